This is an optimization exercise on Yosys and OpenROAD, whose aim is small area, not a production implementation. Where RTL was checked, it was by simulation tests only, not by an equivalence proof against the original. The runs stand in the order in which they began. Some may have run side by side, so a run need not build on the results above it, and the first need not be the original design. Some runs may be left out. An edit can pass the tests and still lose a function that they never use. Only the layout flow was run in runs 1, 4 to 7 and 9; the RTL was not checked for function there. Power is estimated from default activity; no workload was simulated.

--- config.mk ---
export PLATFORM = sky130hd
export DESIGN_NAME = keypad_top
export DESIGN_NICKNAME = keypad_top
export VERILOG_FILES = /design/flow/design.v
export SDC_FILE = /design/flow/constraint.sdc
export NUM_CORES = 4
export LEC_CHECK = 0
export CAP_MARGIN = 20
export CORE_MARGIN = 2
export CORE_UTILIZATION = 20
export SLEW_MARGIN = 20
--- constraint.sdc ---
create_clock -name core_clock -period 5.0 [get_ports {clk}]
set_input_delay 1.0000 -clock core_clock [delete_from_list [all_inputs] [get_ports {clk}]]
set_output_delay 1.0000 -clock core_clock [all_outputs]
set_load 0.01 [all_outputs]
--- design.v ---
`timescale 1ns/1ps
package keypad_pkg;
    typedef enum logic {
        PAGE_NUMBERS,
        PAGE_FUNCTIONS
    } page_t;
    typedef enum logic [2:0] {
        NAV_NONE,
        NAV_UP,
        NAV_DOWN,
        NAV_LEFT,
        NAV_RIGHT,
        NAV_SELECT
    } nav_cmd_t;
    typedef enum logic [4:0] {
        KEY_0, KEY_1, KEY_2, KEY_3, KEY_4,
        KEY_5, KEY_6, KEY_7, KEY_8, KEY_9,
        KEY_DOT, KEY_POW, KEY_SQRT,
        KEY_DIV, KEY_MUL, KEY_SUB, KEY_ADD,
        KEY_CLEAR, KEY_DELETE, KEY_EQUALS,
        KEY_SIN, KEY_COS, KEY_TAN,
        KEY_LPAREN, KEY_RPAREN, KEY_FACT,
        KEY_LN, KEY_PI, KEY_E
    } key_t;
    typedef struct packed {
        page_t                page;
        logic [3-1:0]    row;
        logic [3-1:0]    col;
    } selection_t;
    typedef struct packed {
        logic                 valid;
        key_t                 key;
    } key_event_t;
    typedef struct packed {
        logic [2:0][8-1:0]            chars;
        logic [1:0]                         count;
    } spelling_t;
    typedef struct packed {
        logic [32-1:0][8-1:0] chars;
        logic [6-1:0]                   len;
    } expression_t;
endpackage
`timescale 1ns/1ps
module keypad_top
(
    input  logic        clk,
    input  logic        reset,
    input  logic [4:0]  btn,             
    output logic [6:0]  selection,
    output logic [261:0] expr_out,
    output logic        expr_valid,
    output logic        expr_complete
);
    localparam logic [2:0] C_NONE = 3'd0, C_UP = 3'd1, C_DOWN = 3'd2,
                           C_LEFT = 3'd3, C_RIGHT = 3'd4, C_SEL = 3'd5;
    logic [4:0] btn_prev;
    logic [4:0] pressed;
    logic [2:0] cmd;
    assign pressed = ~btn & btn_prev;
    always_ff @(posedge clk) begin
        if (reset) begin
            btn_prev <= '1;
            cmd      <= C_NONE;
        end else begin
            btn_prev <= btn;
            if (pressed[1])      cmd <= C_UP;
            else if (pressed[4]) cmd <= C_DOWN;
            else if (pressed[2]) cmd <= C_LEFT;
            else if (pressed[3]) cmd <= C_RIGHT;
            else if (pressed[0]) cmd <= C_SEL;
            else                 cmd <= C_NONE;
        end
    end
    logic       page;
    logic [1:0] row;
    logic [2:0] col;
    logic       kv;       
    assign selection = {page, 1'b0, row, col};
    always_ff @(posedge clk) begin
        if (reset) begin
            page <= 1'b0;
            row  <= '0;
            col  <= '0;
            kv   <= 1'b0;
        end else begin
            kv <= (cmd == C_SEL);
            case (cmd)
                C_UP:   if (row != 0) row <= row - 1'b1;
                C_DOWN: if (page ? (row != 2'd2) : (row != 2'd3)) row <= row + 1'b1;
                C_LEFT: begin
                    if (page && col == 0) begin
                        page <= 1'b0;
                        row  <= '0;
                        col  <= 3'd4;
                    end else if (col != 0) col <= col - 1'b1;
                end
                C_RIGHT: begin
                    if (!page && col == 3'd4) begin
                        page <= 1'b1;
                        row  <= '0;
                        col  <= '0;
                    end else if (page ? (col != 3'd2) : (col != 3'd4)) col <= col + 1'b1;
                end
                default: ;
            endcase
        end
    end
    logic [7:0] c0, c1, c2;
    logic [1:0] n;           
    logic       k_op, k_eq, k_clr, k_del;
    always_comb begin
        c0 = 8'h00; c1 = 8'h00; c2 = 8'h00; n = 2'd1;
        k_op = 1'b0; k_eq = 1'b0; k_clr = 1'b0; k_del = 1'b0;
        if (!page) begin
            case ({row, col})
                5'o00: c0 = "7";
                5'o01: c0 = "8";
                5'o02: c0 = "9";
                5'o03: begin c0 = "/"; k_op = 1'b1; n = 2'd0; end
                5'o04: begin k_clr = 1'b1; n = 2'd0; end
                5'o10: c0 = "4";
                5'o11: c0 = "5";
                5'o12: c0 = "6";
                5'o13: begin c0 = "*"; k_op = 1'b1; n = 2'd0; end
                5'o14: begin k_del = 1'b1; n = 2'd0; end
                5'o20: c0 = "1";
                5'o21: c0 = "2";
                5'o22: c0 = "3";
                5'o23: begin c0 = "-"; k_op = 1'b1; n = 2'd0; end
                5'o24: begin c0 = "+"; k_op = 1'b1; n = 2'd0; end
                5'o30: c0 = "0";
                5'o31: c0 = ".";
                5'o32: c0 = "^";
                5'o33: c0 = 8'hFB;
                5'o34: begin k_eq = 1'b1; n = 2'd0; end
                default: begin c0 = 8'hxx; c1 = 8'hxx; c2 = 8'hxx; n = 2'bxx;
                    k_op = 1'bx; k_eq = 1'bx; k_clr = 1'bx; k_del = 1'bx; end
            endcase
        end else begin
            case ({row, col})
                5'o00: begin c0 = "s"; c1 = "i"; c2 = "n"; n = 2'd3; end
                5'o01: begin c0 = "c"; c1 = "o"; c2 = "s"; n = 2'd3; end
                5'o02: begin c0 = "t"; c1 = "a"; c2 = "n"; n = 2'd3; end
                5'o10: c0 = "(";
                5'o11: c0 = ")";
                5'o12: c0 = "!";
                5'o20: begin c0 = "l"; c1 = "n"; n = 2'd2; end
                5'o21: c0 = 8'hE3;
                5'o22: c0 = "e";
                default: begin c0 = 8'hxx; c1 = 8'hxx; c2 = 8'hxx; n = 2'bxx;
                    k_op = 1'bx; k_eq = 1'bx; k_clr = 1'bx; k_del = 1'bx; end
            endcase
        end
    end
    logic [4:0]      len;
    logic [7:0]      chars [0:30];
    logic [1:0]      op;        
    logic [5:0]      grown;
    logic            append;
    logic [7:0]      opc;
    logic [7:0]      r [0:2];   
    logic [1:0]      lm3;
    assign grown  = {1'b0, len} + {4'b0, n};
    assign append = kv && !k_op && !k_eq && !k_clr && !k_del && (grown <= 6'd31);
    always_comb begin
        case (op)
            2'd0: opc = "/";
            2'd1: opc = "*";
            2'd2: opc = "-";
            default: opc = "+";
        endcase
    end
    assign lm3 = 2'(len % 5'd3);
    always_comb begin
        case (lm3)
            2'd0: begin r[0] = c0; r[1] = c1; r[2] = c2; end
            2'd1: begin r[1] = c0; r[2] = c1; r[0] = c2; end
            default: begin r[2] = c0; r[0] = c1; r[1] = c2; end
        endcase
    end
    always_ff @(posedge clk) begin
        if (reset) begin
            len           <= '0;
            expr_valid    <= 1'b0;
            expr_complete <= 1'b0;
        end else begin
            expr_valid    <= 1'b0;
            expr_complete <= 1'b0;
            if (expr_valid)    len <= 5'd1;
            if (expr_complete) len <= 5'd0;
            if (kv) begin
                if (k_clr) len <= '0;
                if (k_del && len != 0) len <= len - 1'b1;
                if (k_op && len != 0) expr_valid <= 1'b1;
                if (k_eq && len != 0) expr_complete <= 1'b1;
                if (append) len <= grown[4:0];
            end
        end
    end
    always_ff @(posedge clk) begin
        if (kv && k_op) op <= {row == 2'd2, col[2] | (row == 2'd1)};
    end
    always_ff @(posedge clk) begin
        if (expr_valid) chars[0] <= opc;
        else if (append && len == 0) chars[0] <= r[0];
        for (int i = 1; i < 31; i++) begin
            if (append && ((len == 5'(i)) || (len == 5'(i - 1) && n[1]) || (len == 5'(i - 2) && n == 2'd3)))
                chars[i] <= r[i % 3];
        end
    end
    always_comb begin
        expr_out = '0;
        expr_out[4:0] = len;
        for (int i = 0; i < 31; i++) expr_out[6 + 8*i +: 8] = chars[i];
    end
endmodule
--- flow/run.sh ---
#!/bin/bash
# Standard ORFS layout with small port buffers and a lighter clock tree.
set -o pipefail
export BUFFER_PORTS_ARGS="-buffer_cell sky130_fd_sc_hd__buf_1"
export CTS_ARGS="-sink_clustering_enable -repair_clock_nets -dont_use_dummy_load -buf_list {sky130_fd_sc_hd__clkbuf_4 sky130_fd_sc_hd__clkbuf_8}"
bash standard.sh > standard.log 2>&1
--- standard.sh ---
#!/bin/bash
# synth_recipe.tcl (not shown) runs the flow's synth.tcl, then flattens the netlist and writes it again
# the make line also repeats each setting of config.mk as NAME=value (left out here)
make -C /OpenROAD-flow-scripts/flow DESIGN_CONFIG=/design/flow/config.mk WORK_HOME=/design/flow/orfs CLKGATE_MAP_FILE= SYNTH_SCRIPT=/design/flow/synth_recipe.tcl "${@:-finish}"
==> results of run 1 <==
## sequential cells by signal, summed over array words and instances (netlist names), 2 cells and up
| register | cells |
|---|---|
| len | 5 |
| col | 3 |
| op | 2 |
| btn_prev | 5 |
| cmd | 3 |
| chars | 248 |
| row | 2 |
## area by class of cell
type	count	area [um^2]	share of cell area
flip-flops and latches	272	7950	0.591
multi-input cells	384	2470	0.184
repair buffers	325	1440	0.107
well taps	688	861	0.0641
clock buffers	47	647	0.0481
inverters	19	71.3	0.00531
## per-stage QoR
stage / cells / cell area, um^2 / setup WS [ns]
after floorplan: 712 / 10700 / 0.641
after global placement: 1687 / 12800 / 0.580
after detailed placement: 1688 / 12800 / 0.460
after CTS: 1735 / 13400 / 0.468
after global routing: 1735 / 13400 / 0.0865
final: 1735 / 13400 / 0.492
## routing by layer
metal / global-route usage / share of wire / vias to the layer above
met2: 0.190 / 0.46 / 412
met5: 0 / 0 / -
met1: 0.164 / 0.43 / 3726
li1: - / - / 3349
met4: 0.0330 / 0.018 / 0
met3: 0.0374 / 0.091 / 50
## power by group through the flow
stage,registers [uW],logic (uW),clock network [uW]
final,2500,190,1610
after global routing,2500,211,1790
after CTS,2500,187,1710
after detailed placement,2540,186,0
after global placement,2540,182,0
after floorplan,2540,119,0
## cell usage in the layout, fill, tap and decap left out, types with 5 or more instances in the layout
cell type / synthesis / layout
nor3_1: 14 / 14
o22ai_1: 5 / 5
a21oi_1: 24 / 24
ha_1: 22 / 22
nor2b_1: 9 / 9
o221ai_1: 12 / 12
a211oi_1: 6 / 6
dfxtp_1: 22 / 22
nand2b_1: 12 / 12
o211ai_1: 9 / 9
nand3_1: 10 / 10
a21o_1: 5 / 5
o21ai_0: 23 / 22
buf_1: 4 / 267
o31ai_1: 5 / 5
a31oi_1: 11 / 11
buf_4: 13 / 57
or2_2: 9 / 9
inv_1: 17 / 17
edfxtp_1: 250 / 250
a2111oi_0: 5 / 5
nand2_1: 53 / 53
conb_1: 1 / 10
nor2_1: 57 / 55
clkbuf_8: 0 / 47
a22oi_1: 5 / 5
## cells by family (layout without fill, tap and decap cells)
| family | after synthesis | after routing | share of synthesized area |
|---|---|---|---|
| AND/OR/NAND/NOR | 198 | 198 | 0.0934 |
| AO/OA/AOI/OAI | 146 | 146 | 0.0996 |
| flip-flops | 272 | 272 | 0.746 |
| buffers and inverters | 56 | 391 | 0.0259 |
| XOR/XNOR | 2 | 2 | 0.00165 |
| adder cells (fa/ha/maj) | 23 | 23 | 0.0277 |
| multiplexers | 5 | 5 | 0.00494 |
| other | 1 | 10 | 0.000352 |
## critical path, stage by stage (launching register included)
cell and delay, ns:
dfxtp_1 0.42, ha_1 0.31, mux2i_1 0.31, nor2_1 0.16, o211a_1 0.18, nor3_2 0.43
inv_1 0.09, ha_1 0.23, or2_2 0.28, a311o_1 0.31, o31ai_4 0.27, mux2i_1 0.24
buf_4 0.16, buf_4 0.11, a2bb2oi_1 0.20, nand2_1 0.40
## final timing paths
kind | from | endpoint | slack (ns) | cells after the start
worst max-delay path | len[3] | chars[27][0] | 0.49 | 15
worst min-delay path | btn_prev[3] | cmd[2] | 0.49 | 2
worst max register to register | len[3] | chars[27][0] | 0.49 | 15
worst min register to register | btn_prev[3] | cmd[2] | 0.49 | 2
==> notes.md, run 1 <==
Core Box Area: 0.0526 mm^2
vias in the first global route: 7343
CTS hold repair buffers: 0
CP Capture Type: register
ys async rst share: 0
largest net degree at the start of global routing: 28
WHS: 0.492 ns
sequential area share after synthesis: 0.746
Clock Sinks: 272
final slew viol count: 0
detailed-route wire length per cell: 20.0 um
Worst-path clk slew: 0.05 ns
switching share of power: 0.217
GR Util All Layers: 0.122
cts bufs inserted: 47
Max clock buf depth: 3
Pint: 3370 uW
share of post-route cells with drive strength above 1: 0.123
Starting Density: 0.203
Final min period: 4.51 ns
most frequent cell after synthesis: edfxtp_1
FP Rows: 84
ANT cells: 0
Ports: 278
Yosys top cell by area: edfxtp_1
hold crit path type: reg -> reg
top post-synthesis cells by count: edfxtp_1, nor2_1, nand2_1
DRC violations left: 0
die width: 235 um
Sw Pwr: 932 uW
Hold Fails Final Rpt: 0
area of the die: 0.0551 mm^2
FILL cells: 5504
Synth Cell Area: 0.0106 mm^2
Worst-Margin Slew: 1.04 ns
Area Growth Syn to Fin: 26.2%
RSZ-0062 raised after global routing: no
skew final: 0.0641 ns
Flop pwr share: 0.581
Final Cycle Share: 0.902
1st-iter DRT viols: 665
Comb pwr share: 0.044
top cell type's share of synthesized area: 0.705
Setup Fix Bufs, Post-CTS: 0
CTS resizes: 0
pwr dens: 320 mW/mm^2
CTS root buffer: clkbuf_8
synthesized area per cell: 15.1 um^2
Crit path required time: 5.13 ns
initial antenna violation count: 0
nets: 1079
Slew headroom: 0.309
Design Power: 4300 uW
Detail Placement HPWL: 24900 um
final antenna-violating net count: 0
port bufs: 267
routability cong.: 0.916
#FFs+latches synth: 272
ranking of synthesized cells by area: edfxtp_1, dfxtp_1, ha_1
Synth Instances: 703
drt pass-1 iters: 5
clock power share: 0.375
Leak Pwr: 0.00439 uW
count of cell types in the netlist: 74
Util after Layout: 0.256
CP startpoint kind: register
EDFF count, synth: 250
Setup Crit Path Kind: reg -> reg
via/cell ratio: 4.34
crit path DAT: 4.64 ns
vias: 7537
IR drop worst, VDD: 0.120 mV
number of H-tree levels: 2
CTS tree: done
aggregate global routing overflow: 0
first-pass GRT wire length: 50400 um
final WL: 34700 um
status: finished clean
crit-path max FO: 10
final setup vio count: 0
fmax: 222 MHz
Skew-Pair Late Insertion Delay: 0.60 ns
Die Y: 235 um
# Max-Cap Violations: 0
Synth Warn #: 3
Final TNS setup: 0 ns
prevailing post-synth register cell: edfxtp_1
==> inputs of run 2 (changes only) <==
==> design.v (replaced) <==
`timescale 1ns/1ps
package keypad_pkg;
    typedef enum logic {
        PAGE_NUMBERS,
        PAGE_FUNCTIONS
    } page_t;
    typedef enum logic [2:0] {
        NAV_NONE,
        NAV_UP,
        NAV_DOWN,
        NAV_LEFT,
        NAV_RIGHT,
        NAV_SELECT
    } nav_cmd_t;
    typedef enum logic [4:0] {
        KEY_0, KEY_1, KEY_2, KEY_3, KEY_4,
        KEY_5, KEY_6, KEY_7, KEY_8, KEY_9,
        KEY_DOT, KEY_POW, KEY_SQRT,
        KEY_DIV, KEY_MUL, KEY_SUB, KEY_ADD,
        KEY_CLEAR, KEY_DELETE, KEY_EQUALS,
        KEY_SIN, KEY_COS, KEY_TAN,
        KEY_LPAREN, KEY_RPAREN, KEY_FACT,
        KEY_LN, KEY_PI, KEY_E
    } key_t;
    typedef struct packed {
        page_t                page;
        logic [3-1:0]    row;
        logic [3-1:0]    col;
    } selection_t;
    typedef struct packed {
        logic                 valid;
        key_t                 key;
    } key_event_t;
    typedef struct packed {
        logic [2:0][8-1:0]            chars;
        logic [1:0]                         count;
    } spelling_t;
    typedef struct packed {
        logic [32-1:0][8-1:0] chars;
        logic [6-1:0]                   len;
    } expression_t;
endpackage
`timescale 1ns/1ps
module kp_char_dec
(
    input  logic [5:0] c,
    output logic [7:0] a
);
    logic b7;
    assign b7 = !c[5] && c[1] && (c[4] == c[3]);
    assign a  = {b7, c[5] | b7, !(c[5] && c[4] && c[2] && c[1]), c[4], c[3:0]};
endmodule
module kp_nav
(
    input  logic       clk,
    input  logic       reset,
    input  logic [4:0] btn,
    output logic       page,
    output logic [1:0] row,
    output logic [2:0] col,
    output logic       kv       
);
    localparam logic [2:0] C_NONE = 3'd0, C_UP = 3'd1, C_DOWN = 3'd2,
                           C_LEFT = 3'd3, C_RIGHT = 3'd4, C_SEL = 3'd5;
    logic [4:0] btn_prev;
    logic [4:0] pressed;
    logic [2:0] cmd;
    assign pressed = ~btn & btn_prev;
    always_ff @(posedge clk) begin
        if (reset) begin
            btn_prev <= '1;
            cmd      <= C_NONE;
        end else begin
            btn_prev <= btn;
            if (pressed[1])      cmd <= C_UP;
            else if (pressed[4]) cmd <= C_DOWN;
            else if (pressed[2]) cmd <= C_LEFT;
            else if (pressed[3]) cmd <= C_RIGHT;
            else if (pressed[0]) cmd <= C_SEL;
            else                 cmd <= C_NONE;
        end
    end
    logic [1:0] row_up, row_dn;
    logic [2:0] col_lt, col_rt;
    logic       row_last, col_last;
    always_comb begin
        case (row)
            2'd0: begin row_up = 2'd0; row_dn = 2'd1; end
            2'd1: begin row_up = 2'd0; row_dn = 2'd2; end
            2'd2: begin row_up = 2'd1; row_dn = 2'd3; end
            default: begin row_up = 2'd2; row_dn = 2'bxx; end
        endcase
        case (col)
            3'd0: begin col_lt = 3'd0; col_rt = 3'd1; end
            3'd1: begin col_lt = 3'd0; col_rt = 3'd2; end
            3'd2: begin col_lt = 3'd1; col_rt = 3'd3; end
            3'd3: begin col_lt = 3'd2; col_rt = 3'd4; end
            3'd4: begin col_lt = 3'd3; col_rt = 3'bxxx; end
            default: begin col_lt = 3'bxxx; col_rt = 3'bxxx; end
        endcase
        row_last = page ? (row == 2'd2) : (row == 2'd3);
        col_last = page ? (col == 3'd2) : (col == 3'd4);
    end
    always_ff @(posedge clk) begin
        if (reset) begin
            page <= 1'b0;
            row  <= '0;
            col  <= '0;
            kv   <= 1'b0;
        end else begin
            kv <= (cmd == C_SEL);
            case (cmd)
                C_UP:   row <= row_up;
                C_DOWN: if (!row_last) row <= row_dn;
                C_LEFT: begin
                    if (page && col == 0) begin
                        page <= 1'b0;
                        row  <= '0;
                        col  <= 3'd4;
                    end else col <= col_lt;
                end
                C_RIGHT: begin
                    if (!page && col_last) begin
                        page <= 1'b1;
                        row  <= '0;
                        col  <= '0;
                    end else if (!col_last) col <= col_rt;
                end
                default: ;
            endcase
        end
    end
endmodule
module kp_keys
(
    input  logic       page,
    input  logic [1:0] row,
    input  logic [2:0] col,
    input  logic [1:0] lpos,     
    output logic [3:0][5:0] lane,
    output logic [1:0] n,        
    output logic       k_op,
    output logic       k_eq,
    output logic       k_clr,
    output logic       k_del
);
    function automatic logic [5:0] enc(input logic [7:0] a);
        enc = {a[6] ^ a[7], a[4], a[3:0]};
    endfunction
    logic [5:0] c0, c1, c2;
    always_comb begin
        c0 = 'x; c1 = 'x; c2 = 'x; n = 2'd1;
        k_op = 1'b0; k_eq = 1'b0; k_clr = 1'b0; k_del = 1'b0;
        if (!page) begin
            case ({row, col})
                5'o00: c0 = enc("7");
                5'o01: c0 = enc("8");
                5'o02: c0 = enc("9");
                5'o03: begin k_op = 1'b1; n = 2'd0; end
                5'o04: begin k_clr = 1'b1; n = 2'd0; end
                5'o10: c0 = enc("4");
                5'o11: c0 = enc("5");
                5'o12: c0 = enc("6");
                5'o13: begin k_op = 1'b1; n = 2'd0; end
                5'o14: begin k_del = 1'b1; n = 2'd0; end
                5'o20: c0 = enc("1");
                5'o21: c0 = enc("2");
                5'o22: c0 = enc("3");
                5'o23: begin k_op = 1'b1; n = 2'd0; end
                5'o24: begin k_op = 1'b1; n = 2'd0; end
                5'o30: c0 = enc("0");
                5'o31: c0 = enc(".");
                5'o32: c0 = enc("^");
                5'o33: c0 = enc(8'hFB);
                5'o34: begin k_eq = 1'b1; n = 2'd0; end
                default: begin n = 2'bxx;
                    k_op = 1'bx; k_eq = 1'bx; k_clr = 1'bx; k_del = 1'bx; end
            endcase
        end else begin
            case ({row, col})
                5'o00: begin c0 = enc("s"); c1 = enc("i"); c2 = enc("n"); n = 2'd3; end
                5'o01: begin c0 = enc("c"); c1 = enc("o"); c2 = enc("s"); n = 2'd3; end
                5'o02: begin c0 = enc("t"); c1 = enc("a"); c2 = enc("n"); n = 2'd3; end
                5'o10: c0 = enc("(");
                5'o11: c0 = enc(")");
                5'o12: c0 = enc("!");
                5'o20: begin c0 = enc("l"); c1 = enc("n"); n = 2'd2; end
                5'o21: c0 = enc(8'hE3);
                5'o22: c0 = enc("e");
                default: begin n = 2'bxx;
                    k_op = 1'bx; k_eq = 1'bx; k_clr = 1'bx; k_del = 1'bx; end
            endcase
        end
    end
    always_comb begin
        for (int m = 0; m < 4; m++) begin
            case (2'(m - lpos))
                2'd0: lane[m] = c0;
                2'd1: lane[m] = c1;
                2'd2: lane[m] = c2;
                default: lane[m] = 'x;
            endcase
        end
    end
endmodule
module kp_editor
(
    input  logic       clk,
    input  logic       reset,
    input  logic       kv,
    input  logic [1:0] row,
    input  logic [2:0] col,
    input  logic [1:0] n,
    input  logic       k_op,
    input  logic       k_eq,
    input  logic       k_clr,
    input  logic       k_del,
    input  logic [3:0][5:0] lane,
    output logic [4:0] len,
    output logic [30:0][5:0] chars,
    output logic       expr_valid,
    output logic       expr_complete
);
    function automatic logic [5:0] enc(input logic [7:0] a);
        enc = {a[6] ^ a[7], a[4], a[3:0]};
    endfunction
    logic [1:0] op;         
    logic [5:0] opc;
    logic       fits, append;
    logic [7:0] qhot;       
    logic [3:0] wa;         
    logic [1:0] wb;         
    logic [30:0] we;        
    assign fits   = !(&len[4:2]) || (n <= ~len[1:0]);
    assign append = kv && !k_op && !k_eq && !k_clr && !k_del && fits;
    always_comb begin
        for (int q = 0; q < 8; q++) qhot[q] = (len[4:2] == 3'(q));
        for (int m = 0; m < 4; m++)
            wa[m] = append && (m >= len[1:0]) && (3'(m) < {1'b0, len[1:0]} + {1'b0, n});
        wb[0] = append && ((len[1:0] == 2'd3 && n >= 2'd2) || (len[1:0] == 2'd2 && n == 2'd3));
        wb[1] = append && (len[1:0] == 2'd3 && n == 2'd3);
        for (int i = 0; i < 31; i++)
            we[i] = (qhot[i / 4] && wa[i % 4]) || (i >= 4 && i % 4 < 2 && qhot[(i / 4 + 7) % 8] && wb[i % 4 % 2]);
    end
    always_comb begin
        case (op)
            2'd0: opc = enc("/");
            2'd1: opc = enc("*");
            2'd2: opc = enc("-");
            default: opc = enc("+");
        endcase
    end
    logic [4:0] len_dec, len_add;
    logic [4:1] cy, bw;
    always_comb begin
        bw[1] = !len[0];
        for (int b = 2; b < 5; b++) bw[b] = bw[b-1] && !len[b-1];
        len_dec[0] = !len[0];
        for (int b = 1; b < 5; b++) len_dec[b] = len[b] ^ bw[b];
        len_add[0] = len[0] ^ n[0];
        cy[1] = len[0] && n[0];
        len_add[1] = len[1] ^ n[1] ^ cy[1];
        cy[2] = (len[1] && n[1]) || (cy[1] && (len[1] || n[1]));
        for (int b = 3; b < 5; b++) cy[b] = cy[b-1] && len[b-1];
        for (int b = 2; b < 5; b++) len_add[b] = len[b] ^ cy[b];
    end
    always_ff @(posedge clk) begin
        if (reset) begin
            len           <= '0;
            expr_valid    <= 1'b0;
            expr_complete <= 1'b0;
        end else begin
            expr_valid    <= kv && k_op && (len != 0);
            expr_complete <= kv && k_eq && (len != 0);
            if (expr_valid)    len <= 5'd1;
            if (expr_complete) len <= 5'd0;
            if (kv) begin
                if (k_clr) len <= '0;
                if (k_del && len != 0) len <= len_dec;
                if (append) len <= len_add;
            end
        end
    end
    always_ff @(posedge clk) begin
        if (kv && k_op) op <= {row == 2'd2, col[2] | (row == 2'd1)};
    end
    always_ff @(posedge clk) begin
        if (expr_valid) chars[0] <= opc;
        else if (we[0]) chars[0] <= lane[0];
        for (int i = 1; i < 31; i++)
            if (we[i]) chars[i] <= lane[i % 4];
    end
endmodule
module keypad_top
(
    input  logic        clk,
    input  logic        reset,
    input  logic [4:0]  btn,             
    output logic [6:0]  selection,
    output logic [261:0] expr_out,
    output logic        expr_valid,
    output logic        expr_complete
);
    logic       page, kv;
    logic [1:0] row, n;
    logic [2:0] col;
    logic       k_op, k_eq, k_clr, k_del;
    logic [3:0][5:0] lane;
    logic [4:0] len;
    logic [30:0][5:0] chars;
    kp_nav nav_i (
        .clk (clk), .reset (reset), .btn (btn),
        .page (page), .row (row), .col (col), .kv (kv)
    );
    kp_keys keys_i (
        .page (page), .row (row), .col (col), .lpos (len[1:0]),
        .lane (lane), .n (n),
        .k_op (k_op), .k_eq (k_eq), .k_clr (k_clr), .k_del (k_del)
    );
    kp_editor editor_i (
        .clk (clk), .reset (reset), .kv (kv), .row (row), .col (col), .n (n),
        .k_op (k_op), .k_eq (k_eq), .k_clr (k_clr), .k_del (k_del),
        .lane (lane), .len (len), .chars (chars),
        .expr_valid (expr_valid), .expr_complete (expr_complete)
    );
    assign selection = {page, 1'b0, row, col};
    assign expr_out[5:0]     = {1'b0, len};
    assign expr_out[261:254] = '0;
    for (genvar i = 0; i < 31; i++) begin : g_dec
        kp_char_dec dec_i (.c (chars[i]), .a (expr_out[6 + 8*i +: 8]));
    end
endmodule
==> flow/run.sh (replaced) <==
#!/bin/bash
# Standard ORFS layout with three changes that only affect cell area:
#  - synthesis maps logic with an area-oriented ABC script (same registers);
#  - port buffers are the smallest buffer;
#  - a lighter clock tree (no dummy loads, small clusters of clkbuf_4).
set -o pipefail
cp -r "$FLOW_HOME/scripts" ./scripts_area
printf 'strash\nifraig\nscorr\ndc2\nstrash\ndch -f\nmap -a\ntopo\n' > scripts_area/abc_speed.script
export BUFFER_PORTS_ARGS="-buffer_cell sky130_fd_sc_hd__buf_1"
export CTS_ARGS="-sink_clustering_enable -repair_clock_nets -dont_use_dummy_load -buf_list {sky130_fd_sc_hd__clkbuf_4} -sink_clustering_size 10 -sink_clustering_max_diameter 40"
export REMOVE_ABC_BUFFERS=1
SCRIPTS_DIR=$PWD/scripts_area bash standard.sh synth > synth.log 2>&1 || exit 1
bash standard.sh > layout.log 2>&1
--- a/config.mk
+++ b/config.mk
@@ -8,4 +8,5 @@
 export CAP_MARGIN = 20
 export CORE_MARGIN = 2
 export CORE_UTILIZATION = 20
+export GPL_TIMING_DRIVEN = 0
 export SLEW_MARGIN = 20
==> run 2 against run 1 <==
Utilization down 3.8 points. Via count down 8.8%. Total power down 26%. Highest routed layer unchanged.
==> notes.md, run 2 <==
status: finished clean
Detail Placement HPWL: 21800 um
Clock Sinks: 210
crit-path cells: clkinv_1 > ha_1 > clkinv_1 > nor2_1 > clkinv_1 > nor2_1 > a31oi_1 > clkinv_1 > ha_1 > clkinv_1 > o221ai_1 > nand3_1 > clkinv_1 > a41oi_1 > o22ai_1
Adder-Cell Fraction of Synth Area: 0.0300
Max clock buf depth: 3
synthesized area per cell: 11.4 um^2
detailed-route wire length per cell: 16.9 um
share of post-route cells with drive strength above 1: 0.0775
top cell type's share of synthesized area: 0.550
CTS resizes: 0
Setup Crit Path Kind: reg -> reg
most frequent cells in the layout: buf_1, edfxtp_1, clkinv_1
Leak Pwr: 0.00332 uW
Starting Density: 0.204
routability cong.: 0.874
Final min period: 4.52 ns
Worst path slowest cell: a41oi_1
count of cell types in the netlist: 30
vias in the first global route: 6459
Synth Instances: 899
Hold Fails Final Rpt: 0
Largest Register: editor_i.chars
most frequent cell after synthesis: buf_4
main combinational cell family by area after synthesis: buffers and inverters
crit-path max FO: 9
GRT met2 Usage: 0.165
CTS root buffer: clkbuf_4
cell area after layout: 0.0110 mm^2
Setup Fix Bufs, Post-CTS: 0
CTS hold repair buffers: 0
top post-synthesis cells by count: buf_4, edfxtp_1, clkinv_1
Skew-Pair Late Insertion Delay: 0.68 ns
drt pass-1 iters: 5
Area Growth Syn to Fin: 7.09%
sequential area share after synthesis: 0.593
Yosys top cell by area: edfxtp_1
Crit path required time: 5.28 ns
1st-iter DRT viols: 395
Synth Warn #: 3
met1 Track Usage GR: 0.134
#FFs+latches synth: 210
via/cell ratio: 4.06
Ports: 278
prevailing post-synth register cell: edfxtp_1
Worst-path clk slew: 0.08 ns
area of the die: 0.0531 mm^2
Die Y: 230 um
Final TNS setup: 0 ns
EDFF count, synth: 188
final setup vio count: 0
crit-path max cell delay: 0.75 ns
mux share of post-synthesis cell area: 0
xor/xnor cell area share of the yosys netlist: 0.00171
ranking of synthesized cells by area: edfxtp_1, buf_4, dfxtp_1
pwr dens: 289 mW/mm^2
port bufs: 267
# Max-Cap Violations: 0
final WL: 28700 um
simple-gate share of the synthesized area: 0.0961
Worst-Margin Slew: 1.08 ns
cts bufs inserted: 37
CTS tree: done
IR drop worst, VDD: 0.110 mV
Core Box Area: 0.0504 mm^2
Slew headroom: 0.283
Worst path most repeated cell: clkinv_1
Final Cycle Share: 0.905
final slew viol count: 0
largest net degree at the start of global routing: 15
max FFs per register: 186
initial antenna violation count: 3
GRT busiest layer: met2
FP Rows: 82
aggregate global routing overflow: 0
hold crit path type: reg -> reg
Top Registers: editor_i.chars: 186 flops, editor_i.len: 5 flops, nav_i.btn_prev: 5 flops
GR Util All Layers: 0.104
Post-DP Area: 0.0107 mm^2
vias: 6872
die width: 230 um
skew final: 0.0855 ns
fmax: 221 MHz
RSZ-0062 raised after global routing: no
compound-cell area share of the yosys netlist: 0.101
met3 Use GR: 0.0362
DRC violations left: 0
Synth Cell Area: 0.0103 mm^2
crit path DAT: 4.80 ns
ys async rst share: 0
number of H-tree levels: 2
nets: 1052
final antenna-violating net count: 0
CP startpoint kind: register
most common cell after layout, fill and taps aside: buf_1
first-pass GRT wire length: 41100 um
CP Capture Type: register
[run 2: cell families after synthesis]
group / after synthesis
AO/OA/AOI/OAI: 167
flip-flops: 210
AND/OR/NAND/NOR: 206
other: 1
adder cells (fa/ha/maj): 24
XOR/XNOR: 2
buffers and inverters: 289
[run 2: per-stage QoR]
| step | hold slack (ns) | worst slack [ns] | total power (uW) | cells | util |
|---|---|---|---|---|---|
| 6_report | 0.456 | 0.475 | 3170 | 1693 | 0.218 |
| 5_1_grt | 0.464 | 0.121 | 3350 | 1693 | 0.218 |
| 4_1_cts | 0.457 | 0.554 | 3250 | 1690 | 0.218 |
| 3_5_place_dp | 0.468 | 0.580 | 2320 | 1653 | 0.212 |
| 3_3_place_gp | 0.469 | 0.662 | 2310 | 1650 | 0.212 |
| 2_1_floorplan | 0.433 | 1.51 | 2160 | 711 | - |
[run 2: path summary, 6_finish.rpt]
check	start	end	slack [ns]	depth (start not counted)
setup / recovery	nav_i.col[1]	editor_i.chars[123]	0.48	15
hold / removal	nav_i.btn_prev[1]	nav_i.cmd[0]	0.46	2
setup reg to reg	nav_i.col[1]	editor_i.chars[123]	0.48	15
hold reg to reg	nav_i.btn_prev[1]	nav_i.cmd[0]	0.46	2
[run 2: metal layers]
layer	vias to the layer above	routed length [um]	part of all wire
li1	3242	-	-
met1	3300	12700	0.44
met5	-	0	0
met4	0	537	0.019
met2	292	13000	0.45
met3	38	2460	0.086
[run 2: cell type report]
| type | instances | area (um^2) |
|---|---|---|
| Fill cell | 5400 | 39400 |
| Sequential cell | 210 | 6090 |
| Multi-Input combinational cell | 409 | 2390 |
| Timing Repair Buffer | 271 | 1040 |
| Tap cell | 672 | 841 |
| Inverter | 92 | 345 |
| Clock buffer | 37 | 278 |
| Antenna cell | 2 | 5.00 |
[run 2: critical path, delay by kind of cell (launching register included)]
family / cells / cell delay [ns]
AND/OR/NAND/NOR: 3 / 0.32
buffers and inverters: 6 / 0.87
AO/OA/AOI/OAI: 4 / 1.70
adder cells (fa/ha/maj): 2 / 0.68
flip-flops: 1 / 0.55
[run 2: power breakdown]
| part | switching, uW | leakage, uW | internal [uW] |
|---|---|---|---|
| Combinational | 228 | 0.00128 | 66.6 |
| Clock | 559 | 0.000170 | 338 |
| Sequential | 11.2 | 0.00187 | 1970 |
==> inputs of run 3 (changes only) <==
==> flow/run.sh (replaced) <==
#!/bin/bash
# Standard ORFS layout with changes that only affect cell area:
#  - synthesis maps logic with an area-oriented ABC script and without the
#    adder-cell extraction (same registers, same names and cell types);
#  - port buffers are the smallest buffer;
#  - a lighter clock tree (no dummy loads, small clusters of clkbuf_4).
set -o pipefail
cp -r "$FLOW_HOME/scripts" ./scripts_area
printf 'strash\n&get -n\n&deepsyn -T 30\n&put\ndch -f\nmap -a\ntopo\n' > scripts_area/abc_speed.script
export BUFFER_PORTS_ARGS="-buffer_cell sky130_fd_sc_hd__buf_1"
export CTS_ARGS="-sink_clustering_enable -repair_clock_nets -dont_use_dummy_load -buf_list {sky130_fd_sc_hd__clkbuf_4} -sink_clustering_size 10 -sink_clustering_max_diameter 40"
export REMOVE_ABC_BUFFERS=1
SCRIPTS_DIR=$PWD/scripts_area ADDER_MAP_FILE= bash standard.sh synth > synth.log 2>&1 || exit 1
bash standard.sh > layout.log 2>&1
==> run 3 against run 2 <==
Still clean on timing, DRC and antenna. Highest routed layer unchanged. Largest cell class unchanged. Sequential cell count unchanged. Routed wire length fell by 6.6%. Combinational power fell by about 60%. Global-route usage down 0.46 points. Total power down 7.4%. Critical endpoint is now editor_i.chars[59]. Utilization is 0.10 points lower. Register-to-register slack got worse by 0.03 ns. First-iteration DRC count rose by 7.3%.
==> notes.md, run 3 <==
port bufs: 267
critical path depth: 18
max FFs per register: 186
Detail Placement HPWL: 20600 um
crit-path cells: clkinv_1 > nor2_1 > clkinv_1 > nand2_1 > nand2_1 > a21oi_1 > nor2_1 > clkinv_1 > or2_2 > nand2_1 > a31oi_1 > clkinv_1 > nor2_1 > clkinv_1 > nor2_1 > clkinv_1 > nor2_1 > nor3_1
Crit path required time: 5.30 ns
final WL: 26800 um
Adder-Cell Fraction of Synth Area: 0
Slew headroom: 0.235
Setup Fix Bufs, Post-CTS: 0
Area Growth Syn to Fin: 7.09%
CTS tree: done
mux share of post-synthesis cell area: 0
crit path from: nav_i.row[1]
reg2reg path depth: 18
initial antenna violation count: 3
hold crit path type: reg -> reg
final setup vio count: 0
vias: 6621
area of the die: 0.0514 mm^2
aggregate global routing overflow: 0
largest net degree at the start of global routing: 17
number of H-tree levels: 2
WP buf/inv: 6
skew final: 0.0633 ns
die width: 227 um
status: finished clean
drt pass-1 iters: 5
routability cong.: 0.904
RSZ-0062 raised after global routing: no
detailed-route wire length per cell: 15.7 um
1st-iter DRT viols: 424
Worst setup endpoint: editor_i.chars[59]
sequential area share after synthesis: 0.613
Top Registers: editor_i.chars: 186 flops, editor_i.len: 5 flops, nav_i.btn_prev: 5 flops
crit path DAT: 4.86 ns
Final TNS setup: 0 ns
share of post-route cells with drive strength above 1: 0.0474
Skew-Pair Late Insertion Delay: 0.69 ns
Hold Fails Final Rpt: 0
WHS Path Cells: 2
Clock Sinks: 210
synthesized area per cell: 10.8 um^2
crit-path max FO: 8
most frequent cell after synthesis: buf_4
count of cell types in the netlist: 28
Yosys top cell by area: edfxtp_1
simple-gate share of the synthesized area: 0.127
CP startpoint kind: register
prevailing post-synth register cell: edfxtp_1
Ports: 278
# Max-Cap Violations: 0
first-pass GRT wire length: 37000 um
compound-cell area share of the yosys netlist: 0.0478
fmax: 219 MHz
Worst-Margin Slew: 1.15 ns
IR drop worst, VDD: 0.0973 mV
Max clock buf depth: 3
Core Box Area: 0.0490 mm^2
FP Rows: 81
pwr dens: 277 mW/mm^2
xor/xnor cell area share of the yosys netlist: 0.0274
Starting Density: 0.203
Worst path slowest cell: nor2_1
main combinational cell family by area after synthesis: buffers and inverters
Synth Warn #: 3
DRC violations left: 0
final slew viol count: 0
Setup Crit Path Kind: reg -> reg
Worst-path clk slew: 0.08 ns
Final Cycle Share: 0.912
crit-path max cell delay: 0.63 ns
EDFF count, synth: 188
Top delay family on crit path: simple AND/OR/NAND/NOR gates
Leak Pwr: 0.00328 uW
ys async rst share: 0
Die Y: 227 um
CP Capture Type: register
nets: 1043
CTS resizes: 0
Util after Layout: 0.217
r2r setup slk: 0.44 ns
Synth Instances: 917
vias in the first global route: 6083
Largest Register: editor_i.chars
via/cell ratio: 3.89
top cell type's share of synthesized area: 0.569
CTS hold repair buffers: 0
CTS root buffer: clkbuf_4
GR Util All Layers: 0.0997
most frequent cells in the layout: buf_1, edfxtp_1, nand2_1
Worst path most repeated cell: clkinv_1
ranking of synthesized cells by area: edfxtp_1, buf_4, nand2_1
Critical R2R Capture: editor_i.chars[59]
Final min period: 4.56 ns
most common cell after layout, fill and taps aside: buf_1
R2R Path Start: nav_i.row[1]
Synth Cell Area: 0.00992 mm^2
top post-synthesis cells by count: buf_4, edfxtp_1, nand2_1
final antenna-violating net count: 0
#FFs+latches synth: 210
cts bufs inserted: 36
run 3: cell types whose count changed in the layout (fill, tap and decap cells not counted), moves of 12 or more:
| cell | change |
|---|---|
| a211oi_1 | -32 |
| ha_1 | -23 |
| nand2_1 | +72 |
| nor2_1 | +63 |
| o21ai_0 | -31 |
| o22ai_1 | -12 |
| or2_2 | -32 |
| xnor2_1 | +29 |
run 3: stage by stage:
step           power [uW]  worst slack [ns]  cells  hold WS (ns)  instance area (um^2)
6_report             2940             0.442   1700         0.473                 10600
3_5_place_dp         2080             0.586   1662         0.468                 10300
2_1_floorplan        2020              1.73    729         0.444                  8480
5_1_grt              3080            0.0735   1700         0.495                 10600
3_3_place_gp         2080             0.657   1660         0.472                 10300
4_1_cts              3000             0.534   1698         0.476                 10600
run 3: kinds of logic after synthesis:
| group | Yosys count |
|---|---|
| xor+xnor | 31 |
| compound gates | 83 |
| flops | 210 |
| buf+inv | 289 |
| simple gates | 303 |
| other cells | 1 |
run 3: worst register-to-register path: stages, from the launching register on:
cell      delay (ns)
dfxtp_1         0.54
clkinv_1        0.32
nor2_1          0.21
clkinv_1        0.13
nand2_1         0.10
nand2_1         0.08
a21oi_1         0.21
nor2_1          0.07
clkinv_1        0.06
or2_2           0.12
nand2_1         0.14
a31oi_1         0.27
clkinv_1        0.16
nor2_1          0.33
clkinv_1        0.15
nor2_1          0.17
clkinv_1        0.17
nor2_1          0.63
nor3_1          0.33
run 3: final cells by class:
type / instances / area (um^2)
fill: 5336 / 38300
sequential: 210 / 6090
multi-input combinational: 427 / 2070
timing repair buffer: 269 / 1020
tap: 664 / 831
inverter: 92 / 345
clock buffer: 36 / 270
antenna: 2 / 5.00
run 3: routing by layer:
metal	global-route usage	up-vias	wire, um
met5	0	-	0
met4	0.0446	0	838
met3	0.0364	53	2480
met2	0.166	282	12700
met1	0.114	3169	10700
li1	-	3117	-
run 3: how the worst min path moves through the flow:
stage                      startpoint                end  slack [ns]
global placement    nav_i.btn_prev[1]       nav_i.cmd[0]        0.47
finish              nav_i.btn_prev[1]       nav_i.cmd[0]        0.47
floorplan           nav_i.btn_prev[1]       nav_i.cmd[0]        0.44
detailed placement  nav_i.btn_prev[1]       nav_i.cmd[0]        0.47
CTS                            btn[2]  nav_i.btn_prev[2]        0.48
global route        nav_i.btn_prev[1]       nav_i.cmd[0]        0.49
run 3: where the power goes:
part	switching, uW	internal (uW)
clock	566	329
sequential	6.88	1920
combinational	94.7	23.1
==> inputs of run 4 (changes only) <==
--- a/design.v
+++ b/design.v
@@ -60,8 +60,8 @@
     output logic [2:0] col,
     output logic       kv       
 );
-    localparam logic [2:0] C_NONE = 3'd0, C_UP = 3'd1, C_DOWN = 3'd2,
-                           C_LEFT = 3'd3, C_RIGHT = 3'd4, C_SEL = 3'd5;
+    localparam logic [2:0] C_NONE = 3'b000, C_UP = 3'b100, C_DOWN = 3'b101,
+                           C_LEFT = 3'b110, C_RIGHT = 3'b111, C_SEL = 3'b001;
     logic [4:0] btn_prev;
     logic [4:0] pressed;
     logic [2:0] cmd;
--- a/flow/run.sh
+++ b/flow/run.sh
@@ -6,7 +6,7 @@
 #  - a lighter clock tree (no dummy loads, small clusters of clkbuf_4).
 set -o pipefail
 cp -r "$FLOW_HOME/scripts" ./scripts_area
-printf 'strash\n&get -n\n&deepsyn -T 30\n&put\ndch -f\nmap -a\ntopo\n' > scripts_area/abc_speed.script
+printf 'strash\n&get -n\n&deepsyn -T 120\n&nf -R 1000 -p\n&put\ntopo\n' > scripts_area/abc_speed.script
 export BUFFER_PORTS_ARGS="-buffer_cell sky130_fd_sc_hd__buf_1"
 export CTS_ARGS="-sink_clustering_enable -repair_clock_nets -dont_use_dummy_load -buf_list {sky130_fd_sc_hd__clkbuf_4} -sink_clustering_size 10 -sink_clustering_max_diameter 40"
 export REMOVE_ABC_BUFFERS=1
--- a/config.mk
+++ b/config.mk
@@ -7,6 +7,7 @@
 export LEC_CHECK = 0
 export CAP_MARGIN = 20
 export CORE_MARGIN = 2
-export CORE_UTILIZATION = 20
+export CORE_UTILIZATION = 25
 export GPL_TIMING_DRIVEN = 0
+export PLACE_DENSITY = 0.8
 export SLEW_MARGIN = 20
==> run 4 against run 3 <==
Count of clock-buffer cells in the layout shrank 6. Combinational power rose by 14%. Largest cell class unchanged. Register-to-register slack better by 1.1 ns. Largest power group unchanged. Critical path type unchanged. Highest routed layer is now met5. Synthesized cell count down 11%. Sequential cell count unchanged. Hold slack better by 0.0040 ns. Total power is 2.4% lower. Still clean on timing, DRC and antenna. Non-clock buffer count fell by 1. Routed wire length decreased by 8.9%. Synthesized area decreased by 0.95%. Sequential power about the same. Maximum frequency increased by 33%.
==> notes.md, run 4 <==
Placed Cells incl. Taps: 1416
Util after Layout: 0.265
Max clock buf depth: 3
Worst setup endpoint: editor_i.chars[102]
CP startpoint kind: register
most frequent cells in the layout: buf_1, edfxtp_1, nor2_1
Ports: 278
Synth Instances: 818
Synth Warn #: 3
Worst-path clk slew: 0.08 ns
EDFF count, synth: 188
die width: 202 um
Synth Cell Area: 0.00983 mm^2
Setup Fix Bufs, Post-CTS: 0
count of cell types in the netlist: 45
Starting Density: 0.254
Largest Register: editor_i.chars
crit-path max FO: 12
CTS root buffer: clkbuf_4
number of H-tree levels: 1
aggregate global routing overflow: 0
vias in the first global route: 5815
status: finished clean
final slew viol count: 0
1st-iter DRT viols: 601
largest net degree at the start of global routing: 21
detailed-route wire length per cell: 16.9 um
Critical R2R Capture: editor_i.chars[102]
top cell type's share of synthesized area: 0.574
most common cell after layout, fill and taps aside: buf_1
sequential area share after synthesis: 0.619
final non-filler cell total: 1446
Yosys top cell by area: edfxtp_1
# Max-Cap Violations: 0
via/cell ratio: 4.28
final setup vio count: 0
area of the die: 0.0409 mm^2
port bufs: 267
max FFs per register: 186
FP Rows: 72
Top Registers: editor_i.chars: 186 flops, editor_i.len: 5 flops, nav_i.btn_prev: 5 flops
RSZ-0062 raised after global routing: no
fmax: 292 MHz
share of post-route cells with drive strength above 1: 0.0356
CTS tree: done
reg2reg path depth: 9
CP Capture Type: register
WHS: 0.477 ns
ys async rst share: 0
GR Util All Layers: 0.113
Die Y: 202 um
IR drop worst, VDD: 0.180 mV
initial antenna violation count: 1
Worst-Margin Slew: 1.26 ns
Skew-Pair Late Insertion Delay: 0.70 ns
final antenna-violating net count: 0
Area Growth Syn to Fin: 4.58%
ANT cells: 0
#FFs+latches synth: 210
drt pass-1 iters: 5
top post-synthesis cells by count: buf_4, edfxtp_1, nor2_1
CTS hold repair buffers: 0
r2r setup slk: 1.57 ns
crit path DAT: 3.73 ns
CTS resizes: 0
final WL: 24400 um
Detail Placement HPWL: 18400 um
nets: 937
most frequent cell after synthesis: buf_4
Final TNS setup: 0 ns
Slew headroom: 0.150
skew final: 0.0511 ns
hold crit path type: reg -> reg
Crit path required time: 5.31 ns
R2R Path Start: nav_i.row[1]
Clock Sinks: 210
routability cong.: 0.907
Leak Pwr: 0.00312 uW
crit path from: nav_i.row[1]
ranking of synthesized cells by area: edfxtp_1, buf_4, dfxtp_1
Setup Crit Path Kind: reg -> reg
Final Cycle Share: 0.685
pwr dens: 279 mW/mm^2
Design Power: 2870 uW
Core Box Area: 0.0387 mm^2
Final min period: 3.43 ns
prevailing post-synth register cell: edfxtp_1
Hold Fails Final Rpt: 0
vias: 6196
synthesized area per cell: 12.0 um^2
first-pass GRT wire length: 35000 um
DRC violations left: 0
cts bufs inserted: 30
## run 4: cell types whose count changed in the layout (fill, tap and decap cells not counted), moves of 4 or more
cell	before	now
xnor2_1	31	36
or2_2	4	0
nor2_1	120	85
a21oi_1	28	23
nor2b_1	0	10
nand2_1	124	76
clkbuf_4	36	30
nand2b_1	0	41
nor3_1	13	6
o21ai_0	17	11
o21ai_1	9	2
or2_0	0	11
clkinv_1	92	8
## run 4: where the power goes
group / internal (uW) / total, uW / switching, uW / leakage, uW
Clock: 273 / 791 / 519 / 0.000138
Combinational: 30.5 / 134 / 103 / 0.00112
Sequential: 1930 / 1940 / 10.3 / 0.00186
Total: 2230 / 2870 / 632 / 0.00312
## run 4: stage by stage
stage,worst slack [ns],area [um^2]
6_report,1.57,10300
5_1_grt,1.36,10300
4_1_cts,1.67,10300
3_5_place_dp,1.70,10000
3_3_place_gp,1.78,10000
2_1_floorplan,2.44,8380
## run 4: cells by family (layout without fill, tap and decap cells)
| logic type | after synthesis | in the layout | share of synthesized area |
|---|---|---|---|
| simple gates | 283 | 283 | 0.138 |
| flops | 210 | 210 | 0.619 |
| buf+inv | 205 | 306 | 0.154 |
| compound gates | 79 | 79 | 0.0526 |
| xor+xnor | 36 | 36 | 0.0321 |
| mux | 4 | 4 | 0.00433 |
| other cells | 1 | 10 | 0.000382 |
## run 4: cell type report
cell class	instances	area [um^2]
fill	4046	28500
sequential	210	6090
multi-input combinational	412	2280
timing repair buffer	268	1010
tap	518	648
clock buffer	30	225
inverter	8	30.0
## run 4: how the worst min path moves through the flow
stage | from | cells after the start | to
6_report | nav_i.cmd[2] | 1 | nav_i.kv
2_1_floorplan | nav_i.cmd[2] | 1 | nav_i.kv
5_1_grt | btn[0] | 2 | nav_i.btn_prev[0]
3_5_place_dp | nav_i.cmd[2] | 1 | nav_i.kv
4_1_cts | btn[1] | 2 | nav_i.btn_prev[1]
3_3_place_gp | nav_i.cmd[2] | 1 | nav_i.kv
## run 4: per-layer routing
| layer | vias to the layer above | global-route usage | wire [um] |
|---|---|---|---|
| li1 | 2895 | - | - |
| met3 | 54 | 0.0343 | 1890 |
| met1 | 2947 | 0.138 | 9950 |
| met5 | - | 0 | 13 |
| met2 | 298 | 0.191 | 11700 |
| met4 | 2 | 0.0365 | 823 |
## run 4: worst max-delay path: stages, from the launching register on
cell and delay (ns):
dfxtp_1 0.53, nor2b_1 0.37, nand2_1 0.17, nand3_1 0.19, nand2_1 0.08, o21ai_0 0.15, and2_0 0.30, nand2_1 0.19
or2_0 0.35, o22ai_1 0.73
==> inputs of run 5 (changes only) <==
--- a/config.mk
+++ b/config.mk
@@ -7,7 +7,6 @@
 export LEC_CHECK = 0
 export CAP_MARGIN = 20
 export CORE_MARGIN = 2
-export CORE_UTILIZATION = 25
+export CORE_UTILIZATION = 20
 export GPL_TIMING_DRIVEN = 0
-export PLACE_DENSITY = 0.8
 export SLEW_MARGIN = 20
==> run 5 against run 4 <==
Still clean on timing, DRC and antenna. Setup slack better by 0.043 ns. Count of clock-buffer cells in the layout up 8. Synthesized area unchanged. Routed wire length up 5.1%. Hold slack better by 0.016 ns. Highest routed layer is now met4.
==> notes.md, run 5 <==
Area Growth Syn to Fin: 7.30%
1st-iter DRT viols: 408
most frequent cells in the layout: buf_1, edfxtp_1, nor2_1
Die Y: 226 um
sequential area share after synthesis: 0.619
Setup Fix Bufs, Post-CTS: 0
crit-path max FO: 12
port bufs: 267
CP Capture Type: register
fmax: 295 MHz
# Max-Cap Violations: 0
Starting Density: 0.202
compound-cell area share of the yosys netlist: 0.0526
Final TNS setup: 0 ns
simple-gate share of the synthesized area: 0.138
IR drop worst, VDD: 0.159 mV
Core Box Area: 0.0487 mm^2
xor/xnor cell area share of the yosys netlist: 0.0321
Placed Cells incl. Taps: 1563
Adder-Cell Fraction of Synth Area: 0
detailed-route wire length per cell: 16.0 um
largest net degree at the start of global routing: 21
Worst-Margin Slew: 1.01 ns
Detail Placement HPWL: 19400 um
mux share of post-synthesis cell area: 0.00433
status: finished clean
RSZ-0062 raised after global routing: no
final WL: 25600 um
Skew-Pair Late Insertion Delay: 0.71 ns
Yosys top cell by area: edfxtp_1
FP Rows: 81
final antenna-violating net count: 0
initial antenna violation count: 7
vias: 6238
Final Cycle Share: 0.677
Clock Sinks: 210
drt pass-1 iters: 5
most frequent cell after synthesis: buf_4
Synth Instances: 818
FILL cells: 5237
most common cell after layout, fill and taps aside: buf_1
die width: 226 um
final slew viol count: 0
EDFF count, synth: 188
GR Util All Layers: 0.0966
final non-filler cell total: 1603
area of the die: 0.0509 mm^2
CTS tree: done
first-pass GRT wire length: 35700 um
crit path DAT: 3.66 ns
Largest Register: editor_i.chars
vias in the first global route: 5649
Hold Fails Final Rpt: 0
Leak Pwr: 0.00316 uW
ys async rst share: 0
share of post-route cells with drive strength above 1: 0.0470
final setup vio count: 0
max FFs per register: 186
Slew headroom: 0.325
Setup Crit Path Kind: reg -> reg
number of H-tree levels: 2
prevailing post-synth register cell: edfxtp_1
main combinational cell family by area after synthesis: buffers and inverters
pwr dens: 284 mW/mm^2
skew final: 0.0924 ns
count of cell types in the netlist: 45
Top Registers: editor_i.chars: 186 flops, editor_i.len: 5 flops, nav_i.btn_prev: 5 flops
Final min period: 3.38 ns
CTS resizes: 0
Ports: 278
CP startpoint kind: register
top post-synthesis cells by count: buf_4, edfxtp_1, nor2_1
hold crit path type: reg -> reg
Synth Cell Area: 0.00983 mm^2
synthesized area per cell: 12.0 um^2
Crit path required time: 5.28 ns
cts bufs inserted: 38
routability cong.: 0.851
nets: 946
DRC violations left: 0
CTS hold repair buffers: 0
via/cell ratio: 3.89
Synth Warn #: 3
Worst-path clk slew: 0.08 ns
Max clock buf depth: 3
aggregate global routing overflow: 0
CTS root buffer: clkbuf_4
#FFs+latches synth: 210
top cell type's share of synthesized area: 0.574
ranking of synthesized cells by area: edfxtp_1, buf_4, dfxtp_1
==> run 5: cell counts after synthesis <==
Identical to the previous run, type by type.
==> run 5: per-stage QoR <==
stage	total power (uW)	setup WS (ns)	area [um^2]	utilization	hold WS, ns
global route	3150	1.30	10500	0.216	0.469
detailed placement	2120	1.64	10200	0.210	0.445
global placement	2120	1.68	10200	0.210	0.443
CTS	3060	1.61	10500	0.216	0.459
floorplan	2050	2.44	8380	-	0.403
finish	2990	1.62	10500	0.216	0.493
==> run 5: final cells by class <==
| cell class | instances | area, um^2 | share of cell area |
|---|---|---|---|
| diodes | 2 | 5.00 | 0.000475 |
| clock buffers | 38 | 285 | 0.0271 |
| inverters | 8 | 30.0 | 0.00285 |
| multi-input cells | 412 | 2290 | 0.217 |
| flip-flops and latches | 210 | 6090 | 0.577 |
| well taps | 664 | 831 | 0.0788 |
| repair buffers | 269 | 1020 | 0.0965 |
==> run 5: layer usage <==
metal	global-route usage	part of all wire
met5	0	0
met4	0.0427	0.037
met3	0.0343	0.079
met2	0.157	0.48
met1	0.115	0.40
==> run 5: where the power goes <==
group          internal [uW]  switching [uW]
clock                    346             565
sequential              1930            10.4
combinational           32.2             107
total                   2310             683
==> run 5: logic make-up after synthesis <==
| family | after synthesis |
|---|---|
| flops | 210 |
| compound gates | 79 |
| mux | 4 |
| xor+xnor | 36 |
| simple gates | 283 |
| other cells | 1 |
| buf+inv | 205 |
==> run 5: path summary, 6_finish.rpt <==
| kind | slack [ns] | start | cells past startpoint | endpoint |
|---|---|---|---|---|
| max reg2reg | 1.62 | nav_i.row[0] | 9 | editor_i.chars[102] |
| max | 1.62 | nav_i.row[0] | 9 | editor_i.chars[102] |
| min reg2reg | 0.49 | nav_i.cmd[2] | 1 | nav_i.kv |
| min | 0.49 | nav_i.cmd[2] | 1 | nav_i.kv |
==> run 5: critical path, stage by stage (launching register included) <==
cell	delay [ns]
dfxtp_1	0.42
nor2_1	0.45
nand2_1	0.21
nand3_1	0.21
nand2_1	0.07
o21ai_0	0.15
and2_0	0.31
nand2_1	0.19
or2_0	0.36
o22ai_1	0.63
==> inputs of run 6 (changes only) <==
--- a/config.mk
+++ b/config.mk
@@ -7,6 +7,7 @@
 export LEC_CHECK = 0
 export CAP_MARGIN = 20
 export CORE_MARGIN = 2
-export CORE_UTILIZATION = 20
+export CORE_UTILIZATION = 25
 export GPL_TIMING_DRIVEN = 0
+export PLACE_DENSITY = 0.95
 export SLEW_MARGIN = 20
==> run 6 against run 5 <==
Still clean. Utilization increased by 5.1 points. Maximum frequency rose by 0.98%. Sequential share of layout area grew 1.1 points. Sequential cell count unchanged. Die area fell by 20%. First-iteration DRC count increased by 47%. Total power shrank 0.10%. Sequential power is essentially flat. Synthesized area unchanged. Hold slack got worse by 0.047 ns. Critical path type unchanged. Critical endpoint is now editor_i.chars[106]. Largest power group unchanged. Highest routed layer unchanged.
==> notes.md, run 6 <==
status: finished clean
most frequent cells in the layout: buf_1, edfxtp_1, nor2_1
vias: 6403
RSZ-0062 raised after global routing: no
Ports: 278
GR Util All Layers: 0.123
final WL: 26300 um
Starting Density: 0.254
FILL cells: 4010
Skew-Pair Late Insertion Delay: 0.70 ns
EDFF count, synth: 188
prevailing post-synth register cell: edfxtp_1
port bufs: 267
CTS resizes: 0
CTS hold repair buffers: 0
largest net degree at the start of global routing: 21
final antenna-violating net count: 0
crit path DAT: 3.72 ns
FP Rows: 72
ranking of synthesized cells by area: edfxtp_1, buf_4, dfxtp_1
Final Cycle Share: 0.670
Slew headroom: 0.256
final setup vio count: 0
initial antenna violation count: 0
Worst Hold Launch: nav_i.cmd[1]
sequential standard cell area: 0.00609 mm^2
Crit path required time: 5.37 ns
ANT cells: 0
Setup Crit Path Kind: reg -> reg
hold crit path type: reg -> reg
Setup Fix Bufs, Post-CTS: 0
Synth Warn #: 3
Placed Cells incl. Taps: 1420
Synth Cell Area: 0.00983 mm^2
# Max-Cap Violations: 0
most frequent cell after synthesis: buf_4
sequential area share after synthesis: 0.619
Final TNS setup: 0 ns
multi-input logic area: 0.00228 mm^2
vias in the first global route: 6052
final slew viol count: 0
Worst Hold Path EP: nav_i.kv
Clock Sinks: 210
aggregate global routing overflow: 0
area of the die: 0.0409 mm^2
share of post-route cells with drive strength above 1: 0.0469
IR drop worst, VDD: 0.126 mV
DRC violations left: 0
Leak Pwr: 0.00317 uW
Die Y: 202 um
synthesized area per cell: 12.0 um^2
1st-iter DRT viols: 598
nets: 948
count of cell types in the netlist: 45
Synth Instances: 818
top post-synthesis cells by count: buf_4, edfxtp_1, nor2_1
cell area after layout: 0.0104 mm^2
Critical R2R Capture: editor_i.chars[106]
Yosys top cell by area: edfxtp_1
WHS: 0.446 ns
#FFs+latches synth: 210
die width: 202 um
Detail Placement HPWL: 19400 um
drt pass-1 iters: 6
Core Box Area: 0.0387 mm^2
Worst-path clk slew: 0.09 ns
WHS Path Cells: 1
detailed-route wire length per cell: 18.0 um
skew final: 0.0818 ns
Hold Fails Final Rpt: 0
r2r setup slk: 1.65 ns
Area Growth Syn to Fin: 5.37%
routability cong.: 0.917
R2R Path Start: nav_i.row[1]
max FFs per register: 186
first-pass GRT wire length: 36900 um
most common cell after layout, fill and taps aside: buf_1
cts bufs inserted: 36
final non-filler cell total: 1457
via/cell ratio: 4.39
ys async rst share: 0
Largest Register: editor_i.chars
CP startpoint kind: register
number of H-tree levels: 2
Worst-Margin Slew: 1.10 ns
reg2reg path depth: 10
Post-DP Area: 0.0101 mm^2
CTS root buffer: clkbuf_4
crit-path max FO: 12
Design Power: 2990 uW
fmax: 298 MHz
CTS tree: done
top cell type's share of synthesized area: 0.574
Final min period: 3.35 ns
Top Registers: editor_i.chars: 186 flops, editor_i.len: 5 flops, nav_i.btn_prev: 5 flops
CP Capture Type: register
Max clock buf depth: 3
pwr dens: 289 mW/mm^2
==> run 6: cell counts after synthesis <==
Identical to the previous run, type by type.
==> run 6: worst max path at each step <==
stage,end,cells after the start,from
final,editor_i.chars[106],10,nav_i.row[1]
after global routing,editor_i.chars[105],10,nav_i.row[1]
after CTS,editor_i.chars[106],10,nav_i.row[1]
after detailed placement,editor_i.chars[106],10,nav_i.row[1]
after global placement,editor_i.chars[106],9,nav_i.row[0]
after floorplan,editor_i.chars[102],9,nav_i.row[1]
==> run 6: stage by stage <==
step / util / setup slack, ns
floorplan: - / 2.44
global placement: 0.259 / 1.53
detailed placement: 0.260 / 1.67
CTS: 0.267 / 1.63
global route: 0.267 / 1.39
finish: 0.267 / 1.65
==> run 6: power by group <==
group	switching, uW	internal, uW	total [uW]	leakage [uW]
registers	10.3	1930	1940	0.00186
logic	115	33.5	149	0.00115
clock network	570	330	899	0.000166
total	695	2290	2990	0.00317
==> run 6: worst max-delay path: stages (launching register included) <==
cell and delay (ns):
dfxtp_1 0.54, nor2b_1 0.38, nand2_1 0.18, nand3_1 0.18
nand2_1 0.07, o21ai_0 0.14, and2_0 0.28, nand2_1 0.17
or2_0 0.37, o22ai_1 0.49, buf_4 0.25
==> run 6: cell families after synthesis <==
family / share of synthesized area
and+or+nand+nor: 0.138
DFF: 0.619
buffers and inverters: 0.154
AOI/OAI and AO/OA: 0.0526
xor gates and xnor gates: 0.0321
muxes: 0.00433
other: 0.000382
==> run 6: layout make-up <==
cell class	count	share of cell area
well taps	518	0.0626
inverters	8	0.00290
repair buffers	273	0.101
multi-input cells	412	0.220
flip-flops and latches	210	0.588
clock buffers	36	0.0261
==> run 6: routing by layer <==
layer  up-vias  track usage  wire, um
li1       2935            -         -
met1      3070        0.139     10200
met2       318        0.207     12700
met3        80       0.0319      1950
met4         0       0.0800      1450
met5         -            0         0
==> inputs of run 7 (changes only) <==
--- a/config.mk
+++ b/config.mk
@@ -7,7 +7,7 @@
 export LEC_CHECK = 0
 export CAP_MARGIN = 20
 export CORE_MARGIN = 2
-export CORE_UTILIZATION = 25
+export CORE_UTILIZATION = 30
 export GPL_TIMING_DRIVEN = 0
-export PLACE_DENSITY = 0.95
+export PLACE_DENSITY = 0.9
 export SLEW_MARGIN = 20
==> run 7 against run 6 <==
Still clean. Sequential share of layout area increased by 1.1 points. Setup slack improved by 0.070 ns. Die area decreased by 16%. Maximum frequency increased by 2.1%. Hold slack improved by 0.0059 ns. Combinational power decreased by 13%. Synthesized cell count unchanged. Register-to-register slack improved by 0.07 ns. Critical endpoint is now editor_i.chars[102].
==> notes.md, run 7 <==
status: finished clean
CP Capture Type: register
die width: 185 um
most common cell after layout, fill and taps aside: buf_1
Max clock buf depth: 3
Detail Placement HPWL: 17700 um
detailed-route wire length per cell: 17.2 um
R2R Path Start: editor_i.len[0]
Worst path slowest cell: dfxtp_1
vias: 6326
Hold Fails Final Rpt: 0
Synth Cell Area: 0.00983 mm^2
port bufs: 267
Synth Instances: 818
CP startpoint kind: register
fmax: 305 MHz
first-pass GRT wire length: 32800 um
final slew viol count: 0
max FFs per register: 186
Worst path most repeated cell: nand2_1
area of the die: 0.0342 mm^2
CTS tree: done
most frequent cell after synthesis: buf_4
CTS hold repair buffers: 0
routability cong.: 0.915
RSZ-0062 raised after global routing: no
GR Util All Layers: 0.127
#FFs+latches synth: 210
top post-synthesis cells by count: buf_4, edfxtp_1, nor2_1
WP buf/inv: 1
nets: 936
number of H-tree levels: 1
skew final: 0.0575 ns
Synth Warn #: 3
Slew headroom: 0.302
top cell type's share of synthesized area: 0.574
crit-path cells: clkinv_1 > nand3_1 > nand2_1 > o21ai_0 > and2_0 > nand2_1 > or2_0 > o22ai_1
Area Growth Syn to Fin: 3.51%
count of cell types in the netlist: 45
aggregate global routing overflow: 0
most frequent cells in the layout: buf_1, edfxtp_1, nor2_1
Final min period: 3.28 ns
Placed Cells incl. Taps: 1339
ranking of synthesized cells by area: edfxtp_1, buf_4, dfxtp_1
Worst Hold Launch: nav_i.cmd[2]
FILL cells: 3219
Setup Crit Path Kind: reg -> reg
crit path DAT: 3.52 ns
pwr dens: 279 mW/mm^2
share of post-route cells with drive strength above 1: 0.0334
hold crit path type: reg -> reg
Worst-Margin Slew: 1.04 ns
reg2reg path depth: 8
final antenna-violating net count: 0
Worst-path clk slew: 0.09 ns
Critical R2R Capture: editor_i.chars[102]
final WL: 23500 um
Final Cycle Share: 0.656
Leak Pwr: 0.00312 uW
crit-path max cell delay: 0.69 ns
Setup Fix Bufs, Post-CTS: 0
Skew-Pair Late Insertion Delay: 0.65 ns
CTS root buffer: clkbuf_4
prevailing post-synth register cell: edfxtp_1
CTS resizes: 0
drt pass-1 iters: 5
Core Box Area: 0.0324 mm^2
Die Y: 185 um
Largest Register: editor_i.chars
WHS Path Cells: 1
DRC violations left: 0
Worst Hold Path EP: nav_i.kv
EDFF count, synth: 188
synthesized area per cell: 12.0 um^2
via/cell ratio: 4.62
Final TNS setup: 0 ns
Crit path required time: 5.24 ns
cts bufs inserted: 29
sequential area share after synthesis: 0.619
Clock Sinks: 210
Starting Density: 0.304
Ports: 278
ys async rst share: 0
# Max-Cap Violations: 0
crit-path max FO: 15
Yosys top cell by area: edfxtp_1
final non-filler cell total: 1370
IR drop worst, VDD: 0.127 mV
Top delay family on crit path: simple AND/OR/NAND/NOR gates
vias in the first global route: 5635
final setup vio count: 0
1st-iter DRT viols: 406
initial antenna violation count: 1
Top Registers: editor_i.chars: 186 flops, editor_i.len: 5 flops, nav_i.btn_prev: 5 flops
largest net degree at the start of global routing: 21
r2r setup slk: 1.72 ns
FP Rows: 66
==> run 7: cell counts after synthesis <==
Identical to the previous run, type by type.
==> run 7: worst max-delay path by stage <==
stage,from,end,slack [ns],depth (start not counted)
floorplan,nav_i.row[1],editor_i.chars[102],2.44,9
global placement,editor_i.len[0],editor_i.chars[102],1.86,8
detailed placement,nav_i.row[1],editor_i.chars[104],1.76,9
CTS,nav_i.row[1],editor_i.chars[102],1.70,9
global route,nav_i.row[1],editor_i.chars[102],1.41,9
finish,editor_i.len[0],editor_i.chars[102],1.72,8
==> run 7: cell families (layout without fill, tap and decap cells) <==
kind of cell	after synthesis	in the layout	share of synthesized area
AO/OA/AOI/OAI	79	79	0.0526
XOR/XNOR	36	36	0.0321
buffers and inverters	205	305	0.154
flip-flops	210	210	0.619
multiplexers	4	4	0.00433
other	1	11	0.000382
AND/OR/NAND/NOR	283	283	0.138
==> run 7: layer usage <==
layer,wire [um],global-route usage,vias up
li1,-,-,2906
met5,0,0,-
met4,983,0.0625,0
met3,1820,0.0271,55
met2,11900,0.224,338
met1,8790,0.145,3027
==> run 7: metrics by stage <==
stage / worst slack [ns] / total power [uW] / area (um^2) / utilization / hold WS, ns
floorplan: 2.44 / 2050 / 8380 / - / 0.403
global placement: 1.86 / 2100 / 9940 / 0.307 / 0.435
detailed placement: 1.76 / 2110 / 9940 / 0.307 / 0.434
CTS: 1.70 / 2870 / 10200 / 0.314 / 0.442
global route: 1.41 / 2960 / 10200 / 0.314 / 0.455
finish: 1.72 / 2840 / 10200 / 0.314 / 0.452
==> run 7: power breakdown <==
| part | internal [uW] | switching [uW] |
|---|---|---|
| clock | 264 | 504 |
| combinational | 29.6 | 99.5 |
| sequential | 1930 | 10.2 |
==> run 7: layout make-up <==
cell class | instances | area, um^2 | area share
Antenna cell | 1 | 2.50 | 0.000246
Sequential cell | 210 | 6090 | 0.598
Multi-Input combinational cell | 412 | 2270 | 0.223
Timing Repair Buffer | 268 | 1010 | 0.0993
Clock buffer | 29 | 218 | 0.0214
Inverter | 8 | 30.0 | 0.00295
Tap cell | 442 | 553 | 0.0544
==> inputs of run 8 (changes only) <==
--- a/design.v
+++ b/design.v
@@ -62,16 +62,16 @@
 );
     localparam logic [2:0] C_NONE = 3'b000, C_UP = 3'b100, C_DOWN = 3'b101,
                            C_LEFT = 3'b110, C_RIGHT = 3'b111, C_SEL = 3'b001;
-    logic [4:0] btn_prev;
+    logic [4:0] btn_low;     
     logic [4:0] pressed;
     logic [2:0] cmd;
-    assign pressed = ~btn & btn_prev;
+    assign pressed = ~btn & ~btn_low;
     always_ff @(posedge clk) begin
         if (reset) begin
-            btn_prev <= '1;
+            btn_low  <= '0;
             cmd      <= C_NONE;
         end else begin
-            btn_prev <= btn;
+            btn_low  <= ~btn;
             if (pressed[1])      cmd <= C_UP;
             else if (pressed[4]) cmd <= C_DOWN;
             else if (pressed[2]) cmd <= C_LEFT;
@@ -136,8 +136,9 @@
     input  logic       page,
     input  logic [1:0] row,
     input  logic [2:0] col,
-    input  logic [1:0] lpos,     
-    output logic [3:0][5:0] lane,
+    output logic [5:0] c0,       
+    output logic [5:0] c1,       
+    output logic       third_s,  
     output logic [1:0] n,        
     output logic       k_op,
     output logic       k_eq,
@@ -147,7 +148,7 @@
     function automatic logic [5:0] enc(input logic [7:0] a);
         enc = {a[6] ^ a[7], a[4], a[3:0]};
     endfunction
-    logic [5:0] c0, c1, c2;
+    logic [5:0] c2;
     always_comb begin
         c0 = 'x; c1 = 'x; c2 = 'x; n = 2'd1;
         k_op = 1'b0; k_eq = 1'b0; k_clr = 1'b0; k_del = 1'b0;
@@ -192,16 +193,7 @@
             endcase
         end
     end
-    always_comb begin
-        for (int m = 0; m < 4; m++) begin
-            case (2'(m - lpos))
-                2'd0: lane[m] = c0;
-                2'd1: lane[m] = c1;
-                2'd2: lane[m] = c2;
-                default: lane[m] = 'x;
-            endcase
-        end
-    end
+    assign third_s = col[0];
 endmodule
 module kp_editor
 (
@@ -215,7 +207,9 @@
     input  logic       k_eq,
     input  logic       k_clr,
     input  logic       k_del,
-    input  logic [3:0][5:0] lane,
+    input  logic [5:0] c0,
+    input  logic [5:0] c1,
+    input  logic       third_s,
     output logic [4:0] len,
     output logic [30:0][5:0] chars,
     output logic       expr_valid,
@@ -227,20 +221,29 @@
     logic [1:0] op;         
     logic [5:0] opc;
     logic       fits, append;
+    logic       pend;       
+    logic       pend_s;     
+    logic       w1, w2;     
+    logic [5:0] first;      
+    logic [1:0][5:0] lane;  
     logic [7:0] qhot;       
     logic [3:0] wa;         
-    logic [1:0] wb;         
+    logic       wb;         
     logic [30:0] we;        
     assign fits   = !(&len[4:2]) || (n <= ~len[1:0]);
     assign append = kv && !k_op && !k_eq && !k_clr && !k_del && fits;
+    assign w1     = append || pend;
+    assign w2     = append && n[1];
+    assign first  = pend ? (pend_s ? enc("s") : enc("n")) : c0;
+    assign lane[0] = len[0] ? c1 : first;
+    assign lane[1] = len[0] ? first : c1;
     always_comb begin
         for (int q = 0; q < 8; q++) qhot[q] = (len[4:2] == 3'(q));
         for (int m = 0; m < 4; m++)
-            wa[m] = append && (m >= len[1:0]) && (3'(m) < {1'b0, len[1:0]} + {1'b0, n});
-        wb[0] = append && ((len[1:0] == 2'd3 && n >= 2'd2) || (len[1:0] == 2'd2 && n == 2'd3));
-        wb[1] = append && (len[1:0] == 2'd3 && n == 2'd3);
+            wa[m] = (w1 && len[1:0] == 2'(m)) || (m >= 1 && w2 && len[1:0] == 2'(m - 1));
+        wb = w2 && len[1:0] == 2'd3;
         for (int i = 0; i < 31; i++)
-            we[i] = (qhot[i / 4] && wa[i % 4]) || (i >= 4 && i % 4 < 2 && qhot[(i / 4 + 7) % 8] && wb[i % 4 % 2]);
+            we[i] = (qhot[i / 4] && wa[i % 4]) || (i >= 4 && i % 4 == 0 && qhot[i / 4 - 1] && wb);
     end
     always_comb begin
         case (op)
@@ -251,29 +254,34 @@
         endcase
     end
     logic [4:0] len_dec, len_add;
+    logic [1:0] inc;
     logic [4:1] cy, bw;
     always_comb begin
+        inc = pend ? 2'd1 : (n == 2'd3 ? 2'd2 : n);
         bw[1] = !len[0];
         for (int b = 2; b < 5; b++) bw[b] = bw[b-1] && !len[b-1];
         len_dec[0] = !len[0];
         for (int b = 1; b < 5; b++) len_dec[b] = len[b] ^ bw[b];
-        len_add[0] = len[0] ^ n[0];
-        cy[1] = len[0] && n[0];
-        len_add[1] = len[1] ^ n[1] ^ cy[1];
-        cy[2] = (len[1] && n[1]) || (cy[1] && (len[1] || n[1]));
+        len_add[0] = len[0] ^ inc[0];
+        cy[1] = len[0] && inc[0];
+        len_add[1] = len[1] ^ inc[1] ^ cy[1];
+        cy[2] = (len[1] && inc[1]) || (cy[1] && (len[1] || inc[1]));
         for (int b = 3; b < 5; b++) cy[b] = cy[b-1] && len[b-1];
         for (int b = 2; b < 5; b++) len_add[b] = len[b] ^ cy[b];
     end
     always_ff @(posedge clk) begin
         if (reset) begin
             len           <= '0;
+            pend          <= 1'b0;
             expr_valid    <= 1'b0;
             expr_complete <= 1'b0;
         end else begin
+            pend          <= append && n == 2'd3;
             expr_valid    <= kv && k_op && (len != 0);
             expr_complete <= kv && k_eq && (len != 0);
             if (expr_valid)    len <= 5'd1;
             if (expr_complete) len <= 5'd0;
+            if (pend)          len <= len_add;
             if (kv) begin
                 if (k_clr) len <= '0;
                 if (k_del && len != 0) len <= len_dec;
@@ -282,13 +290,14 @@
         end
     end
     always_ff @(posedge clk) begin
+        pend_s <= third_s;
         if (kv && k_op) op <= {row == 2'd2, col[2] | (row == 2'd1)};
     end
     always_ff @(posedge clk) begin
         if (expr_valid) chars[0] <= opc;
         else if (we[0]) chars[0] <= lane[0];
         for (int i = 1; i < 31; i++)
-            if (we[i]) chars[i] <= lane[i % 4];
+            if (we[i]) chars[i] <= lane[i % 2];
     end
 endmodule
 module keypad_top
@@ -305,7 +314,8 @@
     logic [1:0] row, n;
     logic [2:0] col;
     logic       k_op, k_eq, k_clr, k_del;
-    logic [3:0][5:0] lane;
+    logic [5:0] c0, c1;
+    logic       third_s;
     logic [4:0] len;
     logic [30:0][5:0] chars;
     kp_nav nav_i (
@@ -313,14 +323,14 @@
         .page (page), .row (row), .col (col), .kv (kv)
     );
     kp_keys keys_i (
-        .page (page), .row (row), .col (col), .lpos (len[1:0]),
-        .lane (lane), .n (n),
+        .page (page), .row (row), .col (col),
+        .c0 (c0), .c1 (c1), .third_s (third_s), .n (n),
         .k_op (k_op), .k_eq (k_eq), .k_clr (k_clr), .k_del (k_del)
     );
     kp_editor editor_i (
         .clk (clk), .reset (reset), .kv (kv), .row (row), .col (col), .n (n),
         .k_op (k_op), .k_eq (k_eq), .k_clr (k_clr), .k_del (k_del),
-        .lane (lane), .len (len), .chars (chars),
+        .c0 (c0), .c1 (c1), .third_s (third_s), .len (len), .chars (chars),
         .expr_valid (expr_valid), .expr_complete (expr_complete)
     );
     assign selection = {page, 1'b0, row, col};
--- a/config.mk
+++ b/config.mk
@@ -7,7 +7,7 @@
 export LEC_CHECK = 0
 export CAP_MARGIN = 20
 export CORE_MARGIN = 2
-export CORE_UTILIZATION = 30
+export CORE_UTILIZATION = 25
 export GPL_TIMING_DRIVEN = 0
-export PLACE_DENSITY = 0.9
+export PLACE_DENSITY = 0.8
 export SLEW_MARGIN = 20
==> run 8 against run 7 <==
Routed wire length is 1.5% higher. Register-to-register slack worse by 1.1 ns. Die area is 19% higher. Highest routed layer unchanged.
==> notes.md, run 8 <==
CP Capture Type: register
CTS root buffer: clkbuf_4
DRC violations left: 0
EDFF count, synth: 188
Setup Fix Bufs, Post-CTS: 0
Final Cycle Share: 0.873
routability cong.: 0.840
final antenna-violating net count: 0
# Max-Cap Violations: 0
pwr dens: 279 mW/mm^2
FP Rows: 72
switching share of power: 0.216
sequential standard cell area: 0.00613 mm^2
aggregate global routing overflow: 0
ys async rst share: 0
Hold Fails Final Rpt: 0
Worst-Margin Slew: 0.929 ns
max FFs per register: 186
Synth Warn #: 7
most frequent cells in the layout: buf_1, edfxtp_1, nor2_1
Die Y: 202 um
Critical R2R Capture: editor_i.chars[184]
met3 Use GR: 0.0274
synthesized area per cell: 11.9 um^2
reg2reg path depth: 10
top post-synthesis cells by count: buf_4, edfxtp_1, nor2_1
Flop pwr share: 0.680
Final TNS setup: 0 ns
area of the die: 0.0409 mm^2
top cell type's share of synthesized area: 0.575
GRT busiest layer: met2
drt pass-1 iters: 5
1st-iter DRT viols: 440
CTS resizes: 0
Worst Hold Launch: nav_i.btn_low[1]
crit-path max FO: 9
GR Util All Layers: 0.111
number of H-tree levels: 1
RSZ-0062 raised after global routing: no
clock power share: 0.270
Leak Pwr: 0.00312 uW
Final min period: 4.37 ns
final slew viol count: 0
Starting Density: 0.253
share of post-route cells with drive strength above 1: 0.0468
multi-input logic area: 0.00213 mm^2
final setup vio count: 0
sequential area share after synthesis: 0.624
cts bufs inserted: 30
prevailing post-synth register cell: edfxtp_1
CTS hold repair buffers: 0
most frequent cell after synthesis: buf_4
Detail Placement HPWL: 18000 um
Crit path required time: 5.29 ns
Synth Instances: 826
r2r setup slk: 0.63 ns
most common cell after layout, fill and taps aside: buf_1
Setup Crit Path Kind: reg -> reg
Area Growth Syn to Fin: 5.43%
Design Power: 2890 uW
R2R Path Start: nav_i.row[1]
Skew-Pair Late Insertion Delay: 0.72 ns
skew final: 0.107 ns
WHS Path Cells: 2
port bufs: 267
largest net degree at the start of global routing: 21
hold crit path type: reg -> reg
nets: 949
Clock Sinks: 212
count of cell types in the netlist: 40
Comb pwr share: 0.050
Slew headroom: 0.376
CTS tree: done
Top Registers: editor_i.chars: 186 flops, editor_i.len: 5 flops, nav_i.btn_low: 5 flops
GRT met2 Usage: 0.201
final WL: 23900 um
Ports: 278
#FFs+latches synth: 212
Yosys top cell by area: edfxtp_1
met1 Track Usage GR: 0.127
Core Box Area: 0.0387 mm^2
vias in the first global route: 5881
first-pass GRT wire length: 34400 um
Worst-path clk slew: 0.09 ns
Pint: 2260 uW
ranking of synthesized cells by area: edfxtp_1, buf_4, dfxtp_1
crit path DAT: 4.66 ns
Max clock buf depth: 3
IR drop worst, VDD: 0.143 mV
status: finished clean
via/cell ratio: 4.29
initial antenna violation count: 1
fmax: 229 MHz
detailed-route wire length per cell: 16.4 um
Sw Pwr: 625 uW
CP startpoint kind: register
vias: 6258
die width: 202 um
Largest Register: editor_i.chars
Worst Hold Path EP: nav_i.cmd[0]
Synth Cell Area: 0.00981 mm^2
FILL cells: 4007
==> run 8: worst max path at each step <==
| stage | cells past startpoint | startpoint | endpoint | slack, ns |
|---|---|---|---|---|
| after global routing | 10 | nav_i.row[1] | editor_i.chars[182] | 0.13 |
| final | 10 | nav_i.row[1] | editor_i.chars[184] | 0.63 |
| after CTS | 10 | nav_i.row[1] | editor_i.chars[180] | 0.54 |
| after global placement | 7 | nav_i.row[1] | editor_i.chars[144] | 0.44 |
| after floorplan | 10 | nav_i.row[1] | editor_i.chars[180] | 1.61 |
| after detailed placement | 10 | nav_i.row[1] | editor_i.chars[180] | 0.51 |
==> run 8: per-stage QoR <==
stage / cell area [um^2] / util / instances / setup WS (ns) / hold slack (ns)
2_1_floorplan: 8360 / - / 637 / 1.61 / 0.447
3_3_place_gp: 10000 / 0.258 / 1422 / 0.443 / 0.470
3_5_place_dp: 10100 / 0.261 / 1428 / 0.509 / 0.471
4_1_cts: 10300 / 0.267 / 1458 / 0.545 / 0.470
5_1_grt: 10300 / 0.267 / 1459 / 0.134 / 0.495
6_report: 10300 / 0.267 / 1459 / 0.633 / 0.486
==> run 8: worst max-delay path, stage by stage, from the launching register on <==
cell	delay [ns]
dfxtp_1	0.54
clkinv_1	0.26
nor2_1	0.31
nand2_1	0.08
o21ai_0	0.53
a21oi_1	0.07
or3_1	0.40
a31oi_1	0.47
or3_1	0.29
nand2_1	0.27
nor3_1	0.79
==> run 8: power groups by stage <==
stage               combinational (uW)  clock, uW  sequential, uW
global route                       161        891            1970
detailed placement                 149          0            2010
CTS                                150        828            1970
finish                             145        780            1970
global placement                   125          0            2010
floorplan                         64.6          0            2000
==> run 8: area by class of cell <==
| class | instances | area share |
|---|---|---|
| Inverter | 36 | 0.0131 |
| Multi-Input combinational cell | 389 | 0.206 |
| Sequential cell | 212 | 0.592 |
| Clock buffer | 30 | 0.0218 |
| Timing Repair Buffer | 273 | 0.104 |
| Tap cell | 518 | 0.0626 |
| Antenna cell | 1 | 0.000242 |
==> run 8: kinds of logic after synthesis <==
group / Yosys count / share of synthesized area
simple gates: 248 / 0.125
buf+inv: 234 / 0.165
flops: 212 / 0.624
compound gates: 126 / 0.0803
mux: 3 / 0.00331
xor+xnor: 2 / 0.00179
other cells: 1 / 0.000382
==> run 8: routing by layer <==
layer | wire [um] | vias up | part of all wire
li1 | - | 2955 | -
met1 | 9330 | 3030 | 0.39
met2 | 12400 | 232 | 0.52
met3 | 1410 | 41 | 0.059
met4 | 703 | 0 | 0.029
met5 | 0 | - | 0
==> inputs of run 9 (changes only) <==
--- a/design.v
+++ b/design.v
@@ -291,7 +291,7 @@
     end
     always_ff @(posedge clk) begin
         pend_s <= third_s;
-        if (kv && k_op) op <= {row == 2'd2, col[2] | (row == 2'd1)};
+        op <= {row == 2'd2, col[2] | (row == 2'd1)};
     end
     always_ff @(posedge clk) begin
         if (expr_valid) chars[0] <= opc;
--- a/flow/run.sh
+++ b/flow/run.sh
@@ -6,7 +6,7 @@
 #  - a lighter clock tree (no dummy loads, small clusters of clkbuf_4).
 set -o pipefail
 cp -r "$FLOW_HOME/scripts" ./scripts_area
-printf 'strash\n&get -n\n&deepsyn -T 120\n&nf -R 1000 -p\n&put\ntopo\n' > scripts_area/abc_speed.script
+printf 'strash\n&get -n\n&deepsyn -T 300\n&nf -R 1000 -p\n&put\ntopo\n' > scripts_area/abc_speed.script
 export BUFFER_PORTS_ARGS="-buffer_cell sky130_fd_sc_hd__buf_1"
 export CTS_ARGS="-sink_clustering_enable -repair_clock_nets -dont_use_dummy_load -buf_list {sky130_fd_sc_hd__clkbuf_4} -sink_clustering_size 10 -sink_clustering_max_diameter 40"
 export REMOVE_ABC_BUFFERS=1
==> run 9 against run 8 <==
Combinational power fell by 22%. Routed wire length fell by 4.0%. Via count fell by 3.6%. Total power fell by 0.68%. Synthesized area fell by 1.5%. Register-to-register slack got worse by 0.10 ns. Critical path depth fell by 1. Largest power group unchanged. Still clean on timing, DRC and antenna. Critical endpoint is now editor_i.chars[180]. Sequential power barely moved. Sequential cell count did not move. Global-route usage fell by 0.36 points. Non-clock buffer count fell by 1.
==> notes.md, run 9 <==
Setup Crit Path Kind: reg -> reg
prevailing post-synth register cell: edfxtp_1
skew final: 0.0958 ns
Flop pwr share: 0.680
Crit path required time: 5.30 ns
Detail Placement HPWL: 16900 um
CTS hold repair buffers: 0
top cell type's share of synthesized area: 0.578
final slew viol count: 0
fmax: 224 MHz
Ports: 278
status: finished clean
vias in the first global route: 5669
DRC violations left: 0
Max clock buf depth: 3
first-pass GRT wire length: 33100 um
switching share of power: 0.216
most common cell after layout, fill and taps aside: buf_1
Design Power: 2870 uW
Skew-Pair Late Insertion Delay: 0.74 ns
crit path DAT: 4.77 ns
final antenna-violating net count: 0
EDFF count, synth: 186
met3 Use GR: 0.0278
GRT met2 Usage: 0.193
via/cell ratio: 4.25
synthesized area per cell: 12.3 um^2
Top delay family on crit path: simple AND/OR/NAND/NOR gates
pwr dens: 282 mW/mm^2
Worst-Margin Slew: 1.06 ns
Final min period: 4.47 ns
ranking of synthesized cells by area: edfxtp_1, buf_4, dfxtp_1
Pint: 2250 uW
most frequent cells in the layout: buf_1, edfxtp_1, nor2_1
RSZ-0062 raised after global routing: no
Hold Fails Final Rpt: 0
Synth Instances: 788
#FFs+latches synth: 212
GR Util All Layers: 0.107
Synth Warn #: 7
GRT busiest layer: met2
nets: 911
count of cell types in the netlist: 45
Comb pwr share: 0.039
sequential area share after synthesis: 0.632
largest net degree at the start of global routing: 19
# Max-Cap Violations: 0
final WL: 22900 um
number of H-tree levels: 1
Setup Fix Bufs, Post-CTS: 0
IR drop worst, VDD: 0.196 mV
ys async rst share: 0
max FFs per register: 186
final setup vio count: 0
share of post-route cells with drive strength above 1: 0.0466
Yosys top cell by area: edfxtp_1
routability cong.: 0.848
FP Rows: 72
1st-iter DRT viols: 538
drt pass-1 iters: 5
Post-DP Area: 0.00995 mm^2
CP startpoint kind: register
CP Capture Type: register
Leak Pwr: 0.00310 uW
crit-path max FO: 15
FILL cells: 3967
vias: 6030
clock power share: 0.280
Core Box Area: 0.0384 mm^2
Top Registers: editor_i.chars: 186 flops, editor_i.len: 5 flops, nav_i.btn_low: 5 flops
crit-path cells: nor2_1 > nand3_1 > nand2_1 > nor2_1 > or4_1 > a31oi_1 > nand2b_1 > nand2_1 > a211oi_1
Worst path slowest cell: a211oi_1
aggregate global routing overflow: 0
Synth Cell Area: 0.00967 mm^2
Slew headroom: 0.292
hold crit path type: reg -> reg
Die Y: 201 um
crit-path max cell delay: 0.93 ns
die width: 201 um
Largest Register: editor_i.chars
Starting Density: 0.252
Final TNS setup: 0 ns
Sw Pwr: 621 uW
area of the die: 0.0403 mm^2
Worst-path clk slew: 0.09 ns
Area Growth Syn to Fin: 5.36%
ANT cells: 0
CTS resizes: 0
Final Cycle Share: 0.894
cell area after layout: 0.0102 mm^2
most frequent cell after synthesis: buf_4
detailed-route wire length per cell: 16.1 um
initial antenna violation count: 1
met1 Track Usage GR: 0.122
Clock Sinks: 212
port bufs: 267
cts bufs inserted: 31
CTS root buffer: clkbuf_4
WP buf/inv: 0
CTS tree: done
top post-synthesis cells by count: buf_4, edfxtp_1, nor2_1
## run 9: path summary, 6_finish.rpt
| check | from | depth (start not counted) | end | slack, ns |
|---|---|---|---|---|
| hold / removal | nav_i.cmd[2] | 1 | nav_i.kv | 0.49 |
| setup reg to reg | nav_i.col[0] | 9 | editor_i.chars[180] | 0.53 |
| setup / recovery | nav_i.col[0] | 9 | editor_i.chars[180] | 0.53 |
| hold reg to reg | nav_i.cmd[2] | 1 | nav_i.kv | 0.49 |
## run 9: power groups by stage
stage / Clock, uW / Sequential (uW) / Combinational [uW]
floorplan: 0 / 1990 / 52.8
global placement: 0 / 1990 / 101
detailed placement: 0 / 1990 / 116
CTS: 845 / 1950 / 116
global route: 911 / 1950 / 126
finish: 805 / 1950 / 113
## run 9: cell type report
cell class / instances / area [um^2] / share of cell area
sequential: 212 / 6110 / 0.600
multi-input combinational: 377 / 2100 / 0.206
timing repair buffer: 272 / 1060 / 0.104
tap: 518 / 648 / 0.0636
clock buffer: 31 / 233 / 0.0229
inverter: 10 / 37.5 / 0.00369
## run 9: layer usage
metal  wire [um]  part of all wire
met3        1590             0.070
met1        8630              0.38
met5           0                 0
met2       11900              0.52
met4         786             0.034
## run 9: cell families after synthesis
| family | after synthesis | share of synthesized area |
|---|---|---|
| other cells | 1 | 0.000388 |
| mux | 4 | 0.00453 |
| simple gates | 265 | 0.133 |
| flops | 212 | 0.632 |
| compound gates | 63 | 0.0413 |
| xor+xnor | 35 | 0.0317 |
| buf+inv | 208 | 0.158 |
## run 9: stage by stage
| step | instances | util | hold WS (ns) | setup WS (ns) |
|---|---|---|---|---|
| 4_1_cts | 1420 | 0.265 | 0.459 | 0.585 |
| 5_1_grt | 1420 | 0.265 | 0.469 | 0.307 |
| 6_report | 1420 | 0.265 | 0.488 | 0.530 |
| 3_5_place_dp | 1389 | 0.259 | 0.464 | 0.563 |
| 3_3_place_gp | 1384 | 0.257 | 0.457 | 0.419 |
| 2_1_floorplan | 599 | - | 0.428 | 1.76 |
==> inputs of run 10 (changes only) <==
--- a/design.v
+++ b/design.v
@@ -148,9 +148,8 @@
     function automatic logic [5:0] enc(input logic [7:0] a);
         enc = {a[6] ^ a[7], a[4], a[3:0]};
     endfunction
-    logic [5:0] c2;
     always_comb begin
-        c0 = 'x; c1 = 'x; c2 = 'x; n = 2'd1;
+        c0 = 'x; c1 = 'x; n = 2'd1;
         k_op = 1'b0; k_eq = 1'b0; k_clr = 1'b0; k_del = 1'b0;
         if (!page) begin
             case ({row, col})
@@ -179,9 +178,9 @@
             endcase
         end else begin
             case ({row, col})
-                5'o00: begin c0 = enc("s"); c1 = enc("i"); c2 = enc("n"); n = 2'd3; end
-                5'o01: begin c0 = enc("c"); c1 = enc("o"); c2 = enc("s"); n = 2'd3; end
-                5'o02: begin c0 = enc("t"); c1 = enc("a"); c2 = enc("n"); n = 2'd3; end
+                5'o00: begin c0 = enc("s"); c1 = enc("i"); n = 2'd3; end
+                5'o01: begin c0 = enc("c"); c1 = enc("o"); n = 2'd3; end
+                5'o02: begin c0 = enc("t"); c1 = enc("a"); n = 2'd3; end
                 5'o10: c0 = enc("(");
                 5'o11: c0 = enc(")");
                 5'o12: c0 = enc("!");
@@ -256,19 +255,17 @@
     logic [4:0] len_dec, len_add;
     logic [1:0] inc;
     logic [4:1] cy, bw;
-    always_comb begin
-        inc = pend ? 2'd1 : (n == 2'd3 ? 2'd2 : n);
-        bw[1] = !len[0];
-        for (int b = 2; b < 5; b++) bw[b] = bw[b-1] && !len[b-1];
-        len_dec[0] = !len[0];
-        for (int b = 1; b < 5; b++) len_dec[b] = len[b] ^ bw[b];
-        len_add[0] = len[0] ^ inc[0];
-        cy[1] = len[0] && inc[0];
-        len_add[1] = len[1] ^ inc[1] ^ cy[1];
-        cy[2] = (len[1] && inc[1]) || (cy[1] && (len[1] || inc[1]));
-        for (int b = 3; b < 5; b++) cy[b] = cy[b-1] && len[b-1];
-        for (int b = 2; b < 5; b++) len_add[b] = len[b] ^ cy[b];
-    end
+    assign inc = pend ? 2'd1 : (n == 2'd3 ? 2'd2 : n);
+    assign bw[1] = !len[0];
+    assign bw[2] = bw[1] && !len[1];
+    assign bw[3] = bw[2] && !len[2];
+    assign bw[4] = bw[3] && !len[3];
+    assign len_dec = len ^ {bw, 1'b1};
+    assign cy[1] = len[0] && inc[0];
+    assign cy[2] = (len[1] && inc[1]) || (cy[1] && (len[1] || inc[1]));
+    assign cy[3] = cy[2] && len[2];
+    assign cy[4] = cy[3] && len[3];
+    assign len_add = len ^ {cy[4:2], inc[1] ^ cy[1], inc[0]};
     always_ff @(posedge clk) begin
         if (reset) begin
             len           <= '0;
==> run 10 against run 9 <==
Still clean. Maximum frequency is 23% higher. Critical path depth is 1 lower. Cell area is 1.7% higher. Routed wire length is 7.1% higher. Sequential power hardly changed. Global-route usage is 0.73 points higher. Utilization is 0.21 points higher. Synthesized area is 1.5% higher. Critical endpoint is now editor_i.chars[185].
==> notes.md, run 10 <==
count of cell types in the netlist: 43
CTS tree: done
max FFs per register: 186
final antenna-violating net count: 0
RSZ-0062 raised after global routing: no
Synth Instances: 830
final non-filler cell total: 1468
most frequent cells in the layout: buf_1, edfxtp_1, nor2_1
fmax: 275 MHz
crit-path cells: nor2_1 > a21oi_1 > nand2b_1 > a21oi_1 > o21bai_1 > and2_0 > nand2_1 > nor3_1
Starting Density: 0.253
DRC violations left: 0
vias: 6272
Setup Fix Bufs, Post-CTS: 0
synthesized area per cell: 11.8 um^2
share of post-route cells with drive strength above 1: 0.0485
R2R Path Start: nav_i.row[1]
prevailing post-synth register cell: edfxtp_1
sequential area share after synthesis: 0.622
initial antenna violation count: 1
Area Growth Syn to Fin: 5.57%
FP Rows: 72
cts bufs inserted: 36
EDFF count, synth: 186
vias in the first global route: 5905
Worst-Margin Slew: 1.02 ns
CP Capture Type: register
most frequent cell after synthesis: buf_4
nets: 958
crit path DAT: 3.93 ns
# Max-Cap Violations: 0
CP startpoint kind: register
Largest Register: editor_i.chars
Worst Hold Launch: nav_i.btn_low[1]
ys async rst share: 0
Placed Cells incl. Taps: 1431
aggregate global routing overflow: 0
Worst path most repeated cell: a21oi_1
first-pass GRT wire length: 34700 um
Final Cycle Share: 0.726
port bufs: 267
most common cell after layout, fill and taps aside: buf_1
ranking of synthesized cells by area: edfxtp_1, buf_4, dfxtp_1
skew final: 0.109 ns
via/cell ratio: 4.27
Final min period: 3.63 ns
1st-iter DRT viols: 434
hold crit path type: reg -> reg
IR drop worst, VDD: 0.142 mV
Critical R2R Capture: editor_i.chars[185]
reg2reg path depth: 8
WHS: 0.388 ns
status: finished clean
Final TNS setup: 0 ns
Slew headroom: 0.321
Setup WS pre-CTS: 1.31 ns
detailed-route wire length per cell: 16.7 um
Worst path slowest cell: dfxtp_1
Die Y: 202 um
Synth Warn #: 7
number of H-tree levels: 2
Worst-path clk slew: 0.08 ns
Core Box Area: 0.0387 mm^2
Setup Crit Path Kind: reg -> reg
die width: 202 um
Detail Placement HPWL: 18000 um
Leak Pwr: 0.00315 uW
Clock Sinks: 212
area of the die: 0.0409 mm^2
Ports: 278
Crit path required time: 5.30 ns
Hold Fails Final Rpt: 0
Skew-Pair Late Insertion Delay: 0.69 ns
drt pass-1 iters: 5
final WL: 24500 um
setup ws final: 1.37 ns
top cell type's share of synthesized area: 0.569
Top Registers: editor_i.chars: 186 flops, editor_i.len: 5 flops, nav_i.btn_low: 5 flops
Yosys top cell by area: edfxtp_1
Worst Hold Path EP: nav_i.cmd[0]
final slew viol count: 0
CTS root buffer: clkbuf_4
CTS resizes: 0
crit-path max FO: 17
#FFs+latches synth: 212
top post-synthesis cells by count: buf_4, edfxtp_1, nor2_1
final setup vio count: 0
largest net degree at the start of global routing: 19
CTS hold repair buffers: 0
GR Util All Layers: 0.114
pwr dens: 284 mW/mm^2
Max clock buf depth: 3
routability cong.: 0.859
crit-path max cell delay: 0.71 ns
r2r setup slk: 1.37 ns
FILL cells: 4013
Synth Cell Area: 0.00981 mm^2
WHS Path Cells: 2
run 10: cell count changes after synthesis, moves of 4 or more:
cell / before / now
a21boi_0: 1 / 32
a21oi_1: 19 / 15
clkinv_1: 10 / 41
nand2_1: 56 / 30
nand2b_1: 34 / 43
nor3_1: 8 / 12
nor3b_1: 4 / 0
o21ai_0: 10 / 53
o22ai_1: 8 / 1
xnor2_1: 33 / 2
run 10: how the worst max path moves through the flow:
stage / startpoint / end / slack, ns / cells past startpoint
final: nav_i.row[1] / editor_i.chars[185] / 1.37 / 8
after global routing: nav_i.row[1] / editor_i.chars[184] / 1.02 / 8
after CTS: nav_i.row[1] / editor_i.chars[185] / 1.33 / 8
after detailed placement: nav_i.row[1] / editor_i.chars[184] / 1.31 / 8
after global placement: nav_i.col[0] / editor_i.chars[86] / 0.74 / 8
after floorplan: editor_i.len[0] / editor_i.chars[100] / 2.03 / 7
run 10: final cells by class:
cell class,count,area [um^2],share of cell area
flip-flops and latches,212,6110,0.589
diodes,1,2.50,0.000242
inverters,41,154,0.0149
clock buffers,36,270,0.0261
repair buffers,272,1060,0.102
multi-input cells,388,2120,0.205
well taps,518,648,0.0626
run 10: through the flow:
stage | utilization | instance area (um^2) | total power (uW)
5_1_grt | 0.267 | 10400 | 3070
6_report | 0.267 | 10400 | 2950
2_1_floorplan | - | 8360 | 2040
3_5_place_dp | 0.260 | 10100 | 2100
4_1_cts | 0.267 | 10400 | 3000
3_3_place_gp | 0.258 | 10000 | 2090
run 10: per-layer routing:
layer	wire [um]	global-route usage	share of wire
met1	9250	0.126	0.38
met2	12100	0.195	0.49
met3	2130	0.0405	0.087
met4	1030	0.0597	0.042
met5	0	0	0
run 10: kinds of logic (layout without fill, tap and decap cells):
family	Yosys count	count (layout)	share of synthesized area
buffers and inverters	239	349	0.167
XOR/XNOR	2	2	0.00179
flip-flops	212	212	0.622
multiplexers	4	4	0.00459
other	1	11	0.000382
AO/OA/AOI/OAI	131	131	0.0839
AND/OR/NAND/NOR	241	241	0.120
run 10: report_power, final:
part | leakage (uW) | internal, uW | total (uW) | switching (uW)
clock | 0.000166 | 329 | 885 | 556
combinational | 0.00109 | 26.3 | 111 | 84.2
sequential | 0.00190 | 1940 | 1950 | 9.33
total | 0.00315 | 2300 | 2950 | 650
run 10: critical path, delay by kind of cell, from the launching register on:
kind,cells,cell delay (ns)
flops,1,0.71
compound gates,3,0.93
simple gates,5,1.65
==> inputs of run 11 (changes only) <==
--- a/design.v
+++ b/design.v
@@ -48,7 +48,7 @@
 );
     logic b7;
     assign b7 = !c[5] && c[1] && (c[4] == c[3]);
-    assign a  = {b7, c[5] | b7, !(c[5] && c[4] && c[2] && c[1]), c[4], c[3:0]};
+    assign a  = {b7, c[5] | b7, !(c[5] && c[4] && c[3]), c[4], c[3:0]};
 endmodule
 module kp_nav
 (
--- a/flow/run.sh
+++ b/flow/run.sh
@@ -6,7 +6,7 @@
 #  - a lighter clock tree (no dummy loads, small clusters of clkbuf_4).
 set -o pipefail
 cp -r "$FLOW_HOME/scripts" ./scripts_area
-printf 'strash\n&get -n\n&deepsyn -T 300\n&nf -R 1000 -p\n&put\ntopo\n' > scripts_area/abc_speed.script
+printf 'strash\n&get -n\n&deepsyn -I 12 -T 30\n&nf -R 1000 -p\n&put\ntopo\n' > scripts_area/abc_speed.script
 export BUFFER_PORTS_ARGS="-buffer_cell sky130_fd_sc_hd__buf_1"
 export CTS_ARGS="-sink_clustering_enable -repair_clock_nets -dont_use_dummy_load -buf_list {sky130_fd_sc_hd__clkbuf_4} -sink_clustering_size 10 -sink_clustering_max_diameter 40"
 export REMOVE_ABC_BUFFERS=1
==> run 11 against run 10 <==
Synthesized cell count down 3.9%. Global-route usage fell by 0.75 points. Via count decreased by 4.7%. Utilization grew 0.12 points. Critical path type unchanged. Routed wire length is 8.2% lower. Sequential share of layout area grew 1.1 points. Still clean. Combinational power grew 22%. Sequential power barely moved. Largest power group unchanged. Register-to-register slack worse by 0.45 ns.
==> notes.md, run 11 <==
status: finished clean
CTS root buffer: clkbuf_4
Setup Crit Path Kind: reg -> reg
most frequent cells in the layout: buf_1, edfxtp_1, nor2_1
Hold Fails Final Rpt: 0
initial antenna violation count: 1
Top Registers: editor_i.chars: 186 flops, editor_i.len: 5 flops, nav_i.btn_low: 5 flops
cts bufs inserted: 31
CTS resizes: 0
compound-cell area share of the yosys netlist: 0.0437
Critical R2R Capture: editor_i.chars[86]
final WL: 22500 um
share of post-route cells with drive strength above 1: 0.0504
Worst path slowest cell: dfxtp_1
# Max-Cap Violations: 0
main combinational cell family by area after synthesis: buffers and inverters
most frequent cell after synthesis: buf_4
RSZ-0062 raised after global routing: no
Clock Sinks: 212
top post-synthesis cells by count: buf_4, edfxtp_1, nor2_1
R2R Path Start: nav_i.row[1]
top cell type's share of synthesized area: 0.579
WHS: 0.444 ns
r2r setup slk: 0.92 ns
final antenna-violating net count: 0
final slew viol count: 0
Worst path most repeated cell: nor2_1
Worst-path clk slew: 0.07 ns
aggregate global routing overflow: 0
Largest Register: editor_i.chars
WP buf/inv: 1
via/cell ratio: 4.19
Adder-Cell Fraction of Synth Area: 0
Sw Pwr: 634 uW
Die Y: 200 um
nets: 922
Slew headroom: 0.366
Crit path required time: 5.30 ns
ys async rst share: 0
crit-path cells: clkinv_1 > nand2_1 > o21ai_0 > a21oi_1 > o2111ai_1 > nor3b_1 > nor2_1 > nor2_1 > nor2b_1 > nand2_1 > nor2_1
Final min period: 4.08 ns
DRC violations left: 0
IR drop worst, VDD: 0.141 mV
Starting Density: 0.255
routability cong.: 0.861
FP Rows: 71
CP startpoint kind: register
crit path DAT: 4.37 ns
Top delay family on crit path: simple AND/OR/NAND/NOR gates
prevailing post-synth register cell: edfxtp_1
skew final: 0.0801 ns
Detail Placement HPWL: 16700 um
area of the die: 0.0401 mm^2
switching share of power: 0.219
simple-gate share of the synthesized area: 0.131
drt pass-1 iters: 5
final non-filler cell total: 1426
EDFF count, synth: 186
port bufs: 267
Worst Hold Launch: nav_i.cmd[2]
Synth Cell Area: 0.00964 mm^2
GR Util All Layers: 0.107
Flop pwr share: 0.678
Yosys top cell by area: edfxtp_1
1st-iter DRT viols: 474
Final TNS setup: 0 ns
vias in the first global route: 5665
Final Cycle Share: 0.816
die width: 200 um
Synth Warn #: 7
number of H-tree levels: 1
max FFs per register: 186
largest net degree at the start of global routing: 26
most common cell after layout, fill and taps aside: buf_1
Max clock buf depth: 3
count of cell types in the netlist: 41
detailed-route wire length per cell: 15.8 um
CP Capture Type: register
Leak Pwr: 0.00312 uW
xor/xnor cell area share of the yosys netlist: 0.0300
Worst-Margin Slew: 0.949 ns
first-pass GRT wire length: 33200 um
mux share of post-synthesis cell area: 0.00350
vias: 5977
Skew-Pair Late Insertion Delay: 0.71 ns
CTS tree: done
Pint: 2260 uW
crit-path max cell delay: 0.63 ns
Synth Instances: 798
sequential area share after synthesis: 0.633
Setup Fix Bufs, Post-CTS: 0
crit-path max FO: 13
reg2reg path depth: 11
Comb pwr share: 0.047
Placed Cells incl. Taps: 1393
hold crit path type: reg -> reg
clock power share: 0.275
WHS Path Cells: 1
CTS hold repair buffers: 0
fmax: 245 MHz
Ports: 278
#FFs+latches synth: 212
synthesized area per cell: 12.1 um^2
final setup vio count: 0
ranking of synthesized cells by area: edfxtp_1, buf_4, dfxtp_1
Worst Hold Path EP: nav_i.kv
pwr dens: 284 mW/mm^2
Area Growth Syn to Fin: 5.46%
Core Box Area: 0.0378 mm^2
-- run 11: cell types whose count changed after synthesis, sizes merged, moves of 6 or more --
cell	change
nand3	+33
nand2	+26
o21ai	-38
nand4	-31
xnor2	+29
and2	-6
a21boi	-30
nor2	+14
clkinv	-31
nand2b	-8
-- run 11: worst max path at each step --
stage                       startpoint                 end  depth (start not counted)
after detailed placement  nav_i.row[1]  editor_i.chars[86]                         11
after global placement    nav_i.row[1]  editor_i.chars[28]                         10
after floorplan           nav_i.row[1]  editor_i.chars[24]                         10
after global routing      nav_i.row[1]  editor_i.chars[89]                         11
final                     nav_i.row[1]  editor_i.chars[86]                         11
after CTS                 nav_i.row[1]  editor_i.chars[86]                         11
-- run 11: worst reg2reg max path, delay by kind of cell, from the launching register on --
kind,cells,cell delay (ns)
AO/OA/AOI/OAI,3,0.57
buffers and inverters,1,0.35
flip-flops,1,0.63
AND/OR/NAND/NOR,7,2.13
-- run 11: per-layer routing --
layer  part of all wire  track usage  up-vias
met4              0.029       0.0415        0
li1                   -            -     2818
met3              0.064       0.0238       53
met1               0.39        0.124     2845
met2               0.51        0.192      261
met5                  0            0        -
-- run 11: logic make-up (layout without fill, tap and decap cells) --
kind of cell | after synthesis | count (layout)
simple gates | 276 | 276
flops | 212 | 212
buf+inv | 208 | 314
compound gates | 65 | 65
xor+xnor | 33 | 33
mux | 3 | 3
other cells | 1 | 12
-- run 11: power by group through the flow --
stage | Sequential [uW] | Combinational (uW) | Clock [uW]
4_1_cts | 1960 | 141 | 844
3_5_place_dp | 2000 | 141 | 0
6_report | 1960 | 135 | 795
5_1_grt | 1960 | 153 | 907
2_1_floorplan | 2000 | 66.2 | 0
3_3_place_gp | 2000 | 126 | 0
-- run 11: stage by stage --
stage | utilization | cell area, um^2 | power, uW | setup WS, ns
floorplan | - | 8190 | 2060 | 1.84
global placement | 0.260 | 9830 | 2130 | 0.581
detailed placement | 0.262 | 9920 | 2140 | 0.922
CTS | 0.268 | 10200 | 2940 | 0.860
global route | 0.269 | 10200 | 3020 | 0.526
finish | 0.269 | 10200 | 2890 | 0.922
-- run 11: final cells by class --
class                   count  area, um^2
repair buffers            273        1070
clock buffers              31         233
inverters                  10        37.5
diodes                      2        5.00
flip-flops and latches    212        6110
well taps                 511         639
fillers                  3909       27700
multi-input cells         387        2080

[port drivers added, routing unchanged]
Ports are ideal in the flow. The routed layouts listed here were re-timed in OpenROAD. Step 1: set_driving_cell puts a clkbuf_16 on clk and a buf_2 on each other input, an assumption about the parent block. Step 2 times the ports against the registers' clock, not the clock port: input delays grow and output delays shrink by t, the midpoint of the rising clock arrivals with the driver on. Slacks: no drivers / after step 1 / after step 2; pairs: no drivers / after step 1.
run | t, ns | slack for setup (ns) | clock arrival spread, ns | worst slew at a driven data input, ns
run 1 | 0.613 | 0.492 / 0.492 / 0.492 | 0.064 / 0.064 | 0.06
run 2 | 0.698 | 0.475 / 0.475 / 0.475 | 0.117 / 0.117 | 0.03
run 3 | 0.696 | 0.442 / 0.442 / 0.442 | 0.074 / 0.074 | 0.03
run 4 | 0.714 | 1.573 / 1.573 / 1.573 | 0.057 / 0.057 | 0.03
run 5 | 0.702 | 1.616 / 1.616 / 1.616 | 0.119 / 0.119 | 0.03
run 6 | 0.694 | 1.648 / 1.648 / 1.648 | 0.090 / 0.091 | 0.03
run 7 | 0.668 | 1.718 / 1.718 / 1.718 | 0.075 / 0.075 | 0.03
run 8 | 0.712 | 0.633 / 0.633 / 0.633 | 0.107 / 0.107 | 0.03
run 9 | 0.713 | 0.530 / 0.530 / 0.530 | 0.117 / 0.118 | 0.03
run 10 | 0.659 | 1.369 / 1.369 / 1.369 | 0.124 / 0.125 | 0.03
run 11 | 0.713 | 0.922 / 0.922 / 0.922 | 0.080 / 0.080 | 0.03
After both steps setup and hold are still met in every run listed.
